Source: an optimization exercise on an open RTL-to-GDS flow (aim: small area, a short achievable clock period and few clock cycles per item). Production flows keep margins and buffers that such runs may drop. Function was checked by simulation only, so behaviour that the tests miss may differ from the original. Runs are listed by start time; runs that overlapped did not see each other's results, and the first one shown may already differ from the original design. Some runs may be left out. An edit can pass the tests and still lose a function that they never use. Power figures rest on the tool's default switching activity, not on a simulated workload.

$ cat flow/design.v
package dotrq_pkg;
   typedef struct packed {
      logic [31:0] deadline;
      logic [15:0] task_id;
   } entry_type;
   typedef struct packed {
      logic      insert;
      logic      shift;
      entry_type new_entry;
   } cell_ctrl_type;
   typedef enum logic [1:0] {
      ST_IDLE = 2'b01,
      ST_TICK = 2'b10
   } state_type;
   localparam logic [2:0] STATUS_RELEASED  = 3'd0;
   localparam logic [2:0] STATUS_QUEUED    = 3'd1;
   localparam logic [2:0] STATUS_SUBMITTED = 3'd2;
   localparam logic [2:0] STATUS_REFUSED   = 3'd3;
   localparam logic [2:0] STATUS_FULL      = 3'd4;
   localparam logic [4:0] MAX_ROOM = 5'd16;
endpackage
module dotrq_cell (
   input  logic                    clock,
   input  dotrq_pkg::cell_ctrl_type ctrl,
   input  logic                    occupied,
   input  logic                    prev_after,
   input  dotrq_pkg::entry_type    prev_entry,
   input  dotrq_pkg::entry_type    next_entry,
   output dotrq_pkg::entry_type    entry,
   output logic                    after
);
   dotrq_pkg::entry_type entry_ff;
   dotrq_pkg::entry_type entry_in;
   assign after = occupied && (entry_ff.deadline <= ctrl.new_entry.deadline);
   assign entry = entry_ff;
   always_comb begin
      entry_in = entry_ff;
      if (ctrl.insert) begin
         if (!prev_after) begin
            entry_in = prev_entry;
         end else if (!after) begin
            entry_in = ctrl.new_entry;
         end
      end else if (ctrl.shift) begin
         entry_in = next_entry;
      end
   end
   always_ff @(posedge clock) begin
      entry_ff <= entry_in;
   end
endmodule
module deadline_ordered_task_release_queue_unit #(
   parameter int QUEUE_DEPTH = 16
) (
   input  logic        clock,
   input  logic        reset,
   input  logic        req_valid,
   output logic        req_stall,
   input  logic        req_command,
   input  logic [31:0] req_current_time,
   input  logic [31:0] req_deadline,
   input  logic [15:0] req_task_id,
   input  logic        req_executor_stopped,
   input  logic [4:0]  req_executor_room,
   output logic        rsp_valid,
   input  logic        rsp_stall,
   output logic [15:0] rsp_out_task_id,
   output logic [2:0]  rsp_status,
   output logic [4:0]  rsp_pending_count,
   output logic        rsp_last
);
   localparam int CW = $clog2(QUEUE_DEPTH + 1);
   dotrq_pkg::state_type     state_ff, state_in;
   logic [CW-1:0]            count_ff, count_in;
   logic [31:0]              now_ff, now_in;
   logic [4:0]               room_ff, room_in;
   logic [4:0]               rel_ff, rel_in;
   logic                     rsp_valid_ff, rsp_valid_in;
   logic [15:0]              rsp_id_ff, rsp_id_in;
   logic [2:0]               rsp_status_ff, rsp_status_in;
   logic [CW-1:0]            rsp_pend_ff, rsp_pend_in;
   logic                     rsp_last_ff, rsp_last_in;
   dotrq_pkg::cell_ctrl_type ctrl;
   logic [QUEUE_DEPTH-1:0][31:0] ent_dl;
   logic [QUEUE_DEPTH-1:0][15:0] ent_id;
   logic [QUEUE_DEPTH-1:0]   after;
   logic [QUEUE_DEPTH-1:0]   occ;
   logic                     out_free;
   logic                     accept;
   logic                     sched_acc;
   logic                     tick_acc;
   logic                     is_due;
   logic                     is_full;
   logic                     head_due;
   logic                     next_due;
   logic                     emit;
   logic                     emit_last;
   logic [4:0]               room_clamped;
   logic [CW+4:0]            pend_ext;
   assign out_free  = !rsp_valid_ff || !rsp_stall;
   assign req_stall = (state_ff != dotrq_pkg::ST_IDLE) || !out_free;
   assign accept    = req_valid && !req_stall;
   assign sched_acc = accept && !req_command;
   assign tick_acc  = accept && req_command;
   assign is_due       = req_deadline <= req_current_time;
   assign is_full      = count_ff >= CW'(QUEUE_DEPTH);
   assign room_clamped = (req_executor_room > dotrq_pkg::MAX_ROOM) ?
                         dotrq_pkg::MAX_ROOM : req_executor_room;
   assign head_due  = occ[0] && (ent_dl[0] <= now_ff) && (rel_ff < room_ff);
   assign next_due  = occ[1] && (ent_dl[1] <= now_ff);
   assign emit      = (state_ff == dotrq_pkg::ST_TICK) && out_free && head_due;
   assign emit_last = ((rel_ff + 5'd1) == room_ff) || !next_due;
   assign ctrl.insert              = sched_acc && !is_due && !is_full;
   assign ctrl.shift               = emit;
   assign ctrl.new_entry.deadline  = req_deadline;
   assign ctrl.new_entry.task_id   = req_task_id;
   for (genvar i = 0; i < QUEUE_DEPTH; i++) begin : g_cell
      dotrq_pkg::entry_type prev_e;
      dotrq_pkg::entry_type next_e;
      dotrq_pkg::entry_type cell_e;
      logic                 prev_a;
      assign occ[i] = CW'(i) < count_ff;
      if (i == 0) begin : g_head
         assign prev_a = 1'b1;
         assign prev_e = ctrl.new_entry;
      end else begin : g_body
         assign prev_a = after[i-1];
         assign prev_e = {ent_dl[i-1], ent_id[i-1]};
      end
      if (i == QUEUE_DEPTH - 1) begin : g_tail
         assign next_e = {ent_dl[i], ent_id[i]};
      end else begin : g_mid
         assign next_e = {ent_dl[i+1], ent_id[i+1]};
      end
      dotrq_cell u_cell (
         .clock      (clock),
         .ctrl       (ctrl),
         .occupied   (occ[i]),
         .prev_after (prev_a),
         .prev_entry (prev_e),
         .next_entry (next_e),
         .entry      (cell_e),
         .after      (after[i])
      );
      assign ent_dl[i] = cell_e.deadline;
      assign ent_id[i] = cell_e.task_id;
   end
   always_comb begin
      state_in      = state_ff;
      count_in      = count_ff;
      now_in        = now_ff;
      room_in       = room_ff;
      rel_in        = rel_ff;
      rsp_valid_in  = rsp_valid_ff && rsp_stall;
      rsp_id_in     = rsp_id_ff;
      rsp_status_in = rsp_status_ff;
      rsp_pend_in   = rsp_pend_ff;
      rsp_last_in   = rsp_last_ff;
      unique case (state_ff)
         dotrq_pkg::ST_IDLE: begin
            if (sched_acc) begin
               rsp_valid_in = 1'b1;
               rsp_id_in    = req_task_id;
               rsp_last_in  = 1'b1;
               rsp_pend_in  = count_ff;
               if (is_due) begin
                  rsp_status_in = (req_executor_stopped || (room_clamped == 5'd0)) ?
                                  dotrq_pkg::STATUS_REFUSED :
                                  dotrq_pkg::STATUS_SUBMITTED;
               end else if (is_full) begin
                  rsp_status_in = dotrq_pkg::STATUS_FULL;
               end else begin
                  rsp_status_in = dotrq_pkg::STATUS_QUEUED;
                  count_in      = count_ff + CW'(1);
                  rsp_pend_in   = count_ff + CW'(1);
               end
            end else if (tick_acc && !req_executor_stopped) begin
               state_in = dotrq_pkg::ST_TICK;
               now_in   = req_current_time;
               room_in  = room_clamped;
               rel_in   = 5'd0;
            end
         end
         dotrq_pkg::ST_TICK: begin
            if (out_free) begin
               if (!head_due) begin
                  state_in = dotrq_pkg::ST_IDLE;
               end else begin
                  rsp_valid_in  = 1'b1;
                  rsp_id_in     = ent_id[0];
                  rsp_status_in = dotrq_pkg::STATUS_RELEASED;
                  rsp_last_in   = emit_last;
                  count_in      = count_ff - CW'(1);
                  rsp_pend_in   = count_ff - CW'(1);
                  rel_in        = rel_ff + 5'd1;
                  if (emit_last) begin
                     state_in = dotrq_pkg::ST_IDLE;
                  end
               end
            end
         end
         default: begin
            state_in = dotrq_pkg::ST_IDLE;
         end
      endcase
   end
   always_ff @(posedge clock) begin
      if (reset) begin
         state_ff     <= dotrq_pkg::ST_IDLE;
         count_ff     <= '0;
         rsp_valid_ff <= 1'b0;
      end else begin
         state_ff     <= state_in;
         count_ff     <= count_in;
         rsp_valid_ff <= rsp_valid_in;
      end
   end
   always_ff @(posedge clock) begin
      now_ff        <= now_in;
      room_ff       <= room_in;
      rel_ff        <= rel_in;
      rsp_id_ff     <= rsp_id_in;
      rsp_status_ff <= rsp_status_in;
      rsp_pend_ff   <= rsp_pend_in;
      rsp_last_ff   <= rsp_last_in;
   end
   assign pend_ext          = (CW+5)'(rsp_pend_ff);
   assign rsp_valid         = rsp_valid_ff;
   assign rsp_out_task_id   = rsp_id_ff;
   assign rsp_status        = rsp_status_ff;
   assign rsp_pending_count = pend_ext[4:0];
   assign rsp_last          = rsp_last_ff;
endmodule
$ cat flow/run.sh
#!/bin/bash
# synth_recipe.tcl (not shown) runs the flow's synth.tcl, then flattens the netlist and writes it again
# the make line also repeats each setting of config.mk as NAME=value (left out here)
make -C /OpenROAD-flow-scripts/flow DESIGN_CONFIG=/design/flow/config.mk WORK_HOME=/design/flow/orfs CLKGATE_MAP_FILE= SYNTH_SCRIPT=/design/flow/synth_recipe.tcl finish
$ cat flow/config.mk
export PLATFORM = sky130hd
export DESIGN_NAME = deadline_ordered_task_release_queue_unit
export DESIGN_NICKNAME = deadline_ordered_task_release_queue_unit
export VERILOG_FILES = /design/flow/design.v
export SDC_FILE = /design/flow/constraint.sdc
export NUM_CORES = 4
export LEC_CHECK = 0
export CAP_MARGIN = 20
export CORE_MARGIN = 2
export CORE_UTILIZATION = 40
export SLEW_MARGIN = 20
$ cat flow/constraint.sdc
create_clock -name core_clock -period 5.5 [get_ports {clock}]
set_input_delay 1.1000 -clock core_clock [delete_from_list [all_inputs] [get_ports {clock}]]
set_output_delay 1.1000 -clock core_clock [all_outputs]
set_load 0.01 [all_outputs]
==> summary.md, run 1 <==
| Metric | Value |
|---|---|
| Hold-fix buffers, CTS | 0 |
| Clock Latency Late Sink | 720 ps |
| Fill cell count | 12540 |
| Initial Utilization | 40.26% |
| Multi-input gate area | 28970 um2 |
| Setup_tns | 0 ps |
| CTS tree | built |
| Crit Path Max Fanout | 26 |
| Worst Hold Class | flip-flop to flip-flop |
| Combinational fraction of design power | 27.0% |
| CTS root buffer | clkbuf_16 |
| Worst Max-Slew Pin Slew | 1130 ps |
| Via/cell ratio | 6.450 |
| DR top layer | met4 |
| Layout cell share with drive strength beyond 1 | 12.10% |
| Area share of the largest cell type after synthesis | 44.70% |
| DRC | 0 |
| Clk_skew | 26.52 ps |
| Post-route ant nets | 0 |
| Finished Layout Cells | 7169 |
| Post-CTS setup buffers | 0 |
| Syn_area_per_cell | 10.93 um2 |
| Mapped cell area | 56100 um2 |
| Area after DPL | 62050 um2 |
| Outcome | finished clean |
| Main synth FF type | edfxtp_1 |
| Distinct cells, synth | 71 |
| DR WL met2 | 81.38 mm |
| Total GRT Usage | 26.25% |
| Ys Warns | 2 |
| Synth area leader | edfxtp_1 |
| CTS resizes | 0 |
| Initial detailed-routing violation count | 5622 |
| Final worst slack | 204.1 ps |
| First-pass GRT wire length | 287.1 mm |
| Clock sink total | 843 |
| Critical-path top delay cell | nor4_2 |
| Slowest Stage Delay on Critical Path | 830 ps |
| DR WL met3 | 17.43 mm |
| Post-layout util | 46.88% |
| Overflow after GRT | 0 |
| Unrepaired setup endpoints after global routing | false |
| Largest net degree at the start of global routing | 125 |
| Fin nets | 5888 |
| Setup Crit Path Kind | input pin to flip-flop |
| Drt wl/cell | 26.85 um |
| Core area | 139400 um2 |
| Vias in the first global route | 44170 |
| CTS HTree Levels | 3 |
| Sw Ratio | 32.60% |
| Max Transition Viols Final | 0 |
| Worst Path Arrival | 5850 ps |
| Worst path cell trace | clkdlybuf4s50_1 > ha_1 > nand4_1 > or4_1 > a2bb2oi_1 > a31oi_1 > a31oi_4 > buf_4 > buf_12 > nor4_2 > buf_12 > o211ai_1 > o211ai_1 |
| Full die area | 143300 um2 |
| Achievable Freq | 188.8 MHz |
| Top Ports | 118 |
| Place WS | -428.3 ps |
| Tcrit/Tclk final | 96.29% |
| Final wirelength | 192.5 mm |
| CTS Buf Count | 100 |
| Leakage power | 26.81 nW |
| Period minus WS final | 5296 ps |
| Design Power | 20.69 mW |
| Worst-path clk slew | 60 ps |
| Max clock buf depth | 3 |
| Cell count after placement | 6983 |
| VDD IR max | 0.2225 mV |
| # rows | 137 |
| Router iterations before antenna repair | 6 |
| Gpl congestion | 0.9216 |
| WL met1 | 87.13 mm |
| HPWL after DPL | 146.2 mm |
| Asr flop ratio synth | 0% |
| IO Port Bufs | 117 |
| Switch Pwr | 6.745 mW |
| Syn nets | 5813 |
| Post-synth EDFFs | 835 |
| Final instance area | 65330 um2 |
| Top post-synthesis cells by area | edfxtp_1, ha_1, a221o_1 |
| Antenna violations before repair | 4 |
| Final setup fails | 0 |
| MaxCap Viol Count | 0 |
| Critical path data required time | 6050 ps |
| Internal Power | 13.95 mW |
| Clk pwr share | 32.7% |
| Rel. slew slack | 23.87% |
| Sequential power share | 40.4% |
| Final Hold Fails | 0 |
| Chip Width | 378.5 um |
| Vert. Die Dim | 378.5 um |
| Vias | 46240 |
| Area grow syn2layout | 16.45% |
| PD cells | 316.7 nW/um2 |
| CP startpoint kind | input pin |
| Endpoint class of the critical path | flip-flop |
| Worst hold slack | 519.8 ps |
| Register area | 25230 um2 |
| #FFs+latches synth | 843 |
| Seq/Total Area, Yosys | 44.98% |
| Synth Instances | 5134 |
-- metal layers --
metal / GRT usage (%) / up-vias
li1: - / 20830
met1: 38.73 / 22920
met2: 38.38 / 2196
met3: 4.351 / 302
met4: 9.569 / 0
met5: 0 / -
-- area by class of cell --
cell class / count / area share (%)
Sequential cell: 843 / 38.63
Clock inverter: 69 / 1.042
Inverter: 156 / 0.9078
Timing Repair Buffer: 433 / 7.531
Multi-Input combinational cell: 3675 / 44.34
Antenna cell: 3 / 0.01149
Clock buffer: 114 / 3.944
Tap cell: 1876 / 3.593
-- registers in the layout, summed over array words and instances, names as in the netlist --
signal,flops
count_ff,5
g_cell.u_cell.entry_ff,768
now_ff,32
rel_ff,5
room_ff,5
rsp_id_ff,16
rsp_last_ff,1
rsp_pend_ff,5
rsp_status_ff,3
rsp_valid_ff,1
state_ff,2
-- cell families (layout without fill, tap and decap cells) --
kind of cell / count (synthesis) / in the layout / synth area share [%]
adders and majority gates: 588 / 588 / 13.11
and+or+nand+nor: 1396 / 1396 / 13.07
other: 0 / 3 / 0
muxes: 101 / 101 / 1.916
xor gates and xnor gates: 9 / 9 / 0.1405
buffers and inverters: 616 / 772 / 4.581
AOI/OAI and AO/OA: 1581 / 1581 / 22.20
DFF: 843 / 843 / 44.98
-- placed cells by master, fill, tap and decap left out, drive strengths merged, types with 157 or more instances in the layout --
master,synthesis,layout
edfxtp,835,835
ha,588,588
nand2,431,431
a221o,387,387
buf,183,316
nand3,274,274
o211ai,208,208
o21ai,198,198
a21o,194,194
o211a,192,192
a21oi,170,170
inv,156,157
-- synthesized netlist by cell type, types with 10 or more instances --
master      n
a21o_1    194
clkbuf_1  277
nand2b_1   11
ha_1      588
nor2b_1    41
inv_1     155
nor3_1     29
and3_1    108
nand2_1   431
o21a_1     25
nand4_1   152
nor4_2     20
o211a_1   192
edfxtp_1  835
o311ai_0   50
or2_2      11
buf_2     167
nand3_1   274
nor3b_1    49
o211ai_1  208
a221o_1   387
and4_1     60
a21oi_1   170
or4_1      10
mux2_2     51
mux2i_1    50
a211oi_1   16
o21ai_0   198
nor4_1     47
nor2_1    128
a31oi_1    66
-- critical path, delay by kind of cell --
kind | cells | cell delay, ps
adder cells (fa/ha/maj) | 1 | 480
AND/OR/NAND/NOR | 3 | 1570
buffers and inverters | 4 | 1400
AO/OA/AOI/OAI | 5 | 1270
-- final timing paths --
check	from	endpoint	slack, ps	cells past startpoint
setup / recovery	req_deadline[31]	g_cell[6].u_cell.entry_ff[3]	200	13
hold / removal	g_cell[15].u_cell.entry_ff[37]	g_cell[14].u_cell.entry_ff[37]	520	2
setup reg to reg	g_cell[0].u_cell.entry_ff[37]	count_ff[1]	1450	11
hold reg to reg	g_cell[15].u_cell.entry_ff[37]	g_cell[14].u_cell.entry_ff[37]	520	2
-- power groups by stage --
stage                     Sequential, mW  Clock [mW]  Combinational, mW
after CTS                           8.33        6.84               5.51
after detailed placement            8.46           0               5.49
after global routing                8.40        7.05               6.03
after floorplan                     8.34           0               3.38
after global placement              8.46           0               5.35
final                               8.35        6.76               5.58
Testbench counts, summed over its fixed seeds: cycles 20,501, items 12,000.
==> run 2: changes to the inputs <==
==> flow/design.v (replaced) <==
package dotrq_pkg;
   localparam logic [2:0] STATUS_RELEASED  = 3'd0;
   localparam logic [2:0] STATUS_QUEUED    = 3'd1;
   localparam logic [2:0] STATUS_SUBMITTED = 3'd2;
   localparam logic [2:0] STATUS_REFUSED   = 3'd3;
   localparam logic [2:0] STATUS_FULL      = 3'd4;
   localparam logic [4:0] MAX_ROOM = 5'd16;
endpackage
module dotrq_le #(
   parameter int W = 32
) (
   input  logic [W-1:0] a,
   input  logic [W-1:0] b,
   output logic         le
);
   localparam int L = $clog2(W);
   logic [L:0][W-1:0] g;
   logic [L:0][W-1:0] p;
   for (genvar i = 0; i < W; i++) begin : g_bit
      assign g[0][i] = a[i] & ~b[i];
      assign p[0][i] = a[i] | ~b[i];
   end
   for (genvar l = 0; l < L; l++) begin : g_lvl
      for (genvar i = 0; i < (W >> (l + 1)); i++) begin : g_node
         assign g[l+1][i] = g[l][2*i+1] | (p[l][2*i+1] & g[l][2*i]);
         assign p[l+1][i] = p[l][2*i+1] & p[l][2*i];
      end
      for (genvar i = (W >> (l + 1)); i < W; i++) begin : g_pad
         assign g[l+1][i] = 1'b0;
         assign p[l+1][i] = 1'b0;
      end
   end
   assign le = ~g[L][0];
endmodule
module deadline_ordered_task_release_queue_unit #(
   parameter int QUEUE_DEPTH = 16
) (
   input  logic        clock,
   input  logic        reset,
   input  logic        req_valid,
   output logic        req_stall,
   input  logic        req_command,
   input  logic [31:0] req_current_time,
   input  logic [31:0] req_deadline,
   input  logic [15:0] req_task_id,
   input  logic        req_executor_stopped,
   input  logic [4:0]  req_executor_room,
   output logic        rsp_valid,
   input  logic        rsp_stall,
   output logic [15:0] rsp_out_task_id,
   output logic [2:0]  rsp_status,
   output logic [4:0]  rsp_pending_count,
   output logic        rsp_last
);
   localparam int N  = QUEUE_DEPTH;     
   localparam int NW = $clog2(N);
   localparam int Q  = 4;               
   localparam int QW = $clog2(Q + 1);
   localparam int PW = $clog2(Q);
   function automatic logic [N-1:0] rotl1(input logic [N-1:0] x);
      rotl1 = {x[N-2:0], x[N-1]};
   endfunction
   function automatic logic [NW-1:0] enc(input logic [N-1:0] x);
      enc = '0;
      for (int i = 0; i < N; i++) enc = enc | ({NW{x[i]}} & NW'(i));
   endfunction
   logic [N-1:0][31:0]    d_ff;
   logic [N-1:0][15:0]    i_ff;
   logic [N-1:0]          v_ff, p_ff, l_ff;
   logic [N-1:0]          h_ff, t_ff, r_ff;
   logic                  e_v, e_cmd, e_due, e_stop;
   logic [4:0]            e_room;
   logic [31:0]           e_dl;
   logic [15:0]           e_id;
   logic [N-1:0]          e_c;
   logic [Q-1:0]          t_kind;
   logic [Q-1:0][15:0]    t_id;
   logic [Q-1:0][2:0]     t_st;
   logic [Q-1:0][4:0]     t_pend;
   logic [PW-1:0]         t_rd, t_wr;
   logic [QW-1:0]         t_cnt;
   logic                  o_v, o_last;
   logic [15:0]           o_id;
   logic [2:0]            o_st;
   logic [4:0]            o_pend;
   logic                  stall_ff;
   logic [N-1:0]  a_m, b_m, tk_new, tk_prev, wr, win, thermo, doomed, h_nx, l_nx;
   logic [NW:0]   count;
   logic          full, has_free, is_sched, is_tick, ins_try, needs_tok;
   logic          tok_ok, e_done, e_fire, ins, rel, push, any_d, all_d;
   logic          pop_p, pop_t, o_load, have, byp, byp_g, first_last;
   logic [NW-1:0] h_enc;
   assign h_enc    = enc(h_ff);
   assign full     = &v_ff;
   assign count    = {full, enc(t_ff) - h_enc};
   assign has_free = |(~v_ff & ~p_ff);
   assign a_m = v_ff & e_c;
   assign b_m = v_ff & ~e_c;
   for (genvar i = 0; i < N; i++) begin : g_ins
      localparam int IP = (i + N - 1) % N;
      assign tk_prev[i] = b_m[IP];
      assign tk_new[i]  = (h_ff[i] || a_m[IP]) && !a_m[i];
   end
   assign wr = ins ? (tk_prev | tk_new) : '0;
   always_comb begin
      for (int j = 0; j < N; j++) thermo[j] = (5'(j) < e_room);
      win = thermo;
      for (int b = 0; b < NW; b++) begin
         if (h_enc[b]) win = (win << (1 << b)) | (win >> (N - (1 << b)));
      end
   end
   assign doomed = a_m & win;
   assign any_d  = |(a_m & h_ff) && (e_room != '0);
   assign all_d  = &doomed;
   for (genvar i = 0; i < N; i++) begin : g_tick
      localparam int IP = (i + N - 1) % N;
      localparam int IN = (i + 1) % N;
      assign h_nx[i] = all_d ? h_ff[i] : (doomed[IP] && !doomed[i]);
      assign l_nx[i] = doomed[i] && (!doomed[IN] || (all_d && h_ff[IN]));
   end
   assign is_sched  = e_v && !e_cmd;
   assign is_tick   = e_v && e_cmd && !e_stop;
   assign ins_try   = is_sched && !e_due && !full;
   assign needs_tok = is_sched || (is_tick && any_d);
   assign tok_ok    = t_cnt != QW'(Q);
   assign e_done    = !e_v || ((!needs_tok || tok_ok) && (!ins_try || has_free));
   assign e_fire    = e_v && e_done;
   assign ins       = e_fire && ins_try;
   assign rel       = e_fire && is_tick && any_d;
   logic        n_kind;
   logic [15:0] n_id;
   logic [2:0]  n_st;
   logic [4:0]  n_pend;
   always_comb begin
      n_kind = 1'b0;
      n_id   = e_id;
      n_st   = dotrq_pkg::STATUS_QUEUED;
      n_pend = 5'(count) + 5'd1;
      if (e_cmd) begin
         n_kind = 1'b1;
         n_st   = dotrq_pkg::STATUS_RELEASED;
         n_pend = 5'(count) - 5'd1 - 5'(byp_g);
      end else if (e_due) begin
         n_st   = (e_stop || (e_room == '0)) ? dotrq_pkg::STATUS_REFUSED :
                                                dotrq_pkg::STATUS_SUBMITTED;
         n_pend = 5'(count);
      end else if (full) begin
         n_st   = dotrq_pkg::STATUS_FULL;
         n_pend = 5'(count);
      end
   end
   logic [15:0] rd_id;
   logic        rd_last;
   logic        h_kind;
   logic [15:0] h_id;
   logic [2:0]  h_st;
   logic [4:0]  h_pend;
   always_comb begin
      rd_id = '0;
      for (int i = 0; i < N; i++) rd_id = rd_id | ({16{r_ff[i]}} & i_ff[i]);
   end
   assign rd_last    = |(r_ff & l_ff);
   assign first_last = |(h_ff & l_nx);
   assign h_kind = t_kind[t_rd];
   assign h_id   = t_id[t_rd];
   assign h_st   = t_st[t_rd];
   assign h_pend = t_pend[t_rd];
   assign have   = t_cnt != '0;
   assign o_load = !o_v || !rsp_stall;
   assign pop_p  = o_load && have && h_kind;
   assign pop_t  = o_load && have && (!h_kind || rd_last);
   assign byp    = o_load && !have && e_fire && needs_tok;
   assign byp_g  = byp && e_cmd;
   assign push   = e_fire && needs_tok && !(byp && (!e_cmd || first_last));
   logic         accept;
   logic [31:0]  key;
   logic [N-1:0] c_raw, c_in;
   logic         c_new, due_in;
   logic [4:0]   room_in;
   assign accept  = req_valid && !stall_ff;
   assign key     = req_command ? req_current_time : req_deadline;
   assign room_in = (req_executor_room > dotrq_pkg::MAX_ROOM) ? dotrq_pkg::MAX_ROOM :
                    req_executor_room;
   for (genvar i = 0; i < N; i++) begin : g_cmp
      localparam int IP = (i + N - 1) % N;
      dotrq_le u_le (.a(d_ff[i]), .b(key), .le(c_raw[i]));
      assign c_in[i] = !wr[i] ? c_raw[i] : tk_new[i] ? c_new : c_raw[IP];
   end
   dotrq_le u_le_new (.a(e_dl), .b(key), .le(c_new));
   dotrq_le u_le_due (.a(req_deadline), .b(req_current_time), .le(due_in));
   logic [N-1:0]  v_in, p_in, rel_m, pop_m;
   logic [QW-1:0] t_cnt_in;
   logic          occ_in, cmd_in, stop_in, stall_in;
   assign rel_m    = rel ? doomed : '0;
   assign pop_m    = (pop_p || byp_g) ? r_ff : '0;
   assign v_in     = (v_ff & ~rel_m) | wr;
   assign p_in     = (p_ff | rel_m) & ~pop_m;
   assign t_cnt_in = t_cnt + QW'(push) - QW'(pop_t);
   assign occ_in   = accept || (e_v && !e_done);
   assign cmd_in   = accept ? req_command : e_cmd;
   assign stop_in  = accept ? req_executor_stopped : e_stop;
   assign stall_in = occ_in &&
                     (((!cmd_in || !stop_in) && (t_cnt_in == QW'(Q))) ||
                      (!cmd_in && !(|(~v_in & ~p_in))));
   always_ff @(posedge clock) begin
      if (reset) begin
         v_ff     <= '0;
         p_ff     <= '0;
         h_ff     <= N'(1);
         t_ff     <= N'(1);
         r_ff     <= N'(1);
         e_v      <= 1'b0;
         t_rd     <= '0;
         t_wr     <= '0;
         t_cnt    <= '0;
         o_v      <= 1'b0;
         stall_ff <= 1'b0;
      end else begin
         v_ff     <= v_in;
         p_ff     <= p_in;
         if (rel) h_ff <= h_nx;
         if (ins) t_ff <= rotl1(t_ff);
         if (pop_p || byp_g) r_ff <= rotl1(r_ff);
         e_v      <= occ_in;
         if (push)  t_wr <= t_wr + PW'(1);
         if (pop_t) t_rd <= t_rd + PW'(1);
         t_cnt    <= t_cnt_in;
         if (o_load) o_v <= have || byp;
         stall_ff <= stall_in;
      end
   end
   for (genvar i = 0; i < N; i++) begin : g_cell
      localparam int IP = (i + N - 1) % N;
      logic s_hold, s_prev, s_new;
      assign s_hold = !wr[i];
      assign s_prev = wr[i] && !tk_new[i];
      assign s_new  = wr[i] && tk_new[i];
      always_ff @(posedge clock) begin
         d_ff[i] <= ({32{s_hold}} & d_ff[i]) | ({32{s_prev}} & d_ff[IP]) | ({32{s_new}} & e_dl);
         i_ff[i] <= ({16{s_hold}} & i_ff[i]) | ({16{s_prev}} & i_ff[IP]) | ({16{s_new}} & e_id);
         if (rel_m[i]) l_ff[i] <= l_nx[i];
      end
   end
   always_ff @(posedge clock) begin
      if (accept) begin
         e_cmd  <= req_command;
         e_due  <= due_in;
         e_stop <= req_executor_stopped;
         e_room <= room_in;
         e_dl   <= req_deadline;
         e_id   <= req_task_id;
         e_c    <= c_in;
      end
   end
   always_ff @(posedge clock) begin
      for (int q = 0; q < Q; q++) begin
         if (push && (t_wr == PW'(q))) begin
            t_kind[q] <= n_kind;
            t_id[q]   <= n_id;
            t_st[q]   <= n_st;
            t_pend[q] <= n_pend;
         end else if (pop_p && !pop_t && (t_rd == PW'(q))) begin
            t_pend[q] <= t_pend[q] - 5'd1;
         end
      end
   end
   always_ff @(posedge clock) begin
      if (o_load && have) begin
         o_id   <= h_kind ? rd_id : h_id;
         o_st   <= h_st;
         o_pend <= h_pend;
         o_last <= !h_kind || rd_last;
      end else if (byp) begin
         o_id   <= e_cmd ? rd_id : n_id;
         o_st   <= n_st;
         o_pend <= e_cmd ? 5'(count) - 5'd1 : n_pend;
         o_last <= !e_cmd || first_last;
      end
   end
   assign req_stall         = stall_ff;
   assign rsp_valid         = o_v;
   assign rsp_out_task_id   = o_id;
   assign rsp_status        = o_st;
   assign rsp_pending_count = o_pend;
   assign rsp_last          = o_last;
endmodule
==> summary.md, run 2 <==
| Metric | Value |
|---|---|
| Worst Hold Class | flip-flop to flip-flop (unchanged) |
| Synth Instances | 5861 (was 5134) |
| Chip Width | 368.9 um (was 378.5 um) |
| Setup Crit Path Kind | flip-flop to flip-flop (was input pin to flip-flop) |
| Tcrit/Tclk final | 95.00% (was 96.29%) |
| Critical path's top delay family | compound AO/OA/AOI/OAI gates (was simple AND/OR/NAND/NOR gates) |
| Initial Utilization | 40.41% (was 40.26%) |
| Final Hold Fails | 0 (unchanged) |
| R2r endpoint | stall_ff (was count_ff[1]) |
| Seq/Total Area, Yosys | 44.22% (was 44.98%) |
| Buffers plus inverters on the worst setup path | 3 (was 4) |
| Main synth FF type | dfxtp_1 (was edfxtp_1) |
| Mapped cell area | 53260 um2 (was 56100 um2) |
| Clk_skew | 22.62 ps (was 26.52 ps) |
| Clock sink total | 1071 (was 843) |
| CTS root buffer | clkbuf_16 (unchanged) |
| Setup_tns | 0 ps (unchanged) |
| Fill cell count | 12620 (was 12540) |
| Initial detailed-routing violation count | 9417 (was 5622) |
| Period minus WS final | 5225 ps (was 5296 ps) |
| Vias in the first global route | 48300 (was 44170) |
| Min-delay src | t_ff[0] (was g_cell[15].u_cell.entry_ff[37]) |
| Slowest Stage Delay on Critical Path | 530 ps (was 830 ps) |
| Total GRT Usage | 31.48% (was 26.25%) |
| Antenna violations before repair | 2 (was 4) |
| Commonest non-fill, non-tap cells in the layout | dfxtp_1, inv_1, a222oi_1 (was edfxtp_1, ha_1, nand2_1) |
| CTS Buf Count | 117 (was 100) |
| Post-synth EDFFs | 211 (was 835) |
| Worst-path clk slew | 70 ps (was 60 ps) |
| Critical path data required time | 6170 ps (was 6050 ps) |
| Overflow after GRT | 0 (unchanged) |
| CP startpoint kind | flip-flop (was input pin) |
| Full die area | 136100 um2 (was 143300 um2) |
| Achievable Freq | 191.4 MHz (was 188.8 MHz) |
| Syn_area_per_cell | 9.087 um2 (was 10.93 um2) |
| Top post-synthesis cells by area | dfxtp_1, edfxtp_1, a222oi_1 (was edfxtp_1, ha_1, a221o_1) |
| First-pass GRT wire length | 325.2 mm (was 287.1 mm) |
| Hold EP | t_ff[1] (was g_cell[14].u_cell.entry_ff[37]) |
| Unrepaired setup endpoints after global routing | false (unchanged) |
| CTS tree | built (unchanged) |
| Sw Ratio | 29.83% (was 32.60%) |
| DRC | 0 (unchanged) |
| CTS HTree Levels | 3 (unchanged) |
| HPWL after DPL | 143.6 mm (was 146.2 mm) |
| Final wirelength | 223.0 mm (was 192.5 mm) |
| Clk pwr share | 38.0% (was 32.7%) |
| Via/cell ratio | 6.762 (was 6.450) |
| Worst Max-Slew Pin Slew | 1327 ps (was 1130 ps) |
| Vert. Die Dim | 368.9 um (was 378.5 um) |
| VDD IR max | 0.2463 mV (was 0.2225 mV) |
| Post-layout util | 46.56% (was 46.88%) |
| Hold-fix buffers, CTS | 0 (unchanged) |
| Reg2Reg Launch Point | h_ff[5] (was g_cell[0].u_cell.entry_ff[37]) |
| IO Port Bufs | 117 (unchanged) |
| Top Ports | 118 (unchanged) |
| Leakage power | 25.75 nW (was 26.81 nW) |
| Rel. slew slack | 10.37% (was 23.87%) |
| Area grow syn2layout | 15.21% (was 16.45%) |
| N_diodes | 0 (was 3) |
| Number of flip-flops in the largest register | 512 (was 768) |
| Syn nets | 5975 (was 5813) |
| Distinct cells, synth | 99 (was 71) |
| Fin nets | 5904 (was 5888) |
| Core area | 131800 um2 (was 139400 um2) |
| Max Transition Viols Final | 0 (unchanged) |
| MaxCap Viol Count | 0 (unchanged) |
| Endpoint class of the critical path | flip-flop (unchanged) |
| Outcome | finished clean (unchanged) |
| Most common cell in the synthesized netlist | dfxtp_1 (was edfxtp_1) |
| Worst path cell trace | or4_1 > buf_4 > o311a_1 > o32a_1 > a21oi_2 > o311a_2 > mux2_2 > a211oi_1 > nand4_1 > nor3_1 > buf_4 > a21o_1 > nand2_1 > ha_1 > inv_1 > ha_1 > fa_1 > xnor2_1 > xnor2_1 > nand4_1 > o21ai_1 (was clkdlybuf4s50_1 > ha_1 > nand4_1 > or4_1 > a2bb2oi_1 > a31oi_1 > a31oi_4 > buf_4 > buf_12 > nor4_2 > buf_12 > o211ai_1 > o211ai_1) |
| # rows | 133 (was 137) |
| Final instance area | 61360 um2 (was 65330 um2) |
| Sequential power share | 44.2% (was 40.4%) |
| Hold path depth | 2 (unchanged) |
| Synth area leader | dfxtp_1 (was edfxtp_1) |
| Vias | 51670 (was 46240) |
| Switch Pwr | 6.591 mW (was 6.745 mW) |
| Ys Warns | 1 (was 2) |
| PD cells | 360.1 nW/um2 (was 316.7 nW/um2) |
| Crit Path Max Fanout | 15 (was 26) |
| Most common cell after layout, fill and taps aside | dfxtp_1 (was edfxtp_1) |
| Combinational fraction of design power | 17.8% (was 27.0%) |
| FF-to-FF path depth | 21 (was 11) |
| Asr flop ratio synth | 0% (unchanged) |
| Clock Latency Late Sink | 760 ps (was 720 ps) |
| #FFs+latches synth | 1071 (was 843) |
| Internal Power | 15.50 mW (was 13.95 mW) |
| Router iterations before antenna repair | 11 (was 6) |
| Max clock buf depth | 3 (unchanged) |
| Worst Path Arrival | 5900 ps (was 5850 ps) |
| Drt wl/cell | 29.18 um (was 26.85 um) |
| Registers with the most flip-flops | d_ff (512), i_ff (256), t_id (64) (was g_cell.u_cell.entry_ff (768), now_ff (32), rsp_id_ff (16)) |
| Final setup fails | 0 (unchanged) |
| Biggest register | d_ff (was g_cell.u_cell.entry_ff) |
| Post-route ant nets | 0 (unchanged) |
| Largest net degree at the start of global routing | 59 (was 125) |
| Critical-path top delay cell | or4_1 (was nor4_2) |
| Critical Path Stages | 21 (was 13) |
| Area share of the largest cell type after synthesis | 32.33% (was 44.70%) |
| Layout cell share with drive strength beyond 1 | 10.58% (was 12.10%) |
| Area after DPL | 57220 um2 (was 62050 um2) |
| Post-synth top cells | dfxtp_1, inv_1, a222oi_1 (was edfxtp_1, ha_1, nand2_1) |
| Register-to-register setup slack | 270 ps (was 1450 ps) |
| Gpl congestion | 0.9841 (was 0.9216) |
run 2: changes by cell type after synthesis, moves of 353 or more:
cell / previous run / this run
dfxtp_1: 8 / 860
edfxtp_1: 835 / 211
ha_1: 588 / 21
a222oi_1: 0 / 546
inv_1: 155 / 614
nor2_1: 128 / 481
run 2: layout make-up:
class	instances	area, um2	share of cell area, %
Inverter	615	2312	3.768
Timing Repair Buffer	368	3186	5.192
Multi-Input combinational cell	3617	26030	42.42
Clock inverter	48	546.8	0.8911
Tap cell	1755	2196	3.579
Sequential cell	1071	23550	38.39
Clock buffer	167	3540	5.769
run 2: repair_timing:
item | 4_1_cts | 5_1_grt
setup endpoints to repair | 0 | 2
setup buffers | 0 | 2
gates resized for setup | 0 | 9
run 2: routing by layer:
| layer | vias up | track usage [%] | share of wire, % |
|---|---|---|---|
| met2 | 3544 | 48.92 | 44 |
| met5 | - | 0 | 0.0072 |
| met3 | 781 | 6.375 | 11 |
| met4 | 2 | 16.78 | 6.2 |
| met1 | 24950 | 41.07 | 39 |
| li1 | 22390 | - | - |
run 2: metrics by stage:
stage | instances | setup WS [ps] | hold WS, ps | total power [mW]
2_1_floorplan | 5861 | 273.9 | 432.1 | 12.10
3_3_place_gp | 7424 | 27.16 | 445.3 | 13.69
3_5_place_dp | 7424 | 25.64 | 455.8 | 13.74
4_1_cts | 7639 | 209.7 | 471.1 | 22.06
5_1_grt | 7641 | 9.604 | 492.2 | 22.87
6_report | 7641 | 274.8 | 464.9 | 22.10
run 2: how the worst max path moves through the flow:
| stage | start | endpoint | slack [ps] |
|---|---|---|---|
| after floorplan | req_valid | stall_ff | 270 |
| after global routing | h_ff[5] | stall_ff | 10 |
| after CTS | h_ff[15] | stall_ff | 210 |
| after global placement | req_command | e_c[11] | 30 |
| final | h_ff[5] | stall_ff | 270 |
| after detailed placement | req_command | e_c[0] | 30 |
run 2: worst register-to-register path, stage by stage, from the launching register on:
cell,delay (ps)
dfxtp_1,380
or4_1,530
buf_4,210
o311a_1,360
o32a_1,330
a21oi_2,220
o311a_2,220
mux2_2,340
a211oi_1,230
nand4_1,180
nor3_1,280
buf_4,180
a21o_1,130
nand2_1,60
ha_1,270
inv_1,40
ha_1,190
fa_1,410
xnor2_1,200
xnor2_1,160
nand4_1,110
o21ai_1,110
run 2: cells by family after synthesis:
group	after synthesis	synth area share, %
flops	1071	44.22
mux	181	4.024
buf+inv	1173	8.443
simple gates	1267	10.86
compound gates	1993	29.06
xor+xnor	27	0.4440
fa+ha+maj	149	2.953
run 2: power by group through the flow:
stage | sequential, mW | clock (mW) | combinational [mW]
final | 9.78 | 8.40 | 3.92
after global routing | 9.85 | 8.79 | 4.23
after CTS | 9.73 | 8.46 | 3.86
after detailed placement | 9.90 | 0 | 3.84
after global placement | 9.90 | 0 | 3.79
after floorplan | 9.56 | 0 | 2.54
Testbench counts for the RTL of run 2, summed over its fixed seeds: cycles 14,447, items 12,000.
==> run 3: changes to the inputs <==
==> flow/design.v (replaced) <==
package dotrq_pkg;
   localparam logic [2:0] STATUS_RELEASED  = 3'd0;
   localparam logic [2:0] STATUS_QUEUED    = 3'd1;
   localparam logic [2:0] STATUS_SUBMITTED = 3'd2;
   localparam logic [2:0] STATUS_REFUSED   = 3'd3;
   localparam logic [2:0] STATUS_FULL      = 3'd4;
   localparam logic [4:0] MAX_ROOM = 5'd16;
endpackage
module dotrq_le #(
   parameter int W = 32
) (
   input  logic [W-1:0] a,
   input  logic [W-1:0] b,
   output logic         le
);
   localparam int L = $clog2(W);
   logic [L:0][W-1:0] g;
   logic [L:0][W-1:0] p;
   for (genvar i = 0; i < W; i++) begin : g_bit
      assign g[0][i] = a[i] & ~b[i];
      assign p[0][i] = a[i] | ~b[i];
   end
   for (genvar l = 0; l < L; l++) begin : g_lvl
      for (genvar i = 0; i < (W >> (l + 1)); i++) begin : g_node
         assign g[l+1][i] = g[l][2*i+1] | (p[l][2*i+1] & g[l][2*i]);
         assign p[l+1][i] = p[l][2*i+1] & p[l][2*i];
      end
      for (genvar i = (W >> (l + 1)); i < W; i++) begin : g_pad
         assign g[l+1][i] = 1'b0;
         assign p[l+1][i] = 1'b0;
      end
   end
   assign le = ~g[L][0];
endmodule
module deadline_ordered_task_release_queue_unit #(
   parameter int QUEUE_DEPTH = 16
) (
   input  logic        clock,
   input  logic        reset,
   input  logic        req_valid,
   output logic        req_stall,
   input  logic        req_command,
   input  logic [31:0] req_current_time,
   input  logic [31:0] req_deadline,
   input  logic [15:0] req_task_id,
   input  logic        req_executor_stopped,
   input  logic [4:0]  req_executor_room,
   output logic        rsp_valid,
   input  logic        rsp_stall,
   output logic [15:0] rsp_out_task_id,
   output logic [2:0]  rsp_status,
   output logic [4:0]  rsp_pending_count,
   output logic        rsp_last
);
   localparam int N  = QUEUE_DEPTH;     
   localparam int NW = $clog2(N);
   localparam int Q  = 4;               
   function automatic logic [N-1:0] rotl1(input logic [N-1:0] x);
      rotl1 = {x[N-2:0], x[N-1]};
   endfunction
   function automatic logic [NW-1:0] enc(input logic [N-1:0] x);
      enc = '0;
      for (int i = 0; i < N; i++) enc = enc | ({NW{x[i]}} & NW'(i));
   endfunction
   logic [N-1:0][31:0]    d_ff;
   logic [N-1:0][15:0]    i_ff;
   logic [N-1:0]          v_ff, p_ff, l_ff;
   logic [N-1:0]          h_ff, t_ff, r_ff;      
   logic [NW-1:0]         hb_ff, tb_ff;          
   logic                  full_ff;               
   logic [N:0]            fr_ff;                 
   logic                  r_v, r_sched, r_tick, r_due, r_refuse;
   logic [4:0]            r_room;
   logic [31:0]           r_key;
   logic [15:0]           r_id;
   logic                  e_v, e_sched, e_tick, e_due, e_refuse, e_ins;
   logic [N-1:0]          e_th;                  
   logic [N-1:0]          e_r1h;                 
   logic [31:0]           e_dl;
   logic [15:0]           e_id;
   logic [N-1:0]          e_c;
   logic [Q-1:0][15:0]    t_id;
   logic [Q-1:0][2:0]     t_st;                  
   logic [Q-1:0]          t_rd, t_wr;            
   logic [Q:0]            t_cnt;                 
   logic                  o_v, o_last;
   logic [15:0]           o_id;
   logic [2:0]            o_st;
   logic [4:0]            o_pend;
   logic                  stall_ff;
   logic [N-1:0]  a_m, b_m, tk_new, tk_prev, wr, win, doomed, h_r, h_b, h_nx, l_nx;
   logic          has_free, tok_ok, ins_try, any_d, all_a;
   logic          needs_tok, blocked, e_fire, ins, rel, push, first_last;
   logic          pop_p, pop_t, o_load, have, byp_ok, byp, byp_g, cell_out;
   assign has_free = fr_ff[1];
   assign tok_ok   = !t_cnt[Q];
   assign a_m = v_ff & e_c;
   assign b_m = v_ff & ~e_c;
   for (genvar i = 0; i < N; i++) begin : g_ins
      localparam int IP = (i + N - 1) % N;
      assign tk_prev[i] = b_m[IP];
      assign tk_new[i]  = (h_ff[i] || a_m[IP]) && !a_m[i];
   end
   assign ins_try = e_v && e_ins && !full_ff;
   assign ins     = ins_try && tok_ok && has_free;
   assign wr      = ins ? (tk_prev | tk_new) : '0;
   always_comb begin
      win = '0;
      h_r = '0;
      for (int i = 0; i < N; i++) begin
         for (int j = 0; j < N; j++) begin
            win[i] = win[i] | (h_ff[j] & e_th[(i + N - j) % N]);
            h_r[i] = h_r[i] | (h_ff[j] & e_r1h[(i + N - j) % N]);
         end
      end
   end
   assign any_d  = |(a_m & h_ff) && e_th[0];
   assign doomed = a_m & win;
   assign all_a  = &a_m;
   for (genvar i = 0; i < N; i++) begin : g_tick
      localparam int IP = (i + N - 1) % N;
      localparam int IN = (i + 1) % N;
      assign h_b[i]  = all_a ? (h_ff[i] && e_th[N-1]) : (a_m[IP] && !a_m[i]);
      assign h_nx[i] = (h_r[i] && a_m[i]) || (h_b[i] && (win[i] || h_r[i]));
   end
   for (genvar i = 0; i < N; i++) begin : g_last
      assign l_nx[i] = h_nx[(i + 1) % N];
   end
   assign first_last = !e_th[1] || !(|(a_m & rotl1(h_ff)));
   assign needs_tok = e_v && (e_sched || (e_tick && any_d));
   assign blocked   = (e_v && (e_sched || e_tick) && !tok_ok) || (ins_try && !has_free);
   assign e_fire    = e_v && !blocked;
   assign rel       = e_v && e_tick && any_d && tok_ok;
   logic [2:0]  n_st;
   always_comb begin
      n_st = dotrq_pkg::STATUS_QUEUED;
      if (e_tick) begin
         n_st = dotrq_pkg::STATUS_RELEASED;
      end else if (e_due) begin
         n_st = e_refuse ? dotrq_pkg::STATUS_REFUSED : dotrq_pkg::STATUS_SUBMITTED;
      end else if (full_ff) begin
         n_st = dotrq_pkg::STATUS_FULL;
      end
   end
   logic [15:0] rd_id;
   logic        rd_last;
   logic        h_kind;
   logic [15:0] h_id;
   logic [2:0]  h_st;
   always_comb begin
      rd_id = '0;
      for (int i = 0; i < N; i++) rd_id = rd_id | ({16{r_ff[i]}} & i_ff[i]);
      h_id   = '0;
      h_st   = '0;
      for (int q = 0; q < Q; q++) begin
         h_id   = h_id   | ({16{t_rd[q]}} & t_id[q]);
         h_st   = h_st   | ({3{t_rd[q]}} & t_st[q]);
      end
   end
   assign h_kind = h_st == dotrq_pkg::STATUS_RELEASED;
   assign rd_last = |(r_ff & l_ff);
   assign have   = t_cnt[1];
   assign o_load = !o_v || !rsp_stall;
   assign pop_p  = o_load && have && h_kind;
   assign pop_t  = o_load && have && (!h_kind || rd_last);
   assign byp_ok   = o_load && !have;
   assign byp      = byp_ok && e_fire && needs_tok;
   assign byp_g    = byp_ok && rel;
   assign push     = e_fire && needs_tok && !(byp_ok && (e_sched || first_last));
   assign cell_out = pop_p || byp_g;
   logic         accept;
   logic         due_in;
   logic [4:0]   room_in;
   assign accept  = req_valid && !stall_ff;
   assign room_in = (req_executor_room > dotrq_pkg::MAX_ROOM) ? dotrq_pkg::MAX_ROOM :
                    req_executor_room;
   dotrq_le u_le_due (.a(req_deadline), .b(req_current_time), .le(due_in));
   logic         adv;
   logic [N-1:0] c_raw, c_in, th_r, r1h_r;
   logic         c_new;
   assign adv = r_v && !(e_v && blocked);
   for (genvar i = 0; i < N; i++) begin : g_cmp
      localparam int IP = (i + N - 1) % N;
      dotrq_le u_le (.a(d_ff[i]), .b(r_key), .le(c_raw[i]));
      assign c_in[i] = !wr[i] ? c_raw[i] : tk_new[i] ? c_new : c_raw[IP];
   end
   dotrq_le u_le_new (.a(e_dl), .b(r_key), .le(c_new));
   always_comb begin
      for (int j = 0; j < N; j++) begin
         th_r[j]  = 5'(j) < r_room;
         r1h_r[j] = (5'(j) == r_room);
      end
   end
   logic [N-1:0]  rel_m, out_m;
   logic [Q:0]    t_cnt_in;
   logic          occ_in, sched_in, tok_in, free_in, stall_in;
   assign rel_m = rel ? doomed : '0;
   assign out_m = cell_out ? r_ff : '0;
   always_comb begin
      t_cnt_in = t_cnt;
      if (push && !pop_t) t_cnt_in = {t_cnt[Q-1:0], 1'b1};
      if (pop_t && !push) t_cnt_in = {1'b0, t_cnt[Q:1]};
   end
   assign occ_in   = adv || (e_v && blocked);
   assign sched_in = adv ? (r_sched && !r_due) : e_ins;
   assign tok_in   = adv ? (r_sched || r_tick) : (e_sched || e_tick);
   assign free_in  = fr_ff[2] || (fr_ff[1] && !(ins && !pop_p)) || pop_p;
   logic push_est, tok_full_in;
   assign push_est    = e_v && !blocked && (e_sched || e_tick);
   assign tok_full_in = (t_cnt[Q] && !(pop_t && !push_est)) ||
                        (t_cnt[Q-1] && push_est && !pop_t);
   assign stall_in = (accept || (r_v && !adv)) && occ_in &&
                     ((tok_in && tok_full_in) || (sched_in && !free_in));
   always_ff @(posedge clock) begin
      if (reset) begin
         v_ff     <= '0;
         p_ff     <= '0;
         h_ff     <= N'(1);
         t_ff     <= N'(1);
         r_ff     <= N'(1);
         hb_ff    <= '0;
         tb_ff    <= '0;
         full_ff  <= 1'b0;
         fr_ff    <= '1;
         r_v      <= 1'b0;
         e_v      <= 1'b0;
         t_rd     <= Q'(1);
         t_wr     <= Q'(1);
         t_cnt    <= (Q+1)'(1);
         o_v      <= 1'b0;
         stall_ff <= 1'b0;
      end else begin
         v_ff     <= (v_ff & ~rel_m) | wr;
         p_ff     <= (p_ff | rel_m) & ~out_m;
         if (rel) begin
            h_ff  <= h_nx;
            hb_ff <= enc(h_nx);
         end
         if (ins) begin
            t_ff  <= rotl1(t_ff);
            tb_ff <= tb_ff + NW'(1);
         end
         if (cell_out) r_ff <= rotl1(r_ff);
         full_ff  <= (full_ff && !rel) || (ins && (tb_ff + NW'(1) == hb_ff));
         if (ins && !cell_out) fr_ff <= {1'b0, fr_ff[N:1]};
         if (cell_out && !ins) fr_ff <= {fr_ff[N-1:0], 1'b1};
         r_v      <= accept || (r_v && !adv);
         e_v      <= occ_in;
         if (push)  t_wr <= {t_wr[Q-2:0], t_wr[Q-1]};
         if (pop_t) t_rd <= {t_rd[Q-2:0], t_rd[Q-1]};
         t_cnt    <= t_cnt_in;
         if (o_load) o_v <= have || byp;
         stall_ff <= stall_in;
      end
   end
   for (genvar i = 0; i < N; i++) begin : g_cell
      localparam int IP = (i + N - 1) % N;
      logic s_hold, s_prev, s_new;
      assign s_hold = !wr[i];
      assign s_prev = wr[i] && !tk_new[i];
      assign s_new  = wr[i] && tk_new[i];
      always_ff @(posedge clock) begin
         d_ff[i] <= ({32{s_hold}} & d_ff[i]) | ({32{s_prev}} & d_ff[IP]) | ({32{s_new}} & e_dl);
         i_ff[i] <= ({16{s_hold}} & i_ff[i]) | ({16{s_prev}} & i_ff[IP]) | ({16{s_new}} & e_id);
         if (rel_m[i]) l_ff[i] <= l_nx[i];
      end
   end
   always_ff @(posedge clock) begin
      if (!stall_ff) begin
         r_sched  <= !req_command;
         r_tick   <= req_command && !req_executor_stopped;
         r_due    <= due_in;
         r_refuse <= req_executor_stopped || (room_in == '0);
         r_room   <= room_in;
         r_key    <= req_command ? req_current_time : req_deadline;
         r_id     <= req_task_id;
      end
   end
   always_ff @(posedge clock) begin
      if (!(e_v && blocked)) begin
         e_sched  <= r_sched;
         e_tick   <= r_tick;
         e_due    <= r_due;
         e_ins    <= r_sched && !r_due;
         e_refuse <= r_refuse;
         e_th     <= th_r;
         e_r1h    <= r1h_r;
         e_dl     <= r_key;
         e_id     <= r_id;
         e_c      <= c_in;
      end
   end
   always_ff @(posedge clock) begin
      for (int q = 0; q < Q; q++) begin
         if (push && t_wr[q]) begin
            t_id[q]   <= e_id;
            t_st[q]   <= n_st;
         end
      end
   end
   logic [2:0] o_st_in;
   assign o_st_in = have ? h_st : n_st;
   logic [4:0] o_pend_up, o_pend_dn;
   assign o_pend_up = o_pend + 5'd1;
   assign o_pend_dn = o_pend - 5'd1;
   always_ff @(posedge clock) begin
      if (reset) begin
         o_pend <= '0;
      end else if (o_load && (have || byp)) begin
         if (o_st_in == dotrq_pkg::STATUS_QUEUED) begin
            o_pend <= o_pend_up;
         end else if (o_st_in == dotrq_pkg::STATUS_RELEASED) begin
            o_pend <= o_pend_dn;
         end
      end
   end
   always_ff @(posedge clock) begin
      if (o_load && have) begin
         o_id   <= h_kind ? rd_id : h_id;
         o_st   <= h_st;
         o_last <= !h_kind || rd_last;
      end else if (byp) begin
         o_id   <= e_tick ? rd_id : e_id;
         o_st   <= n_st;
         o_last <= e_sched || first_last;
      end
   end
   assign req_stall         = stall_ff;
   assign rsp_valid         = o_v;
   assign rsp_out_task_id   = o_id;
   assign rsp_status        = o_st;
   assign rsp_pending_count = o_pend;
   assign rsp_last          = o_last;
endmodule
--- a/flow/config.mk
+++ b/flow/config.mk
@@ -10,2 +10,5 @@
 export CORE_UTILIZATION = 40
+export SETUP_SLACK_MARGIN = 2.8
 export SLEW_MARGIN = 20
+export SYNTH_HIERARCHICAL = 1
+export SYNTH_MINIMUM_KEEP_SIZE = 0
==> summary.md, run 3 <==
| Metric | Value |
|---|---|
| Syn nets | 6345 (was 5975) |
| Distinct cells, synth | 78 (was 99) |
| Mux share of post-synthesis cell area | 1.671% (was 4.024%) |
| Critical path's top delay family | compound AO/OA/AOI/OAI gates (unchanged) |
| Endpoint class of the critical path | flip-flop (unchanged) |
| PD cells | 294.4 nW/um2 (was 360.1 nW/um2) |
| Largest family of logic cells by synthesized area | compound AO/OA/AOI/OAI gates (unchanged) |
| Most common cell after layout, fill and taps aside | inv_1 (was dfxtp_1) |
| CTS root buffer | clkbuf_16 (unchanged) |
| MaxCap Viol Count | 0 (unchanged) |
| Tcrit/Tclk final | 50.02% (was 95.00%) |
| Hold path depth | 0 (was 2) |
| Gpl congestion | 0.9367 (was 0.9841) |
| Unrepaired setup endpoints after global routing | true (was false) |
| Top post-synthesis cells by area | dfxtp_1, a222oi_1, edfxtp_1 (was dfxtp_1, edfxtp_1, a222oi_1) |
| Worst Max-Slew Pin Slew | 1145 ps (was 1327 ps) |
| Overflow after GRT | 0 (unchanged) |
| HPWL after DPL | 141.0 mm (was 143.6 mm) |
| Top Ports | 118 (unchanged) |
| Post-synthesis adder-cell area fraction | 1.757% (was 2.953%) |
| Buffers plus inverters on the worst setup path | 3 (unchanged) |
| Post-synth EDFFs | 270 (was 211) |
| Clock sink total | 1134 (was 1071) |
| Largest net degree at the start of global routing | 97 (was 59) |
| Router iterations before antenna repair | 17 (was 11) |
| Rel. slew slack | 23.64% (was 10.37%) |
| Clock Latency Late Sink | 780 ps (was 760 ps) |
| CTS tree | built (unchanged) |
| Total GRT Usage | 30.84% (was 31.48%) |
| Final wirelength | 241.3 mm (was 223.0 mm) |
| Cell count after placement | 7886 (was 7424) |
| Finished Layout Cells | 8299 (was 7641) |
| DRC | 0 (unchanged) |
| CTS HTree Levels | 3 (unchanged) |
| Max clock buf depth | 3 (unchanged) |
| FF-to-FF path depth | 10 (was 21) |
| IO Port Bufs | 117 (unchanged) |
| Main synth FF type | dfxtp_1 (unchanged) |
| Vias in the first global route | 51550 (was 48300) |
| Period minus WS final | 2751 ps (was 5225 ps) |
| Slowest Stage Delay on Critical Path | 430 ps (was 530 ps) |
| Initial detailed-routing violation count | 12160 (was 9417) |
| CP startpoint kind | flip-flop (unchanged) |
| Ys Warns | 7 (was 1) |
| Achievable Freq | 363.5 MHz (was 191.4 MHz) |
| Min-delay src | r_refuse (was t_ff[0]) |
| Area grow syn2layout | 18.56% (was 15.21%) |
| Worst Path Arrival | 3260 ps (was 5900 ps) |
| Core area | 143800 um2 (was 131800 um2) |
| Layout cell share with drive strength beyond 1 | 15.22% (was 10.58%) |
| Worst path cell trace | buf_6 > buf_4 > nand2b_1 > maj3_1 > o221ai_2 > o21ai_2 > o21ai_4 > a211oi_2 > a222oi_1 > inv_1 (was or4_1 > buf_4 > o311a_1 > o32a_1 > a21oi_2 > o311a_2 > mux2_2 > a211oi_1 > nand4_1 > nor3_1 > buf_4 > a21o_1 > nand2_1 > ha_1 > inv_1 > ha_1 > fa_1 > xnor2_1 > xnor2_1 > nand4_1 > o21ai_1) |
| Area share of the largest cell type after synthesis | 29.77% (was 32.33%) |
| #FFs+latches synth | 1134 (was 1071) |
| Synth area leader | dfxtp_1 (unchanged) |
| Critical-path top delay cell | edfxtp_1 (was or4_1) |
| Fill cell count | 13200 (was 12620) |
| First-pass GRT wire length | 347.9 mm (was 325.2 mm) |
| Seq/Total Area, Yosys | 43.72% (was 44.22%) |
| Worst-path clk slew | 60 ps (was 70 ps) |
| # rows | 139 (was 133) |
| Mapped cell area | 58110 um2 (was 53260 um2) |
| Antenna violations before repair | 5 (was 2) |
| Via/cell ratio | 6.770 (was 6.762) |
| Drt wl/cell | 29.08 um (was 29.18 um) |
| Setup_tns | 0 ps (unchanged) |
| CTS Buf Count | 120 (was 117) |
| Syn_area_per_cell | 9.305 um2 (was 9.087 um2) |
| Chip Width | 385.1 um (was 368.9 um) |
| Biggest register | d_ff (unchanged) |
| Asr flop ratio synth | 0% (unchanged) |
| Hold EP | e_refuse (was t_ff[1]) |
| Full die area | 148300 um2 (was 136100 um2) |
| Crit Path Max Fanout | 5 (was 15) |
| VDD IR max | 0.2675 mV (was 0.2463 mV) |
| Commonest non-fill, non-tap cells in the layout | inv_1, dfxtp_1, a222oi_1 (was dfxtp_1, inv_1, a222oi_1) |
| Max Transition Viols Final | 0 (unchanged) |
| Reg2Reg Launch Point | r_key[10] (was h_ff[5]) |
| Setup Crit Path Kind | flip-flop to flip-flop (unchanged) |
| R2r endpoint | e_c[7] (was stall_ff) |
| Leakage power | 30.49 nW (was 25.75 nW) |
| Post-route ant nets | 0 (unchanged) |
| Hold-fix buffers, CTS | 0 (unchanged) |
| Compound-Gate Fraction of Synth Area | 28.83% (was 29.06%) |
| Final setup fails | 0 (unchanged) |
| Final Hold Fails | 0 (unchanged) |
| Most common cell in the synthesized netlist | inv_1 (was dfxtp_1) |
| Post-synth top cells | inv_1, dfxtp_1, a222oi_1 (was dfxtp_1, inv_1, a222oi_1) |
| Registers with the most flip-flops | d_ff (512), i_ff (256), t_id (64) (unchanged) |
| Number of flip-flops in the largest register | 512 (unchanged) |
| Fin nets | 6385 (was 5904) |
| Simple-Gate Fraction of Synth Area | 12.65% (was 10.86%) |
| Register-to-register setup slack | 2750 ps (was 270 ps) |
| Initial Utilization | 40.40% (was 40.41%) |
| Clk_skew | 40.45 ps (was 22.62 ps) |
| Worst Hold Class | flip-flop to flip-flop (unchanged) |
| Synth Instances | 6245 (was 5861) |
| Critical path data required time | 6000 ps (was 6170 ps) |
| Vias | 56180 (was 51670) |
| Vert. Die Dim | 385.1 um (was 368.9 um) |
| XOR/XNOR share of the synthesized area | 0.1809% (was 0.4440%) |
| Outcome | finished clean (unchanged) |
[run 3: cell count changes in the layout (fill, tap and decap cells not counted), moves of 185 or more]
cell / previous run / this run
nor2_1: 476 / 203
nand2_1: 362 / 173
a222oi_1: 546 / 820
nand2b_1: 22 / 325
inv_1: 613 / 1152
o21ai_0: 246 / 61
[run 3: modules after synthesis (local to each module, per instance)]
module	area, um2	cells inside	flops+latches	copies in the design
dotrq_le	618.1	95	0	18
deadline_ordered_task_release_queue_unit	46980	4535	1134	1
[run 3: area by class of cell]
class | instances | area, um2 | area share [%]
multi-input combinational | 3427 | 27990 | 40.63
sequential | 1134 | 25440 | 36.93
timing repair buffer | 446 | 4452 | 6.462
inverter | 1156 | 4355 | 6.322
clock buffer | 179 | 3657 | 5.309
tap | 1903 | 2381 | 3.456
clock inverter | 50 | 606.8 | 0.8808
antenna | 4 | 10.01 | 0.01453
[run 3: cells by family (layout without fill, tap and decap cells)]
| family | count (synthesis) | after routing |
|---|---|---|
| compound gates | 1932 | 1934 |
| buf+inv | 1691 | 1831 |
| simple gates | 1286 | 1291 |
| flops | 1134 | 1134 |
| fa+ha+maj | 99 | 99 |
| mux | 91 | 91 |
| xor+xnor | 12 | 12 |
| other cells | 0 | 4 |
[run 3: routing by layer]
metal	global-route usage, %	share of wire (%)
met5	0	0.0095
met4	15.47	6.0
met3	8.131	14
met2	45.84	42
met1	41.15	38
[run 3: how the worst max path moves through the flow]
stage / slack (ps) / start / end / cells past startpoint
floorplan: 2750 / rsp_stall / t_cnt[0] / 10
global placement: 1850 / r_key[4] / e_c[4] / 9
detailed placement: 1790 / r_key[12] / e_c[7] / 7
CTS: 2740 / r_key[6] / e_c[13] / 10
global route: 2690 / r_key[10] / e_c[7] / 10
finish: 2750 / r_key[10] / e_c[7] / 10
[run 3: power by group]
| part | internal, mW | leakage (nW) | switching, mW |
|---|---|---|---|
| logic | 0.912 | 18.7 | 1.36 |
| clock network | 5.16 | 2.11 | 3.62 |
| registers | 8.85 | 9.66 | 0.386 |
[run 3: repair_timing]
action,CTS,global route
pin swaps,22,102
resized for setup,182,243
endpoints found under the setup margin,1015,847
setup buffers,84,79
gates cloned,8,9
[run 3: metrics by stage]
step / worst slack, ps / hold WS (ps) / util (%) / power, mW / area [um2]
detailed placement: 1787 / 404.5 / 42.50 / 11.30 / 61130
global placement: 1848 / 404.3 / 42.50 / 11.27 / 61120
finish: 2749 / 414.6 / 47.90 / 20.29 / 68890
CTS: 2745 / 418.5 / 46.51 / 20.10 / 66900
floorplan: 2746 / 400.3 / - / 10.51 / 58240
global route: 2692 / 427.7 / 47.89 / 20.85 / 68880
Testbench counts for the RTL of run 3, summed over its fixed seeds: cycles 14,186, items 12,000.
==> run 4: changes to the inputs <==
--- a/flow/design.v
+++ b/flow/design.v
@@ -9,26 +9,23 @@
 module dotrq_le #(
-   parameter int W = 32
+   parameter int W = 32                 
 ) (
    input  logic [W-1:0] a,
-   input  logic [W-1:0] b,
+   input  logic [W-1:0] nb,
    output logic         le
 );
-   localparam int L = $clog2(W);
-   logic [L:0][W-1:0] g;
-   logic [L:0][W-1:0] p;
-   for (genvar i = 0; i < W; i++) begin : g_bit
-      assign g[0][i] = a[i] & ~b[i];
-      assign p[0][i] = a[i] | ~b[i];
-   end
-   for (genvar l = 0; l < L; l++) begin : g_lvl
-      for (genvar i = 0; i < (W >> (l + 1)); i++) begin : g_node
-         assign g[l+1][i] = g[l][2*i+1] | (p[l][2*i+1] & g[l][2*i]);
-         assign p[l+1][i] = p[l][2*i+1] & p[l][2*i];
-      end
-      for (genvar i = (W >> (l + 1)); i < W; i++) begin : g_pad
-         assign g[l+1][i] = 1'b0;
-         assign p[l+1][i] = 1'b0;
-      end
+   logic [W/4-1:0] g4, p4;
+   for (genvar k = 0; k < W / 4; k++) begin : g_grp
+      logic [3:0] g, p;
+      assign g = a[4*k+3:4*k] & nb[4*k+3:4*k];
+      assign p = a[4*k+3:4*k] | nb[4*k+3:4*k];
+      assign g4[k] = g[3] | (p[3] & g[2]) | (p[3] & p[2] & g[1]) |
+                     (p[3] & p[2] & p[1] & g[0]);
+      assign p4[k] = &p;
+   end
+   logic gt;
+   always_comb begin
+      gt = 1'b0;
+      for (int k = 0; k < W / 4; k++) gt = g4[k] | (p4[k] & gt);
    end
-   assign le = ~g[L][0];
+   assign le = ~gt;
 endmodule
@@ -176,3 +173,3 @@
                     req_executor_room;
-   dotrq_le u_le_due (.a(req_deadline), .b(req_current_time), .le(due_in));
+   dotrq_le u_le_due (.a(req_deadline), .nb(~req_current_time), .le(due_in));
    logic         adv;
@@ -180,2 +177,4 @@
    logic         c_new;
+   logic [31:0]  r_nkey;
+   assign r_nkey = ~r_key;
    assign adv = r_v && !(e_v && blocked);
@@ -183,6 +182,6 @@
       localparam int IP = (i + N - 1) % N;
-      dotrq_le u_le (.a(d_ff[i]), .b(r_key), .le(c_raw[i]));
+      dotrq_le u_le (.a(d_ff[i]), .nb(r_nkey), .le(c_raw[i]));
       assign c_in[i] = !wr[i] ? c_raw[i] : tk_new[i] ? c_new : c_raw[IP];
    end
-   dotrq_le u_le_new (.a(e_dl), .b(r_key), .le(c_new));
+   dotrq_le u_le_new (.a(e_dl), .nb(r_nkey), .le(c_new));
    always_comb begin
--- a/flow/config.mk
+++ b/flow/config.mk
@@ -8,4 +8,7 @@
 export CAP_MARGIN = 20
+export CELL_PAD_IN_SITES_DETAIL_PLACEMENT = 1
 export CORE_MARGIN = 2
 export CORE_UTILIZATION = 40
+export CTS_CLUSTER_DIAMETER = 60
+export CTS_CLUSTER_SIZE = 20
 export SETUP_SLACK_MARGIN = 2.8
==> summary.md, run 4 <==
| Metric | Value |
|---|---|
| Vias | 59700 (was 56180) |
| CTS root buffer | clkbuf_16 (unchanged) |
| CTS HTree Levels | 3 (unchanged) |
| GRT met3 Usage | 11.76% (was 8.131%) |
| Post-synth top cells | inv_1, dfxtp_1, a222oi_1 (unchanged) |
| Most common cell in the synthesized netlist | inv_1 (unchanged) |
| Top Ports | 118 (unchanged) |
| Commonest non-fill, non-tap cells in the layout | dfxtp_1, inv_1, a222oi_1 (was inv_1, dfxtp_1, a222oi_1) |
| Drt wl/cell | 33.39 um (was 29.08 um) |
| Critical-path top delay cell | edfxtp_1 (unchanged) |
| Largest net degree at the start of global routing | 96 (was 97) |
| Chip Width | 378.8 um (was 385.1 um) |
| Post-synth EDFFs | 270 (unchanged) |
| Biggest register | d_ff (unchanged) |
| Crit Path Max Fanout | 9 (was 5) |
| Most common cell after layout, fill and taps aside | dfxtp_1 (was inv_1) |
| Worst path cell trace | clkinvlp_4 > buf_6 > o22ai_1 > nor2_1 > nand3_2 > nor3_4 > a2bb2oi_4 > o31ai_4 > clkbuf_16 > a222oi_1 > inv_1 (was buf_6 > buf_4 > nand2b_1 > maj3_1 > o221ai_2 > o21ai_2 > o21ai_4 > a211oi_2 > a222oi_1 > inv_1) |
| Final Hold Fails | 0 (unchanged) |
| Leakage power | 29.10 nW (was 30.49 nW) |
| Layout cell share with drive strength beyond 1 | 18.10% (was 15.22%) |
| PD cells | 293.0 nW/um2 (was 294.4 nW/um2) |
| First-pass GRT wire length | 381.3 mm (was 347.9 mm) |
| Design Power | 19.98 mW (was 20.29 mW) |
| MaxCap Viol Count | 0 (unchanged) |
| Clock Latency Late Sink | 800 ps (was 780 ps) |
| Endpoint class of the critical path | flip-flop (unchanged) |
| Syn_area_per_cell | 9.415 um2 (was 9.305 um2) |
| CTS Buf Count | 107 (was 120) |
| Area grow syn2layout | 21.36% (was 18.56%) |
| HPWL after DPL | 141.4 mm (was 141.0 mm) |
| Asr flop ratio synth | 0% (unchanged) |
| Worst-path clk slew | 90 ps (was 60 ps) |
| Fin nets | 6230 (was 6385) |
| Synth Instances | 5969 (was 6245) |
| Tcrit/Tclk final | 56.15% (was 50.02%) |
| Vias in the first global route | 57240 (was 51550) |
| Setup_tns | 0 ps (unchanged) |
| Clk_skew | 69.31 ps (was 40.45 ps) |
| Post-route ant nets | 0 (unchanged) |
| Full die area | 143500 um2 (was 148300 um2) |
| Grt peak-use layer | met2 (unchanged) |
| Core area | 139500 um2 (was 143800 um2) |
| CTS tree | built (unchanged) |
| #FFs+latches synth | 1134 (unchanged) |
| M2 GR Usage | 52.93% (was 45.84%) |
| Critical path data required time | 6030 ps (was 6000 ps) |
| Hold-fix buffers, CTS | 0 (unchanged) |
| Final worst slack | 2412 ps (was 2749 ps) |
| Period minus WS final | 3088 ps (was 2751 ps) |
| IO Port Bufs | 117 (unchanged) |
| Worst Path Arrival | 3620 ps (was 3260 ps) |
| Overflow after GRT | 0 (unchanged) |
| Worst hold slack | 428.0 ps (was 414.6 ps) |
| Setup Crit Path Kind | flip-flop to flip-flop (unchanged) |
| Seq/Total Area, Yosys | 45.20% (was 43.72%) |
| Mapped cell area | 56200 um2 (was 58110 um2) |
| Clock sink total | 1134 (unchanged) |
| Initial detailed-routing violation count | 12960 (was 12160) |
| Unrepaired setup endpoints after global routing | true (unchanged) |
| Syn nets | 6069 (was 6345) |
| CP startpoint kind | flip-flop (unchanged) |
| Ys Warns | 8 (was 7) |
| Synth area leader | dfxtp_1 (unchanged) |
| Initial Utilization | 40.28% (was 40.40%) |
| Via/cell ratio | 7.363 (was 6.770) |
| Gpl congestion | 0.9029 (was 0.9367) |
| Achievable Freq | 323.8 MHz (was 363.5 MHz) |
| Number of flip-flops in the largest register | 512 (unchanged) |
| Met1 Usage GRT | 42.63% (was 41.15%) |
| Place WS | 1756 ps (was 1787 ps) |
| Worst Hold Class | flip-flop to flip-flop (unchanged) |
| Vert. Die Dim | 378.8 um (was 385.1 um) |
| Main synth FF type | dfxtp_1 (unchanged) |
| Slowest Stage Delay on Critical Path | 500 ps (was 430 ps) |
| Outcome | finished clean (unchanged) |
| Final setup fails | 0 (unchanged) |
| Total GRT Usage | 35.01% (was 30.84%) |
| VDD IR max | 0.2582 mV (was 0.2675 mV) |
| Rel. slew slack | 23.43% (was 23.64%) |
| Max clock buf depth | 3 (unchanged) |
| Top post-synthesis cells by area | dfxtp_1, edfxtp_1, a222oi_1 (was dfxtp_1, a222oi_1, edfxtp_1) |
| Final wirelength | 270.7 mm (was 241.3 mm) |
| Worst Max-Slew Pin Slew | 1137 ps (was 1145 ps) |
| Fill cell count | 15360 (was 13200) |
| Registers with the most flip-flops | d_ff (512), i_ff (256), t_id (64) (unchanged) |
| DRC | 0 (unchanged) |
| Antenna violations before repair | 10 (was 5) |
| Distinct cells, synth | 85 (was 78) |
| Area share of the largest cell type after synthesis | 30.78% (was 29.77%) |
| Router iterations before antenna repair | 17 (unchanged) |
| Max Transition Viols Final | 0 (unchanged) |
| # rows | 137 (was 139) |
==> run 4: report_power, final <==
part / internal [mW] / switching [mW]
registers: 8.82 / 0.452
logic: 0.930 / 1.38
clock network: 4.33 / 4.07
==> run 4: kinds of logic (layout without fill, tap and decap cells) <==
logic type               Yosys count  in the layout  synth area share (%)
AND/OR/NAND/NOR                 1008           1014                 8.834
buffers and inverters           1408           1650                 9.814
adder cells (fa/ha/maj)           45             45                0.9351
other                              0              7                     0
AO/OA/AOI/OAI                   2274           2282                 33.35
flip-flops                      1134           1134                 45.20
multiplexers                      88             88                 1.672
XOR/XNOR                          12             12                0.1870
==> run 4: timing repair <==
item / CTS / global route
resized for setup: 301 / 173
pin swaps: 61 / 135
setup buffers: 157 / 114
cloned: 47 / 8
endpoints found under the setup margin: 952 / 559
==> run 4: worst max-delay path, delay by kind of cell (launching register included) <==
kind                   cells  cell delay (ps)
buffers and inverters      4              630
AOI/OAI and AO/OA          4              870
DFF                        1              500
and+or+nand+nor            3              830
==> run 4: modules after synthesis, one instance, submodules excluded <==
module | flops+latches | times used
deadline_ordered_task_release_queue_unit | 1134 | 1
dotrq_le | 0 | 18
==> run 4: final cells by class <==
type                            instances  area, um2  share of cell area (%)
Antenna cell                            7      17.52                 0.02568
Clock buffer                          116       2764                   4.053
Clock inverter                         88       1169                   1.714
Inverter                              872       3364                   4.933
Multi-Input combinational cell       3441      27130                   39.78
Sequential cell                      1134      25440                   37.30
Tap cell                             1876       2347                   3.442
Timing Repair Buffer                  551       5804                   8.511
Timing Repair inverter                 23      170.2                  0.2495
==> run 4: metrics by stage <==
stage	area (um2)	utilization, %	instances
finish	68200	48.88	8108
global placement	59010	42.29	7563
CTS	66320	47.53	7978
floorplan	56320	-	5969
detailed placement	59180	42.41	7570
global route	68180	48.87	8101
==> run 4: layer usage <==
metal	part of all wire, %	vias up
li1	-	23960
met2	43	5023
met5	0.025	-
met4	7.8	6
met1	35	29330
met3	15	1382
==> run 4: final timing paths <==
path                            depth (start not counted)  slack, ps      start  endpoint
worst min-delay path                                    0        430    r_id[8]   e_id[8]
worst max-delay path                                   11       2410  r_key[25]    e_c[5]
worst max register to register                         11       2410  r_key[25]    e_c[5]
worst min register to register                          0        430    r_id[8]   e_id[8]
Testbench counts for the RTL of run 4, summed over its fixed seeds: cycles 14,186, items 12,000.

## static timing again, ports no longer ideal
No port has a modelled driver above. Below, the same layouts with a new extraction and two added sets of constraints. Step 1 assumes that a clkbuf_16 drives the clock port and a buf_2 every other input. Step 2 adds t to the input delays and takes it off the output delays; t is the mean of the earliest and latest rising clock arrival at the registers after step 1. Input paths then give back, and output paths get back, about the clock's delay inside the block. Slacks: ideal ports / drivers / drivers and shift; pairs: ideal ports / drivers.
| run | t (ns) | slack for setup (ns) | hold WS [ns] |
|---|---|---|---|
| run 1 | 0.784 | 0.204 / 0.250 / -0.534 | 0.520 / 0.520 / 0.520 |
| run 2 | 0.829 | 0.275 / 0.275 / -0.104 | 0.465 / 0.465 / 0.465 |
| run 3 | 0.833 | 2.749 / 2.749 / 2.099 | 0.415 / 0.415 / 0.415 |
| run 4 | 0.844 | 2.412 / 2.412 / 2.210 | 0.428 / 0.428 / 0.428 |
Met with ideal ports but missed after step 2: setup timing in run 1 and run 2. For run 1, which loses most, drivers alone change the setup slack by +0.046 ns; drivers and shift together by -0.738 ns.
